From an optimization exercise on the open Yosys and OpenROAD flow, aimed at small area; shortcuts taken in it are not production practice. Only simulation tests tie the RTL to the original design; equivalence was not proved. The runs stand in the order in which they began. Some may have run side by side, so a run need not build on the results above it, and the first need not be the original design. Not every run is shown, and edits may drop behaviour that the tests do not exercise.

## flow/config.mk

```make
export PLATFORM = sky130hd
export DESIGN_NAME = rvPipe
export DESIGN_NICKNAME = rvPipe
export VERILOG_FILES = /design/flow/design.v
export SDC_FILE = /design/flow/constraint.sdc
export NUM_CORES = 4
export LEC_CHECK = 0
export CAP_MARGIN = 20
export CORE_MARGIN = 2
export CORE_UTILIZATION = 30
export SLEW_MARGIN = 20
```

## flow/run.sh

```bash
#!/bin/bash
# synth_recipe.tcl (not shown) runs the flow's synth.tcl, then flattens the netlist and writes it again
# the make line also repeats each setting of config.mk as NAME=value (left out here)
make -C /OpenROAD-flow-scripts/flow DESIGN_CONFIG=/design/flow/config.mk WORK_HOME=/design/flow/orfs CLKGATE_MAP_FILE= SYNTH_SCRIPT=/design/flow/synth_recipe.tcl finish
```

## flow/design.v

```verilog
package rvIsaPkg;
    typedef logic [31:0] word_t;
    typedef logic [31:0] addr_t;
    typedef logic [31:0] instr_t;
    typedef logic [4:0]  regAddr_t;
    localparam logic [6:0] OPCODE_OP     = 7'b0110011;
    localparam logic [6:0] OPCODE_OP_IMM = 7'b0010011;
    localparam logic [6:0] OPCODE_STORE  = 7'b0100011;
    localparam logic [2:0] F3_ADD = 3'b000;  
    localparam logic [2:0] F3_SLT = 3'b010;
    localparam logic [2:0] F3_XOR = 3'b100;
    localparam logic [2:0] F3_OR  = 3'b110;
    localparam logic [2:0] F3_AND = 3'b111;
    localparam logic [2:0] F3_SW  = 3'b010;
    localparam logic [6:0] F7_SUB = 7'b0100000;
    localparam int RD_LSB     = 7;
    localparam int FUNCT3_LSB = 12;
    localparam int RS1_LSB    = 15;
    localparam int RS2_LSB    = 20;
    localparam int FUNCT7_LSB = 25;
    localparam instr_t NOP_INSTR = 32'h0000_0013;  
endpackage
package rvCorePkg;
    typedef logic [2:0] aluOp_t;
    localparam aluOp_t ALU_ADD = 3'd0;
    localparam aluOp_t ALU_SUB = 3'd1;
    localparam aluOp_t ALU_AND = 3'd2;
    localparam aluOp_t ALU_OR  = 3'd3;
    localparam aluOp_t ALU_XOR = 3'd4;
    localparam aluOp_t ALU_SLT = 3'd5;  
    typedef logic [1:0] fwdSel_t;
    localparam fwdSel_t FWD_RF  = 2'd0;  
    localparam fwdSel_t FWD_WB  = 2'd1;  
    localparam fwdSel_t FWD_MEM = 2'd2;  
    localparam logic [31:0] PC_STEP  = 32'd4;
    localparam logic [31:0] RESET_PC = 32'd0;
endpackage
`timescale 1ns/10ps
module fetchStage (
    input  logic            clk,
    input  logic            rstN,
    output rvIsaPkg::addr_t pc,
    output logic            idValid
);
    always_ff @(posedge clk or negedge rstN) begin
        if (!rstN) begin
            pc <= rvCorePkg::RESET_PC;
        end else begin
            pc <= pc + rvCorePkg::PC_STEP;
        end
    end
    always_ff @(posedge clk or negedge rstN) begin
        if (!rstN) begin
            idValid <= 1'b0;
        end else begin
            idValid <= 1'b1;
        end
    end
endmodule
`timescale 1ns/10ps
module regFile (
    input  logic               clk,
    input  logic               rstN,
    input  rvIsaPkg::regAddr_t rs1Addr,
    input  rvIsaPkg::regAddr_t rs2Addr,
    input  rvIsaPkg::regAddr_t wbRd,
    input  rvIsaPkg::word_t    wbResult,
    input  logic               wbRegWrite,
    output rvIsaPkg::word_t    rs1Data,
    output rvIsaPkg::word_t    rs2Data
);
    rvIsaPkg::word_t regs [31:1];  
    always_ff @(posedge clk or negedge rstN) begin
        if (!rstN) begin
            for (int i = 1; i < 32; i++) begin
                regs[i] <= '0;
            end
        end else if (wbRegWrite && (wbRd != '0)) begin
            regs[wbRd] <= wbResult;
        end
    end
    assign rs1Data = (rs1Addr == '0) ? '0 :
                     (wbRegWrite && (wbRd == rs1Addr)) ? wbResult : regs[rs1Addr];
    assign rs2Data = (rs2Addr == '0) ? '0 :
                     (wbRegWrite && (wbRd == rs2Addr)) ? wbResult : regs[rs2Addr];
endmodule
`timescale 1ns/10ps
module decodeStage (
    input  logic                clk,
    input  logic                rstN,
    input  rvIsaPkg::instr_t    instr,
    input  logic                idValid,
    input  rvIsaPkg::regAddr_t  wbRd,
    input  rvIsaPkg::word_t     wbResult,
    input  logic                wbRegWrite,
    output rvIsaPkg::regAddr_t  exRs1,
    output rvIsaPkg::regAddr_t  exRs2,
    output rvIsaPkg::regAddr_t  exRd,
    output rvIsaPkg::word_t     exRs1Data,
    output rvIsaPkg::word_t     exRs2Data,
    output rvIsaPkg::word_t     exImm,
    output rvCorePkg::aluOp_t   exAluOp,
    output logic                exUseImm,
    output logic                exRegWrite,
    output logic                exStore
);
    rvIsaPkg::instr_t   idInstr;
    rvIsaPkg::regAddr_t rs1Addr, rs2Addr, rd;
    rvIsaPkg::word_t    rs1Data, rs2Data, imm;
    rvCorePkg::aluOp_t  aluOp;
    logic [2:0]         funct3;
    logic [6:0]         funct7;
    logic               useImm, legal, isStore;
    assign idInstr = idValid ? instr : rvIsaPkg::NOP_INSTR;  
    assign rs1Addr = idInstr[rvIsaPkg::RS1_LSB +: 5];
    assign rs2Addr = idInstr[rvIsaPkg::RS2_LSB +: 5];
    assign rd      = idInstr[rvIsaPkg::RD_LSB +: 5];
    assign funct3  = idInstr[rvIsaPkg::FUNCT3_LSB +: 3];
    assign funct7  = idInstr[rvIsaPkg::FUNCT7_LSB +: 7];
    regFile regFileInst (
        .clk        (clk),
        .rstN       (rstN),
        .rs1Addr    (rs1Addr),
        .rs2Addr    (rs2Addr),
        .wbRd       (wbRd),
        .wbResult   (wbResult),
        .wbRegWrite (wbRegWrite),
        .rs1Data    (rs1Data),
        .rs2Data    (rs2Data)
    );
    always_comb begin
        aluOp   = rvCorePkg::ALU_ADD;
        useImm  = 1'b0;
        legal   = 1'b1;
        isStore = 1'b0;
        imm = {{20{idInstr[31]}}, idInstr[rvIsaPkg::RS2_LSB +: 12]};  
        case (idInstr[6:0])
            rvIsaPkg::OPCODE_OP, rvIsaPkg::OPCODE_OP_IMM: begin
                useImm = (idInstr[6:0] == rvIsaPkg::OPCODE_OP_IMM);
                case (funct3)
                    rvIsaPkg::F3_ADD: aluOp = rvCorePkg::ALU_ADD;
                    rvIsaPkg::F3_SLT: aluOp = rvCorePkg::ALU_SLT;
                    rvIsaPkg::F3_XOR: aluOp = rvCorePkg::ALU_XOR;
                    rvIsaPkg::F3_OR:  aluOp = rvCorePkg::ALU_OR;
                    rvIsaPkg::F3_AND: aluOp = rvCorePkg::ALU_AND;
                    default:          legal = 1'b0;  
                endcase
                if (!useImm) begin
                    if ((funct3 == rvIsaPkg::F3_ADD) && (funct7 == rvIsaPkg::F7_SUB)) begin
                        aluOp = rvCorePkg::ALU_SUB;
                    end else if (funct7 != 7'b0) begin
                        legal = 1'b0;
                    end
                end
            end
            rvIsaPkg::OPCODE_STORE: begin
                useImm  = 1'b1;  
                isStore = (funct3 == rvIsaPkg::F3_SW);
                legal   = isStore;  
                imm = {{20{idInstr[31]}}, idInstr[rvIsaPkg::FUNCT7_LSB +: 7],
                       idInstr[rvIsaPkg::RD_LSB +: 5]};
            end
            default: legal = 1'b0;
        endcase
    end
    always_ff @(posedge clk or negedge rstN) begin
        if (!rstN) begin
            exAluOp    <= rvCorePkg::ALU_ADD;
            exUseImm   <= 1'b0;
            exRegWrite <= 1'b0;
            exStore    <= 1'b0;
        end else begin
            exAluOp    <= aluOp;
            exUseImm   <= useImm;
            exRegWrite <= legal && !isStore && (rd != '0);  
            exStore    <= legal && isStore;
        end
    end
    always_ff @(posedge clk) begin
        exRs1     <= rs1Addr;
        exRs2     <= rs2Addr;
        exRd      <= rd;
        exRs1Data <= rs1Data;
        exRs2Data <= rs2Data;
        exImm     <= imm;
    end
endmodule
`timescale 1ns/10ps
module executeStage (
    input  logic               clk,
    input  logic               rstN,
    input  rvIsaPkg::regAddr_t exRs1,
    input  rvIsaPkg::regAddr_t exRs2,
    input  rvIsaPkg::regAddr_t exRd,
    input  rvIsaPkg::word_t    exRs1Data,
    input  rvIsaPkg::word_t    exRs2Data,
    input  rvIsaPkg::word_t    exImm,
    input  rvCorePkg::aluOp_t  exAluOp,
    input  logic               exUseImm,
    input  logic               exRegWrite,
    input  logic               exStore,
    input  rvIsaPkg::regAddr_t wbRd,
    input  rvIsaPkg::word_t    wbResult,
    input  logic               wbRegWrite,
    output rvIsaPkg::regAddr_t memRd,
    output rvIsaPkg::word_t    memResult,
    output rvIsaPkg::word_t    memStoreData,
    output logic               memRegWrite,
    output logic               memStore
);
    rvCorePkg::fwdSel_t fwdA, fwdB;
    rvIsaPkg::word_t    opA, rs2Val, opB, aluOut;
    assign fwdA = (memRegWrite && (memRd == exRs1)) ? rvCorePkg::FWD_MEM :
                  (wbRegWrite && (wbRd == exRs1))   ? rvCorePkg::FWD_WB  : rvCorePkg::FWD_RF;
    assign fwdB = (memRegWrite && (memRd == exRs2)) ? rvCorePkg::FWD_MEM :
                  (wbRegWrite && (wbRd == exRs2))   ? rvCorePkg::FWD_WB  : rvCorePkg::FWD_RF;
    always_comb begin
        case (fwdA)
            rvCorePkg::FWD_MEM: opA = memResult;
            rvCorePkg::FWD_WB:  opA = wbResult;
            default:            opA = exRs1Data;
        endcase
        case (fwdB)
            rvCorePkg::FWD_MEM: rs2Val = memResult;
            rvCorePkg::FWD_WB:  rs2Val = wbResult;
            default:            rs2Val = exRs2Data;  
        endcase
    end
    assign opB = exUseImm ? exImm : rs2Val;
    always_comb begin
        case (exAluOp)
            rvCorePkg::ALU_SUB: aluOut = opA - opB;
            rvCorePkg::ALU_AND: aluOut = opA & opB;
            rvCorePkg::ALU_OR:  aluOut = opA | opB;
            rvCorePkg::ALU_XOR: aluOut = opA ^ opB;
            rvCorePkg::ALU_SLT: aluOut = {31'b0, $signed(opA) < $signed(opB)};
            default:            aluOut = opA + opB;
        endcase
    end
    always_ff @(posedge clk or negedge rstN) begin
        if (!rstN) begin
            memRegWrite <= 1'b0;
            memStore    <= 1'b0;
        end else begin
            memRegWrite <= exRegWrite;
            memStore    <= exStore;
        end
    end
    always_ff @(posedge clk) begin
        memRd        <= exRd;
        memResult    <= aluOut;
        memStoreData <= rs2Val;
    end
endmodule
`timescale 1ns/10ps
module memWbStage (
    input  logic               clk,
    input  logic               rstN,
    input  rvIsaPkg::regAddr_t memRd,
    input  rvIsaPkg::word_t    memResult,
    input  rvIsaPkg::word_t    memStoreData,
    input  logic               memRegWrite,
    input  logic               memStore,
    output rvIsaPkg::word_t    dMemAddr,
    output rvIsaPkg::word_t    dMemData,
    output logic               dMemWrite,
    output rvIsaPkg::regAddr_t wbRd,
    output rvIsaPkg::word_t    wbResult,
    output logic               wbRegWrite
);
    assign dMemAddr  = memResult;     
    assign dMemData  = memStoreData;
    assign dMemWrite = memStore;
    always_ff @(posedge clk or negedge rstN) begin
        if (!rstN) begin
            wbRegWrite <= 1'b0;
        end else begin
            wbRegWrite <= memRegWrite;
        end
    end
    always_ff @(posedge clk) begin
        wbRd     <= memRd;
        wbResult <= memResult;
    end
endmodule
`timescale 1ns/10ps
module rvPipe (
    input  logic             clk,
    input  logic             rstN,
    output rvIsaPkg::addr_t  instrAddr,
    input  rvIsaPkg::instr_t instr,
    output rvIsaPkg::word_t  dMemAddr,
    output rvIsaPkg::word_t  dMemData,
    output logic             dMemWrite
);
    rvIsaPkg::addr_t    pc;
    logic               idValid;
    rvIsaPkg::regAddr_t exRs1, exRs2, exRd, memRd, wbRd;
    rvIsaPkg::word_t    exRs1Data, exRs2Data, exImm;
    rvIsaPkg::word_t    memResult, memStoreData, wbResult;
    rvCorePkg::aluOp_t  exAluOp;
    logic               exUseImm, exRegWrite, exStore;
    logic               memRegWrite, memStore, wbRegWrite;
    assign instrAddr = pc;
    fetchStage fetchStageInst (
        .clk     (clk),
        .rstN    (rstN),
        .pc      (pc),
        .idValid (idValid)
    );
    decodeStage decodeStageInst (
        .clk(clk), .rstN(rstN), .instr(instr), .idValid(idValid),
        .wbRd(wbRd), .wbResult(wbResult), .wbRegWrite(wbRegWrite),
        .exRs1(exRs1), .exRs2(exRs2), .exRd(exRd),
        .exRs1Data(exRs1Data), .exRs2Data(exRs2Data), .exImm(exImm),
        .exAluOp(exAluOp), .exUseImm(exUseImm),
        .exRegWrite(exRegWrite), .exStore(exStore)
    );
    executeStage executeStageInst (
        .clk(clk), .rstN(rstN),
        .exRs1(exRs1), .exRs2(exRs2), .exRd(exRd),
        .exRs1Data(exRs1Data), .exRs2Data(exRs2Data), .exImm(exImm),
        .exAluOp(exAluOp), .exUseImm(exUseImm),
        .exRegWrite(exRegWrite), .exStore(exStore),
        .wbRd(wbRd), .wbResult(wbResult), .wbRegWrite(wbRegWrite),
        .memRd(memRd), .memResult(memResult), .memStoreData(memStoreData),
        .memRegWrite(memRegWrite), .memStore(memStore)
    );
    memWbStage memWbStageInst (
        .clk(clk), .rstN(rstN),
        .memRd(memRd), .memResult(memResult), .memStoreData(memStoreData),
        .memRegWrite(memRegWrite), .memStore(memStore),
        .dMemAddr(dMemAddr), .dMemData(dMemData), .dMemWrite(dMemWrite),
        .wbRd(wbRd), .wbResult(wbResult), .wbRegWrite(wbRegWrite)
    );
endmodule
```

## flow/constraint.sdc

```tcl
create_clock -name core_clock -period 7.0 [get_ports {clk}]
set_input_delay 1.4000 -clock core_clock [delete_from_list [all_inputs] [get_ports {clk}]]
set_output_delay 1.4000 -clock core_clock [all_outputs]
set_load 0.01 [all_outputs]
```

==> reports/qor.txt, run 1 <==
status -> complete, no violations
Worst Setup End Kind -> register
clk latency of the worst-skew pair -> 0.81 ns
vias per inst -> 6.577
largest net degree at the start of global routing -> 168
clock sink count -> 1229
DR pass1 iterations -> 12
max_cap viols -> 0
first-pass GRT wire length -> 413.0 mm
Routed Antenna Nets -> 0
slowest CP cell -> dfxtp_1
TritonCTS Buffers -> 140
Max Fclk -> 0.1694 GHz
row count -> 167
top cell type's share of synthesized area -> 41.57%
Final HPWL DP -> 173.9 mm
WHS Path Cells -> 0
WL/cell -> 35.84 um
crit path DAT -> 6.57 ns
final slew viol count -> 0
DRT Wirelength -> 298.0 mm
starting density of the core -> 30.09%
clk slew on worst S/H paths -> 0.06 ns
Post-CTS Resized -> 0
CTS Hold Buffers Added -> 0
post-synth top area cell -> dfrtp_1
top layer in use -> met5
routed wl met3 -> 47.44 mm
Post-CTS Setup Bufs -> 0
die area -> 210700 um^2
cell count after synthesis -> 5518
# nets final -> 5621
overflow left after global routing -> 0
Synth Flop Type -> dfrtp_1
setup_tns -> 0 ns
Period Utilization, post-route -> 84.31%
Async S/R FF share, synth -> 83.97%
EDFF count, synth -> 0
sequential cell area fraction in the yosys report -> 47.92%
Period minus WS final -> 5.902 ns
Yosys cell types -> 89
TritonCTS clock tree -> built
drt drc -> 0
HP Class -> reg2reg
ranking of synthesized cells by area -> dfrtp_1 (42%), mux2_2 (18%), dfxtp_1 (6.3%)
Area Overhead vs Synth -> 16.28%
Critical Path, Cell by Cell -> xor2_1 > nor4_1 > and3_2 > buf_4 > mux2i_1 > o21ai_0 > mux2i_1 > ha_1 > inv_1 > or4_1 > o211ai_1 > nand2_1 > o21ai_1 > a2111oi_0 > a2111oi_0 > a21oi_1
number of global-route vias before repair -> 52330
reg2reg path depth -> 16
met2 WL -> 117.2 mm
RSZ-0062 raised after global routing -> no
number of H-tree levels -> 4
CP Launch Type -> register
Post-Layout Cell Count -> 8314
Via Count -> 54680
share of cells above drive strength 1 -> 28.23%
Max stage delay on crit path -> 0.63 ns
Syn Std Cell Area -> 62120 um^2
initial antenna violation count -> 22
crit path launch -> memWbStageInst.wbRd[3]
gpl congestion -> 0.9534
top-count cell post-synth -> dfrtp_1
CP required -> 7.67 ns
Placed Cells -> 8049
Synth Warn # -> 6
clock buffer depth -> 3
DIE WIDTH -> 459.1 um
Avg Inst Size Synth -> 11.26 um^2
worst setup path class -> reg2reg
met1 WL -> 110.9 mm
synth cell count leaders -> dfrtp_1 (1032), mux2_2 (1001), a22oi_1 (427), clkbuf_1 (404), nor2_1 (256)
Tightest Pin Transition -> 1.288 ns
Min-Delay Startpoint -> decodeStageInst.exRd[0]
num ports -> 131
hold_ws -> 0.3354 ns
number of synthesized register bits -> 1229
DIE HEIGHT -> 459.1 um
Final Hold Viols -> 0
FF-to-FF Start -> memWbStageInst.wbRd[3]
final setup violating endpoints -> 0
Total Routing Usage GR -> 27.37%
buffers added on ports -> 128
iteration-0 DRC count of the detailed router -> 9256
root buf cell -> clkbuf_16
Slew headroom -> 13.92%
Core ar. -> 206400 um^2
clock skew -> 0.02988 ns
CP Max Fanout -> 11
worst paths after layout:
path	to	slack [ns]
max	executeStageInst.memResult[23]	1.10
min	executeStageInst.memRd[0]	0.34
max reg2reg	executeStageInst.memResult[23]	1.10
min reg2reg	executeStageInst.memRd[0]	0.34
max in group asynchronous	decodeStageInst.regFileInst.regs[23][3]	4.75
min in group asynchronous	decodeStageInst.regFileInst.regs[11][28]	0.63
flip-flops by register name, summed over array words and instances (netlist names), 12 cells and up:
name and cells:
fetchStageInst.pc 30, executeStageInst.memStoreData 32, decodeStageInst.exRs1Data 32, decodeStageInst.regFileInst.regs 992
decodeStageInst.exImm 12, memWbStageInst.wbResult 32, executeStageInst.memResult 32, decodeStageInst.exRs2Data 32
worst max-delay path, delay by kind of cell (launching register included):
family,cells,cell delay (ns)
buf+inv,2,0.44
simple gates,4,1.44
xor+xnor,1,0.13
flops,1,0.63
fa+ha+maj,1,0.55
mux,2,0.36
compound gates,6,2.22
logic make-up (layout without fill, tap and decap cells):
kind of cell               count (synthesis)  in the layout  share of synthesized area, %
muxes                                   1144           1144                         20.45
xor gates and xnor gates                  66             66                        0.9305
and+or+nand+nor                          902            902                         7.079
DFF                                     1229           1229                         47.92
AOI/OAI and AO/OA                       1449           1449                         17.69
other                                      2             10                       0.01209
buffers and inverters                    627            711                         3.901
adders and majority gates                 99             99                         2.018
metal layers:
metal	vias to the layer above	global-route usage (%)
li1	21000	-
met1	27370	34.54
met2	4805	37.74
met3	1492	13.20
met4	18	15.52
met5	-	0.2985
layout by cell type (no fill, tap or decap), types with 190 or more instances in the layout:
master    count
mux2_2     1001
dfxtp_1     190
a21oi_1     190
buf_4       191
a22oi_1     427
dfrtp_1    1030
nor2_1      197
nand2_1     210
a221oi_1    212
a22o_1      193
through the flow:
step / utilization [%] / worst slack, ns / cell area (um^2)
global route: 34.99 / 0.6549 / 72230
detailed placement: 32.57 / 1.161 / 67230
floorplan: - / 2.337 / 62130
finish: 34.99 / 1.098 / 72240
CTS: 34.96 / 1.156 / 72180
global placement: 32.56 / 1.094 / 67230
area by class of cell:
class,count,area [um^2]
inverters,117,439.2
well taps,2704,3383
flip-flops and latches,1229,29780
fillers,20350,134200
repair buffers,337,3088
clock inverters,65,940.9
diodes,7,17.52
multi-input cells,3663,30580
clock buffers,192,4011
Power of run 1 is not shown: the default activity estimate is doubtful for this run.
==> run 2: changes to the inputs <==
==> flow/design.v (replaced) <==
package rvIsaPkg;
    typedef logic [31:0] word_t;
    typedef logic [31:0] addr_t;
    typedef logic [31:0] instr_t;
    typedef logic [4:0]  regAddr_t;
    localparam logic [6:0] OPCODE_OP     = 7'b0110011;
    localparam logic [6:0] OPCODE_OP_IMM = 7'b0010011;
    localparam logic [6:0] OPCODE_STORE  = 7'b0100011;
    localparam logic [2:0] F3_ADD = 3'b000;  
    localparam logic [2:0] F3_SLT = 3'b010;
    localparam logic [2:0] F3_XOR = 3'b100;
    localparam logic [2:0] F3_OR  = 3'b110;
    localparam logic [2:0] F3_AND = 3'b111;
    localparam logic [2:0] F3_SW  = 3'b010;
    localparam logic [6:0] F7_SUB = 7'b0100000;
    localparam int RD_LSB     = 7;
    localparam int FUNCT3_LSB = 12;
    localparam int RS1_LSB    = 15;
    localparam int RS2_LSB    = 20;
    localparam int FUNCT7_LSB = 25;
    localparam instr_t NOP_INSTR = 32'h0000_0013;  
endpackage
package rvCorePkg;
    typedef logic [2:0] aluOp_t;
    localparam aluOp_t ALU_ADD = 3'd0;
    localparam aluOp_t ALU_SUB = 3'd1;
    localparam aluOp_t ALU_AND = 3'd2;
    localparam aluOp_t ALU_OR  = 3'd3;
    localparam aluOp_t ALU_XOR = 3'd4;
    localparam aluOp_t ALU_SLT = 3'd5;  
    typedef logic [1:0] fwdSel_t;
    localparam fwdSel_t FWD_RF  = 2'd0;  
    localparam fwdSel_t FWD_WB  = 2'd1;  
    localparam fwdSel_t FWD_MEM = 2'd2;  
    localparam logic [31:0] PC_STEP  = 32'd4;
    localparam logic [31:0] RESET_PC = 32'd0;
endpackage
`timescale 1ns/10ps
module fetchStage (
    input  logic            clk,
    input  logic            rstN,
    output rvIsaPkg::addr_t pc,
    output logic            idValid
);
    logic [31:2] pcWord, pcNext;
    logic [31:2] pcCarry;
    always_comb begin
        pcCarry[2] = 1'b1;
        for (int i = 3; i < 32; i++) begin
            pcCarry[i] = pcCarry[i-1] & pcWord[i-1];
        end
    end
    assign pcNext = pcWord ^ pcCarry;
    always_ff @(posedge clk or negedge rstN) begin
        if (!rstN) begin
            pcWord <= '0;
        end else begin
            pcWord <= pcNext;
        end
    end
    assign pc = {pcWord, 2'b00};
    always_ff @(posedge clk or negedge rstN) begin
        if (!rstN) begin
            idValid <= 1'b0;
        end else begin
            idValid <= 1'b1;
        end
    end
endmodule
`timescale 1ns/10ps
module regReadPort (
    input  logic [31:1][31:0] regs,
    input  logic [31:1]       sel,
    output rvIsaPkg::word_t   data
);
    logic [10:0][31:0] grp;
    always_comb begin
        for (int g = 0; g < 10; g++) begin
            grp[g] = ({32{sel[3*g+1]}} & regs[3*g+1]) |
                     ({32{sel[3*g+2]}} & regs[3*g+2]) |
                     ({32{sel[3*g+3]}} & regs[3*g+3]);
        end
        grp[10] = {32{sel[31]}} & regs[31];
    end
    assign data = (grp[0] | grp[1] | grp[2] | grp[3]) |
                  (grp[4] | grp[5] | grp[6] | grp[7]) |
                  (grp[8] | grp[9] | grp[10]);
endmodule
module regFile (
    input  logic               clk,
    input  logic               rstN,
    input  rvIsaPkg::regAddr_t rs1Addr,
    input  rvIsaPkg::regAddr_t rs2Addr,
    input  rvIsaPkg::regAddr_t wbRd,
    input  rvIsaPkg::word_t    wbResult,
    input  logic               wbRegWrite,  
    output rvIsaPkg::word_t    rs1Data,
    output rvIsaPkg::word_t    rs2Data
);
    logic [31:1][31:0] regs;
    logic [31:1]       valid, we, sel1, sel2;
    logic [3:0] wrHi, rd1Hi, rd2Hi;
    logic [7:0] wrLo, rd1Lo, rd2Lo;
    always_comb begin
        for (int k = 0; k < 4; k++) begin
            wrHi[k]  = wbRegWrite && (wbRd[4:3] == k[1:0]);
            rd1Hi[k] = (rs1Addr[4:3] == k[1:0]);
            rd2Hi[k] = (rs2Addr[4:3] == k[1:0]);
        end
        for (int k = 0; k < 8; k++) begin
            wrLo[k]  = (wbRd[2:0] == k[2:0]);
            rd1Lo[k] = (rs1Addr[2:0] == k[2:0]);
            rd2Lo[k] = (rs2Addr[2:0] == k[2:0]);
        end
        for (int i = 1; i < 32; i++) begin
            we[i]   = wrHi[i/8] && wrLo[i%8];
            sel1[i] = valid[i] && rd1Hi[i/8] && rd1Lo[i%8];
            sel2[i] = valid[i] && rd2Hi[i/8] && rd2Lo[i%8];
        end
    end
    always_ff @(posedge clk or negedge rstN) begin
        if (!rstN) begin
            valid <= '0;
        end else begin
            valid <= valid | we;
        end
    end
    always_ff @(posedge clk) begin
        for (int i = 1; i < 32; i++) begin
            if (we[i]) begin
                regs[i] <= wbResult;
            end
        end
    end
    regReadPort readPort1 (.regs(regs), .sel(sel1), .data(rs1Data));
    regReadPort readPort2 (.regs(regs), .sel(sel2), .data(rs2Data));
endmodule
`timescale 1ns/10ps
module decodeStage (
    input  logic               clk,
    input  logic               rstN,
    input  rvIsaPkg::instr_t   instr,
    input  logic               idValid,
    output rvIsaPkg::regAddr_t exRs1,
    output rvIsaPkg::regAddr_t exRs2,    
    output rvIsaPkg::regAddr_t exRd,     
    output logic [6:0]         exImmHi,  
    output logic [2:0]         exFunct3,
    output logic               exUseImm,
    output logic               exRegWrite,
    output logic               exStore
);
    logic [6:0] opcode, funct7;
    logic [2:0] funct3;
    logic [4:0] rd;
    logic       isOp, isOpImm, isStore, f3Ok, legalAlu;
    assign opcode = instr[6:0];
    assign funct3 = instr[rvIsaPkg::FUNCT3_LSB +: 3];
    assign funct7 = instr[rvIsaPkg::FUNCT7_LSB +: 7];
    assign rd     = instr[rvIsaPkg::RD_LSB +: 5];
    assign isOp    = (opcode == rvIsaPkg::OPCODE_OP);
    assign isOpImm = (opcode == rvIsaPkg::OPCODE_OP_IMM);
    assign isStore = (opcode == rvIsaPkg::OPCODE_STORE);
    assign f3Ok = (funct3 == rvIsaPkg::F3_ADD) || (funct3 == rvIsaPkg::F3_SLT) ||
                  (funct3 == rvIsaPkg::F3_XOR) || (funct3 == rvIsaPkg::F3_OR)  ||
                  (funct3 == rvIsaPkg::F3_AND);
    assign legalAlu = f3Ok && (isOpImm ||
                      (isOp && ((funct7 == 7'b0) ||
                                ((funct7 == rvIsaPkg::F7_SUB) && (funct3 == rvIsaPkg::F3_ADD)))));
    always_ff @(posedge clk or negedge rstN) begin
        if (!rstN) begin
            exRegWrite <= 1'b0;
            exStore    <= 1'b0;
        end else begin
            exRegWrite <= idValid && legalAlu && (rd != '0);  
            exStore    <= idValid && isStore && (funct3 == rvIsaPkg::F3_SW);
        end
    end
    always_ff @(posedge clk) begin
        exRs1    <= instr[rvIsaPkg::RS1_LSB +: 5];
        exRs2    <= instr[rvIsaPkg::RS2_LSB +: 5];
        exRd     <= rd;
        exImmHi  <= funct7;
        exFunct3 <= isStore ? rvIsaPkg::F3_ADD : funct3;  
        exUseImm <= !isOp;
    end
endmodule
`timescale 1ns/10ps
module executeStage (
    input  logic               clk,
    input  logic               rstN,
    input  rvIsaPkg::regAddr_t exRs2,
    input  rvIsaPkg::regAddr_t exRd,
    input  logic [6:0]         exImmHi,
    input  logic [2:0]         exFunct3,
    input  logic               exUseImm,
    input  logic               exStore,
    input  rvIsaPkg::word_t    rs1Data,
    input  rvIsaPkg::word_t    rs2Data,
    output rvIsaPkg::word_t    aluOut,
    output rvIsaPkg::word_t    dMemAddr,
    output rvIsaPkg::word_t    dMemData,
    output logic               dMemWrite
);
    rvIsaPkg::word_t imm, opB, opBx, gen, prop, sum;
    logic [31:0]     grpG, grpP, carry;
    logic            inv, lt;
    assign imm  = {{20{exImmHi[6]}}, exImmHi, exStore ? exRd : exRs2};
    assign opB  = exUseImm ? imm : rs2Data;
    assign inv  = (!exUseImm && exImmHi[5]) || (exFunct3[2:1] == 2'b01);
    assign opBx = opB ^ {32{inv}};
    assign gen  = rs1Data & opBx;
    assign prop = rs1Data ^ opBx;
    always_comb begin
        grpG    = gen;
        grpP    = prop;
        grpG[0] = gen[0] | (prop[0] & inv);
        for (int l = 0; l < 5; l++) begin
            for (int i = 0; i < 32; i++) begin
                if (i[l]) begin
                    grpG[i] = grpG[i] | (grpP[i] & grpG[((i >> l) << l) - 1]);
                    grpP[i] = grpP[i] & grpP[((i >> l) << l) - 1];
                end
            end
        end
    end
    assign carry = {grpG[30:0], inv};
    assign sum   = prop ^ carry;
    assign lt    = prop[31] ? sum[31] : rs1Data[31];
    always_comb begin
        case (exFunct3)
            rvIsaPkg::F3_SLT: aluOut = {31'b0, lt};
            rvIsaPkg::F3_XOR: aluOut = prop;
            rvIsaPkg::F3_OR:  aluOut = prop | gen;
            rvIsaPkg::F3_AND: aluOut = gen;
            default:          aluOut = sum;
        endcase
    end
    always_ff @(posedge clk or negedge rstN) begin
        if (!rstN) begin
            dMemWrite <= 1'b0;
        end else begin
            dMemWrite <= exStore;
        end
    end
    always_ff @(posedge clk) begin
        dMemAddr <= sum;
        dMemData <= rs2Data;
    end
endmodule
`timescale 1ns/10ps
module rvPipe (
    input  logic             clk,
    input  logic             rstN,
    output rvIsaPkg::addr_t  instrAddr,
    input  rvIsaPkg::instr_t instr,
    output rvIsaPkg::word_t  dMemAddr,
    output rvIsaPkg::word_t  dMemData,
    output logic             dMemWrite
);
    logic               idValid;
    rvIsaPkg::regAddr_t exRs1, exRs2, exRd;
    logic [6:0]         exImmHi;
    logic [2:0]         exFunct3;
    logic               exUseImm, exRegWrite, exStore;
    rvIsaPkg::word_t    rs1Data, rs2Data, aluOut;
    fetchStage fetchStageInst (
        .clk     (clk),
        .rstN    (rstN),
        .pc      (instrAddr),
        .idValid (idValid)
    );
    decodeStage decodeStageInst (
        .clk(clk), .rstN(rstN), .instr(instr), .idValid(idValid),
        .exRs1(exRs1), .exRs2(exRs2), .exRd(exRd), .exImmHi(exImmHi),
        .exFunct3(exFunct3), .exUseImm(exUseImm),
        .exRegWrite(exRegWrite), .exStore(exStore)
    );
    regFile regFileInst (
        .clk        (clk),
        .rstN       (rstN),
        .rs1Addr    (exRs1),
        .rs2Addr    (exRs2),
        .wbRd       (exRd),
        .wbResult   (aluOut),
        .wbRegWrite (exRegWrite),
        .rs1Data    (rs1Data),
        .rs2Data    (rs2Data)
    );
    executeStage executeStageInst (
        .clk(clk), .rstN(rstN),
        .exRs2(exRs2), .exRd(exRd), .exImmHi(exImmHi), .exFunct3(exFunct3),
        .exUseImm(exUseImm), .exStore(exStore),
        .rs1Data(rs1Data), .rs2Data(rs2Data), .aluOut(aluOut),
        .dMemAddr(dMemAddr), .dMemData(dMemData), .dMemWrite(dMemWrite)
    );
endmodule
==> flow/flow/run.sh (new file) <==
#!/bin/bash
# Own layout flow: the standard flow, except that synthesis maps the logic
# with an area-oriented ABC script and no adder cells (each module on its own),
# ports are buffered with the smallest buffer, and CTS adds no dummy loads.
# Each step's full output goes to a log file in the work folder.
set -euo pipefail
W=$(pwd)

# 1. synthesis (the registers come out as in the standard flow's own synthesis)
OWN_ABC_SCRIPT="$W/flow/area.abc" bash standard.sh \
  SYNTH_SCRIPT="$W/flow/synth_own.tcl" SYNTH_HIERARCHICAL=1 SYNTH_MINIMUM_KEEP_SIZE=0 \
  ADDER_MAP_FILE= synth > "$W/own_synth.log" 2>&1

# 2. floorplan to final layout
bash standard.sh \
  BUFFER_PORTS_ARGS="-buffer_cell sky130_fd_sc_hd__buf_1" \
  CTS_ARGS="-sink_clustering_enable -repair_clock_nets -dont_use_dummy_load -buf_list sky130_fd_sc_hd__clkbuf_8 -sink_clustering_size 16 -sink_clustering_max_diameter 50" \
  finish > "$W/own_layout.log" 2>&1

test -s "$W/out/final.def"
==> flow/flow/area.abc (new file) <==
strash
&get -n
&nf -R 1000
&put
==> flow/flow/synth_own.tcl (new file) <==
# The standard flow's synthesis script (synth_recipe.tcl), with one change: ABC maps the
# logic with the script named by OWN_ABC_SCRIPT instead of ORFS's speed script.
proc synth {args} { yosys synth -nofsm -noshare {*}$args }
set own_f [open $::env(SCRIPTS_DIR)/synth.tcl]
set own_txt [read $own_f]
close $own_f
set own_txt [string map [list {log_cmd abc {*}$abc_args} {log_cmd abc {*}[lreplace $abc_args 1 1 $::env(OWN_ABC_SCRIPT)]}] $own_txt]
if { [string first OWN_ABC_SCRIPT $own_txt] < 0 } { error "could not place the ABC script" }
eval $own_txt
# left out here: clear keep_hierarchy, flatten, clean up, hide names made inside functions, write 1_2_yosys.v
==> flow/standard.sh (new file) <==
#!/bin/bash
# synth_recipe.tcl (not shown) runs the flow's synth.tcl, then flattens the netlist and writes it again
# the make line also repeats each setting of config.mk as NAME=value (left out here)
make -C /OpenROAD-flow-scripts/flow DESIGN_CONFIG=/design/flow/config.mk WORK_HOME=/design/flow/orfs CLKGATE_MAP_FILE= SYNTH_SCRIPT=/design/flow/synth_recipe.tcl "${@:-finish}"
--- a/flow/config.mk
+++ b/flow/config.mk
@@ -8,4 +8,8 @@
 export CAP_MARGIN = 20
 export CORE_MARGIN = 2
-export CORE_UTILIZATION = 30
+export CORE_UTILIZATION = 65
+export CTS_BUF_LIST = sky130_fd_sc_hd__clkbuf_8
+export CTS_CLUSTER_DIAMETER = 50
+export CTS_CLUSTER_SIZE = 16
+export SETUP_SLACK_MARGIN = 0.4
 export SLEW_MARGIN = 20
removed: flow/run.sh
==> run 2 against run 1 <==
Compared with the run above:
- utilization is 38 points higher
- still clean on timing, DRC and antenna
- routed wire length is 44% lower
- clock-buffer cell count is 88 lower
- area after synthesis is 27% lower
- synthesized cell count is 50% lower
- maximum frequency is 8.5% lower
- global-route usage is 18 points higher
- register-to-register slack worse by 0.55 ns
==> reports/qor.txt, run 2 <==
drt drc -> 0 (unchanged)
Synth Warn # -> 11 (+5)
Core ar. -> 69660 um^2 (-66%)
met2 WL -> 70.88 mm (-40%)
Final HPWL DP -> 105.1 mm (-40%)
clk latency of the worst-skew pair -> 0.76 ns (-0.05 ns)
hold_ws -> 0.4925 ns (+0.1571 ns)
final setup violating endpoints -> 0 (unchanged)
TritonCTS Buffers -> 104 (-26%)
top-count cell post-synth -> edfxtp_1
CP Max Fanout -> 15 (+4)
clk slew on worst S/H paths -> 0.08 ns (+0.02 ns)
ranking of synthesized cells by area -> edfxtp_1 (65%), a222oi_1 (14%), dfxtp_1 (4.0%)
sequential cell area fraction in the yosys report -> 72.94% (+25 points)
clock sink count -> 1147 (-6.7%)
routed wl met3 -> 29.96 mm (-37%)
gpl congestion -> 0.9890 (+3.7%)
overflow left after global routing -> 0 (unchanged)
Max Fclk -> 0.1550 GHz (-8.5%)
worst setup path class -> reg2reg
Final Hold Viols -> 0 (unchanged)
top cell type's share of synthesized area -> 65.41% (+24 points)
max FFs per register -> 992 (unchanged)
initial antenna violation count -> 8 (-64%)
final core utilization -> 72.58% (+38 points)
first-pass GRT wire length -> 229.8 mm (-44%)
share of cells above drive strength 1 -> 11.57% (-17 points)
Worst Setup End Kind -> register
fillers -> 4517 (-78%)
top layer in use -> met5
die area -> 72200 um^2 (-66%)
CP required -> 7.43 ns (-0.24 ns)
largest net degree at the start of global routing -> 66 (-61%)
number of global-route vias before repair -> 33360 (-36%)
WL/cell -> 40.14 um (+12%)
number of H-tree levels -> 3 (-1)
DIE WIDTH -> 268.7 um (-41%)
Routed Antenna Nets -> 0 (unchanged)
max_cap viols -> 0 (unchanged)
largest reg by FF count -> regFileInst.regs
HP Class -> reg2reg
DIE HEIGHT -> 268.7 um (-41%)
Multi-input gate area -> 12540 um^2 (-59%)
EDFF count, synth -> 992 (+992)
Tightest Pin Transition -> 1.151 ns (-0.1370 ns)
Period Utilization, post-route -> 92.17% (+7.9 points)
final slew viol count -> 0 (unchanged)
most common cell after layout, fill and taps aside -> edfxtp_1
final setup margin -> 0.5484 ns (-0.5499 ns)
post-synth top area cell -> edfxtp_1
Period minus WS final -> 6.452 ns (+0.5499 ns)
buffers added on ports -> 128 (unchanged)
synth cell count leaders -> edfxtp_1 (992), a222oi_1 (640), nand4_1 (196), nor2_1 (136), nand2_1 (127)
# nets final -> 3226 (-43%)
clock buffer depth -> 3 (unchanged)
DRT Wirelength -> 166.0 mm (-44%)
crit path DAT -> 6.88 ns (+0.31 ns)
Syn Std Cell Area -> 45540 um^2 (-27%)
Area Overhead vs Synth -> 11.03%
number of synthesized register bits -> 1147 (-6.7%)
Async S/R FF share, synth -> 5.667% (-78 points)
met1 WL -> 51.94 mm (-53%)
Slew headroom -> 23.26% (+9.3 points)
Via Count -> 35240 (-36%)
clock skew -> 0.1034 ns (+0.07355 ns)
iteration-0 DRC count of the detailed router -> 10450 (+13%)
TritonCTS clock tree -> built
starting density of the core -> 65.37% (+35 points)
Avg Inst Size Synth -> 16.49 um^2 (+47%)
Yosys cell types -> 48 (-46%)
cell count after synthesis -> 2761 (-50%)
row count -> 97 (-42%)
RSZ-0062 raised after global routing -> no
vias per inst -> 8.522 (+30%)
status -> complete, no violations
pre-CTS setup slack -> 0.3034 ns (-0.8572 ns)
WHS Path Cells -> 1 (+1)
Top Registers -> regFileInst.regs: 992 flops, executeStageInst.dMemAddr: 32 flops, executeStageInst.dMemData: 32 flops
Total Routing Usage GR -> 45.24% (+18 points)
most frequent cells in the layout -> edfxtp_1 (992), a222oi_1 (640), nand4_1 (196), buf_4 (186)
reg2reg path depth -> 20 (+4)
Sequential Area -> 33220 um^2 (+12%)
root buf cell -> clkbuf_8
num ports -> 131 (unchanged)
setup_tns -> 0 ns (unchanged)
DR pass1 iterations -> 15 (+3)
Synth Flop Type -> edfxtp_1
CP Launch Type -> register
## run 2: per-stage QoR
step,cell area (um^2),instances
after floorplan,45540,2762
after global placement,49040,4024
after detailed placement,49040,4024
after CTS,50480,4128
after global routing,50550,4132
final,50560,4135
## run 2: repair_timing
| item | 4_1_cts | 5_1_grt |
|---|---|---|
| setup endpoints to repair | 94 | 427 |
| gates cloned | 0 | 1 |
| pin swaps | 0 | 3 |
| hold buffers | 0 | 0 |
| resized for setup | 5 | 22 |
| setup buffers | 0 | 1 |
## run 2: path summary, 6_finish.rpt
path	from	end	slack, ns
max in group asynchronous	rstN	regFileInst.valid[31]	5.40
worst max register to register	decodeStageInst.exRs1[0]	regFileInst.regs[960]	0.55
worst min-delay path	fetchStageInst.pcWord[31]	fetchStageInst.pcWord[31]	0.49
min in group asynchronous	rstN	fetchStageInst.pcWord[11]	0.85
worst max-delay path	decodeStageInst.exRs1[0]	regFileInst.regs[960]	0.55
worst min register to register	fetchStageInst.pcWord[31]	fetchStageInst.pcWord[31]	0.49
## run 2: Yosys stat by module, one instance, submodules excluded, a selection
module	flops+latches	cells inside	times used
regFile	1023	1187	1
regReadPort	0	480	2
executeStage	65	466	1
fetchStage	31	100	1
decodeStage	28	48	1
## run 2: area by class of cell
type	instances	area share (%)
flip-flops and latches	1147	65.70
well taps	940	2.326
diodes	5	0.02475
clock buffers	104	2.831
inverters	22	0.1633
multi-input cells	1592	24.81
repair buffers	325	4.150
## run 2: cell families (layout without fill, tap and decap cells)
group	count (synthesis)	in the layout	share of synthesized area, %
simple gates	627	627	7.193
buf+inv	24	451	0.2143
other cells	2	8	0.01649
compound gates	794	795	16.22
flops	1147	1147	72.94
mux	43	43	1.030
xor+xnor	124	124	2.385
## run 2: worst max-delay path, stage by stage, from the launching register on
cell and delay, ns:
dfxtp_1 0.45, and3b_1 0.28, and3_1 0.58, buf_4 0.39
a222oi_1 0.43, nand4_1 0.30, nor2_1 0.59, nand4_1 0.25
or2_0 0.28, nand2_1 0.15, nor2_1 0.09, a311o_1 0.45
a41oi_2 0.37, o41ai_2 0.13, buf_4 0.15, nand2b_1 0.06
o21ai_0 0.18, o32ai_1 0.43, o21ai_2 0.08, buf_4 0.19
o21ai_2 0.29
## run 2: routing by layer
metal  global-route usage [%]  vias up
met5                        0        -
met4                    29.67        4
met3                    16.09      792
met2                    65.55     3906
met1                    58.16    16980
li1                         -    13560
Power of run 2 is not shown: the default activity estimate is doubtful for this run.
==> run 3: changes to the inputs <==
--- a/flow/design.v
+++ b/flow/design.v
@@ -203,11 +203,13 @@
     output logic               dMemWrite
 );
-    rvIsaPkg::word_t imm, opB, opBx, gen, prop, sum;
+    rvIsaPkg::word_t opBx, gen, prop, sum, rs2Part, immPart;
     logic [31:0]     grpG, grpP, carry;
-    logic            inv, lt;
-    assign imm  = {{20{exImmHi[6]}}, exImmHi, exStore ? exRd : exRs2};
-    assign opB  = exUseImm ? imm : rs2Data;
+    logic [11:0]     imm;
+    logic            inv, lt, kP, kG, kC;
+    assign imm  = {exImmHi, exStore ? exRd : exRs2};
     assign inv  = (!exUseImm && exImmHi[5]) || (exFunct3[2:1] == 2'b01);
-    assign opBx = opB ^ {32{inv}};
+    assign rs2Part = rs2Data & {32{!exUseImm}};
+    assign immPart = exUseImm ? ({{20{imm[11]}}, imm} ^ {32{inv}}) : {32{inv}};
+    assign opBx = rs2Part ^ immPart;
     assign gen  = rs1Data & opBx;
     assign prop = rs1Data ^ opBx;
@@ -226,14 +228,13 @@
     end
     assign carry = {grpG[30:0], inv};
+    assign lt    = prop[31] ? !carry[31] : rs1Data[31];
     assign sum   = prop ^ carry;
-    assign lt    = prop[31] ? sum[31] : rs1Data[31];
-    always_comb begin
-        case (exFunct3)
-            rvIsaPkg::F3_SLT: aluOut = {31'b0, lt};
-            rvIsaPkg::F3_XOR: aluOut = prop;
-            rvIsaPkg::F3_OR:  aluOut = prop | gen;
-            rvIsaPkg::F3_AND: aluOut = gen;
-            default:          aluOut = sum;
-        endcase
+    assign kC = (exFunct3 == rvIsaPkg::F3_ADD);
+    assign kP = (exFunct3 == rvIsaPkg::F3_ADD) || (exFunct3 == rvIsaPkg::F3_XOR) ||
+                (exFunct3 == rvIsaPkg::F3_OR);
+    assign kG = (exFunct3 == rvIsaPkg::F3_OR) || (exFunct3 == rvIsaPkg::F3_AND);
+    always_comb begin
+        aluOut    = (prop & {32{kP}}) ^ (gen & {32{kG}}) ^ (carry & {32{kC}});
+        aluOut[0] = aluOut[0] | ((exFunct3 == rvIsaPkg::F3_SLT) && lt);
     end
     always_ff @(posedge clk or negedge rstN) begin
==> flow/flow/area.abc (replaced) <==
strash
 &get -n
 &dch
 &nf -R 1000 -p
 &put
==> run 3 against run 2 <==
Compared with the run above:
- still clean
- area after synthesis is 0.79% lower
- utilization is 0.058 points higher
- critical path depth is 1 lower
- critical path type unchanged
==> reports/qor.txt, run 3 <==
most common cell after layout, fill and taps aside -> edfxtp_1
final slew viol count -> 0 (unchanged)
# nets final -> 3171 (-1.7%)
Top Registers -> regFileInst.regs: 992 flops, executeStageInst.dMemAddr: 32 flops, executeStageInst.dMemData: 32 flops
pre-CTS setup slack -> 0.2190 ns (-0.08436 ns)
largest reg by FF count -> regFileInst.regs
met3 Track Usage GR -> 13.81% (-2.3 points)
crit path DAT -> 6.87 ns (about the same)
worst setup path class -> reg2reg
clock skew -> 0.07683 ns (-0.02660 ns)
Tightest Pin Transition -> 1.043 ns (-0.1085 ns)
met2 usage -> 63.56% (-2.0 points)
Worst Setup End Kind -> register
iteration-0 DRC count of the detailed router -> 10310 (-1.3%)
initial antenna violation count -> 6 (-2)
cell count after synthesis -> 2758 (-0.11%)
Post-Layout Cell Count -> 4072 (-1.5%)
ranking of synthesized cells by area -> edfxtp_1 (66%), a222oi_1 (14%), dfxtp_1 (4.0%)
CTS Hold Buffers Added -> 0 (unchanged)
hold path endpoint -> fetchStageInst.pcWord[31]
Slew headroom -> 30.28% (+7.0 points)
setup_tns -> 0 ns (unchanged)
RR Endpoint -> regFileInst.regs[832]
synth cell count leaders -> edfxtp_1 (992), a222oi_1 (640), nand4_1 (194), nor2_1 (139), nand2_1 (134)
RSZ-0062 raised after global routing -> no
HP Class -> reg2reg
WL/cell -> 38.74 um (-3.5%)
Core ar. -> 68710 um^2 (-1.4%)
Period Utilization, post-route -> 91.41% (-0.75 points)
CP Launch Type -> register
DR pass1 iterations -> 13 (-2)
number of synthesized register bits -> 1147 (unchanged)
buffers added on ports -> 128 (unchanged)
root buf cell -> clkbuf_8
CP Max Fanout -> 31 (+16)
status -> complete, no violations
Min-Delay Startpoint -> fetchStageInst.pcWord[31]
Syn Std Cell Area -> 45180 um^2 (-0.79%)
post-synth top area cell -> edfxtp_1
clock sink count -> 1147 (unchanged)
final setup violating endpoints -> 0 (unchanged)
Period minus WS final -> 6.399 ns (-0.05271 ns)
CP required -> 7.47 ns (+0.04 ns)
max FFs per register -> 992 (unchanged)
TritonCTS Buffers -> 98 (-5.8%)
Yosys cell types -> 39 (-19%)
DIE WIDTH -> 267.7 um (-0.39%)
Final HPWL DP -> 94.30 mm (-10%)
row count -> 96 (-1.0%)
num ports -> 131 (unchanged)
overflow left after global routing -> 0 (unchanged)
Total Routing Usage GR -> 43.78% (-1.5 points)
number of global-route vias before repair -> 33430 (+0.21%)
drt drc -> 0 (unchanged)
most frequent cells in the layout -> edfxtp_1 (992), a222oi_1 (640), nand4_1 (194), buf_4 (150), nand2_1 (134)
DRT Wirelength -> 157.7 mm (-5.0%)
clock buffer depth -> 3 (unchanged)
Avg Inst Size Synth -> 16.38 um^2 (-0.68%)
share of cells above drive strength 1 -> 10.18% (-1.4 points)
die area -> 71640 um^2 (-0.78%)
gpl congestion -> 1.037 (+4.9%)
busiest grt layer -> met2
FF-to-FF Start -> decodeStageInst.exRs2[1]
Reg2Reg Setup Slack -> 0.60 ns (+0.05 ns)
sequential cell area fraction in the yosys report -> 73.52% (+0.58 points)
top cell type's share of synthesized area -> 65.93% (+0.52 points)
vias per inst -> 8.393 (-1.5%)
TritonCTS clock tree -> built
Final Hold Viols -> 0 (unchanged)
clk latency of the worst-skew pair -> 0.77 ns (about the same)
Area Overhead vs Synth -> 10.46%
clk slew on worst S/H paths -> 0.09 ns (about the same)
Synth Warn # -> 11 (unchanged)
number of H-tree levels -> 3 (unchanged)
Placed Cells -> 3966 (-1.4%)
WHS Path Cells -> 1 (unchanged)
fillers -> 4397 (-2.7%)
starting density of the core -> 65.76% (+0.39 points)
Routed Antenna Nets -> 0 (unchanged)
top-count cell post-synth -> edfxtp_1
largest net degree at the start of global routing -> 66 (unchanged)
max_cap viols -> 0 (unchanged)
Async S/R FF share, synth -> 5.667% (unchanged)
Max Fclk -> 0.1563 GHz (+0.82%)
Via Count -> 34180 (-3.0%)
reg2reg path depth -> 19 (-5.0%)
met1 Track Usage GR -> 57.26% (-0.90 points)
EDFF count, synth -> 992 (unchanged)
DIE HEIGHT -> 267.7 um (-0.39%)
final setup margin -> 0.6011 ns (+0.05271 ns)
Synth Flop Type -> edfxtp_1
first-pass GRT wire length -> 222.6 mm (-3.1%)
-- run 3: timing repair --
item	CTS	global route
setup buffers	0	1
gates resized for setup	1	3
setup endpoints to repair	31	141
pin swaps	0	3
gates cloned	0	1
hold endpoints to repair	0	0
-- run 3: worst max-delay path by stage --
| stage | start | to | depth (start not counted) |
|---|---|---|---|
| global placement | decodeStageInst.exRs2[0] | regFileInst.regs[55] | 24 |
| floorplan | decodeStageInst.exRs2[0] | regFileInst.regs[0] | 20 |
| detailed placement | decodeStageInst.exRs2[0] | regFileInst.regs[87] | 24 |
| CTS | decodeStageInst.exRs2[0] | regFileInst.regs[662] | 23 |
| global route | decodeStageInst.exRs2[0] | regFileInst.regs[662] | 23 |
| finish | decodeStageInst.exRs2[1] | regFileInst.regs[832] | 19 |
-- run 3: per-stage QoR --
stage          instance area [um^2]  utilization, %  hold slack, ns
2_1_floorplan                 45190               -          0.4493
3_3_place_gp                  48460           70.53          0.4648
3_5_place_dp                  48460           70.53          0.4702
4_1_cts                       49820           72.51          0.4856
5_1_grt                       49900           72.63          0.5041
6_report                      49910           72.64          0.4812
-- run 3: cells by family (layout without fill, tap and decap cells) --
kind of cell	Yosys count	after routing	synth area share, %
other	2	9	0.01662
XOR/XNOR	114	115	2.210
flip-flops	1147	1147	73.52
AND/OR/NAND/NOR	663	663	7.676
buffers and inverters	17	392	0.1578
AO/OA/AOI/OAI	815	815	16.42
-- run 3: layer usage --
metal / wire length, um / part of all wire, % / vias up
met5: 10 / 0.0063 / -
met4: 12540 / 8.0 / 2
met3: 27260 / 17 / 688
met2: 68450 / 43 / 3736
met1: 49480 / 31 / 16370
li1: - / - / 13380
-- run 3: final cells by class --
| class | instances | area (um^2) | area share [%] |
|---|---|---|---|
| sequential | 1147 | 33220 | 66.56 |
| multi-input combinational | 1596 | 12480 | 25.00 |
| timing repair buffer | 279 | 1628 | 3.262 |
| clock buffer | 98 | 1349 | 2.703 |
| tap | 931 | 1165 | 2.334 |
| inverter | 15 | 56.30 | 0.1128 |
| antenna | 6 | 15.01 | 0.03008 |
-- run 3: critical path, cell delays in order, from the launching register on --
cell and delay [ns]:
dfxtp_1 0.47, and3b_1 0.26, and3_1 0.24, buf_4 0.30
a222oi_1 0.40, nand4_1 0.20, nor2_1 0.38, nand4_1 0.40
a21oi_1 0.25, a31oi_1 0.08, xnor2_1 0.49, o21a_1 0.27
o21a_1 0.16, a21oi_1 0.08, a21oi_1 0.63, o31ai_1 0.18
a311o_1 0.34, o21a_1 0.35, o31ai_4 0.23, buf_4 0.37
-- run 3: Yosys stat by module, one instance, submodules excluded, a selection --
module	cells inside	area (um^2)
regReadPort	480	4044
fetchStage	93	1186
decodeStage	49	688.2
regFile	1187	31510
executeStage	469	3709
Power of run 3 is not shown: the default activity estimate is doubtful for this run.
==> run 4: changes to the inputs <==
--- a/flow/config.mk
+++ b/flow/config.mk
@@ -8,8 +8,8 @@
 export CAP_MARGIN = 20
 export CORE_MARGIN = 2
-export CORE_UTILIZATION = 65
+export CORE_UTILIZATION = 75
 export CTS_BUF_LIST = sky130_fd_sc_hd__clkbuf_8
 export CTS_CLUSTER_DIAMETER = 50
 export CTS_CLUSTER_SIZE = 16
-export SETUP_SLACK_MARGIN = 0.4
+export SETUP_SLACK_MARGIN = 0.3
 export SLEW_MARGIN = 20
==> run 4 against run 3 <==
Compared with the run above:
- still clean on timing, DRC and antenna
- sequential cell count is the same
- synthesized cell count is the same
- design area shrank 0.57%
- maximum frequency shrank 3.9%
- area after synthesis is the same
==> reports/qor.txt, run 4 <==
row count -> 89 (-7.3%)
final slew viol count -> 0 (unchanged)
max FFs per register -> 992 (unchanged)
Yosys cell types -> 39 (unchanged)
buffers added on ports -> 128 (unchanged)
Area Overhead vs Synth -> 9.831%
Period minus WS final -> 6.659 ns (+0.2604 ns)
largest reg by FF count -> regFileInst.regs
clk slew on worst S/H paths -> 0.09 ns (about the same)
Top delay family on crit path -> simple AND/OR/NAND/NOR gates
DIE HEIGHT -> 249.4 um (-6.8%)
Final Hold Viols -> 0 (unchanged)
clock buffer depth -> 3 (unchanged)
DRT Wirelength -> 158.4 mm (+0.41%)
Critical Path, Cell by Cell -> nor3b_1 > and3_1 > buf_4 > a222oi_1 > nand4_1 > nor2_1 > nand4_1 > a21oi_1 > xnor2_1 > xor2_1 > clkinv_1 > o21ai_0 > buf_4 > a31oi_1 > o2111ai_2 > nand2_1 > o21ai_0 > nand2_1 > xnor2_4 > buf_4
Avg Inst Size Synth -> 16.38 um^2 (unchanged)
most frequent cells in the layout -> edfxtp_1 (992), a222oi_1 (640), nand4_1 (194), buf_4 (142), nand2_1 (134)
most common cell after layout, fill and taps aside -> edfxtp_1
Most common cell on crit path -> buf_4
post-synth top area cell -> edfxtp_1
status -> complete, no violations
Total Routing Usage GR -> 50.14% (+6.4 points)
cell count after synthesis -> 2758 (unchanged)
DR pass1 iterations -> 17 (+4)
pre-CTS setup slack -> 0.2958 ns (+0.07676 ns)
final setup violating endpoints -> 0 (unchanged)
Tightest Pin Transition -> 1.207 ns (+0.1649 ns)
setup_tns -> 0 ns (unchanged)
drt drc -> 0 (unchanged)
clk latency of the worst-skew pair -> 0.76 ns (about the same)
largest net degree at the start of global routing -> 66 (unchanged)
Worst Setup End Kind -> register
crit path DAT -> 7.15 ns (+0.28 ns)
Core ar. -> 59240 um^2 (-14%)
worst setup path class -> reg2reg
slowest CP cell -> nor3b_1
clock skew -> 0.08913 ns (+0.01229 ns)
iteration-0 DRC count of the detailed router -> 13290 (+29%)
top cell type's share of synthesized area -> 65.93% (unchanged)
vias per inst -> 9.166 (+9.2%)
overflow left after global routing -> 0 (unchanged)
die area -> 62220 um^2 (-13%)
first-pass GRT wire length -> 225.6 mm (+1.4%)
number of buffers and inverters on the critical path -> 4 (+2)
root buf cell -> clkbuf_8
Routed Antenna Nets -> 0 (unchanged)
Period Utilization, post-route -> 95.13% (+3.7 points)
starting density of the core -> 76.27% (+11 points)
gpl congestion -> 1.042 (+0.40%)
Placed Cells -> 3799 (-4.2%)
CP Launch Type -> register
number of H-tree levels -> 3 (unchanged)
diodes inserted -> 0 (-6)
TritonCTS Buffers -> 92 (-6.1%)
Syn Std Cell Area -> 45180 um^2 (unchanged)
CP required -> 7.49 ns (+0.02 ns)
CTS Hold Buffers Added -> 0 (unchanged)
# nets final -> 3159 (-0.38%)
num ports -> 131 (unchanged)
Via Count -> 35710 (+4.5%)
number of global-route vias before repair -> 34780 (+4.0%)
initial antenna violation count -> 1 (-5)
Max stage delay on crit path -> 0.60 ns (-0.03 ns)
Slew headroom -> 19.50% (-11 points)
sequential cell area fraction in the yosys report -> 73.52% (unchanged)
number of synthesized register bits -> 1147 (unchanged)
Top Registers -> regFileInst.regs: 992 flops, executeStageInst.dMemAddr: 32 flops, executeStageInst.dMemData: 32 flops
TritonCTS clock tree -> built
synth cell count leaders -> edfxtp_1 (992), a222oi_1 (640), nand4_1 (194), nor2_1 (139), nand2_1 (134)
WL/cell -> 40.65 um (+4.9%)
clock sink count -> 1147 (unchanged)
Post-Layout Cell Count -> 3896 (-4.3%)
Synth Warn # -> 11 (unchanged)
max_cap viols -> 0 (unchanged)
final setup margin -> 0.3407 ns (-0.2604 ns)
ranking of synthesized cells by area -> edfxtp_1 (66%), a222oi_1 (14%), dfxtp_1 (4.0%)
RSZ-0062 raised after global routing -> no
Async S/R FF share, synth -> 5.667% (unchanged)
DIE WIDTH -> 249.4 um (-6.8%)
Final HPWL DP -> 92.82 mm (-1.6%)
Max Fclk -> 0.1502 GHz (-3.9%)
share of cells above drive strength 1 -> 9.926% (-0.25 points)
CP Max Fanout -> 30 (-3.2%)
EDFF count, synth -> 992 (unchanged)
HP Class -> reg2reg
Synth Flop Type -> edfxtp_1
top-count cell post-synth -> edfxtp_1
==> run 4: area by class of cell <==
class                           count  area (um^2)
Tap cell                          773        967.2
Inverter                           15        56.30
Timing Repair Buffer              272         1588
Fill cell                        2806         9618
Clock buffer                       92         1266
Sequential cell                  1147        33220
Multi-Input combinational cell   1597        12530
==> run 4: logic make-up (layout without fill, tap and decap cells) <==
group	after synthesis	after routing	share of synthesized area, %
AO/OA/AOI/OAI	815	815	16.42
XOR/XNOR	114	116	2.210
other	2	3	0.01662
AND/OR/NAND/NOR	663	663	7.676
buffers and inverters	17	379	0.1578
flip-flops	1147	1147	73.52
==> run 4: worst paths after layout <==
path,from,endpoint,slack [ns],cells past startpoint
worst max-delay path,decodeStageInst.exRs2[0],regFileInst.regs[798],0.34,20
min in group asynchronous,rstN,fetchStageInst.pcWord[2],0.84,2
worst max register to register,decodeStageInst.exRs2[0],regFileInst.regs[798],0.34,20
max in group asynchronous,rstN,regFileInst.valid[24],5.46,2
worst min-delay path,fetchStageInst.pcWord[31],fetchStageInst.pcWord[31],0.48,1
worst min register to register,fetchStageInst.pcWord[31],fetchStageInst.pcWord[31],0.48,1
==> run 4: through the flow <==
stage          hold slack [ns]  utilization [%]  cell area [um^2]
6_report                0.4788            83.76             49620
5_1_grt                 0.5011            83.76             49620
4_1_cts                 0.4767            83.55             49490
3_5_place_dp            0.4660            81.37             48210
3_3_place_gp            0.4630            81.35             48190
2_1_floorplan           0.4493                -             45190
==> run 4: what timing repair did <==
item / 4_1_cts / 5_1_grt
setup buffers: 0 / 3
gates resized for setup: 2 / 8
pin swaps: 0 / 3
hold endpoints to repair: 0 / 0
gates cloned: 0 / 2
endpoints found under the setup margin: 44 / 185
==> run 4: layer usage <==
metal	global-route usage (%)	up-vias	share of wire, %
met5	0	-	0.010
met4	35.42	2	10
met3	19.06	1179	20
met2	71.23	4915	41
met1	64.36	16260	28
li1	-	13360	-
==> run 4: Yosys stat by module (local to each module, per instance), excerpt <==
| module | cell area (um^2) | times used |
|---|---|---|
| decodeStage | 688.2 | 1 |
| regReadPort | 4044 | 2 |
| executeStage | 3709 | 1 |
| regFile | 31510 | 1 |
| fetchStage | 1186 | 1 |
Power of run 4 is not shown: the default activity estimate is doubtful for this run.
==> run 5: changes to the inputs <==
--- a/flow/design.v
+++ b/flow/design.v
@@ -95,19 +95,20 @@
     input  rvIsaPkg::word_t    wbResult,
     input  logic               wbRegWrite,  
+    input  logic               wbClear,     
     output rvIsaPkg::word_t    rs1Data,
     output rvIsaPkg::word_t    rs2Data
 );
     logic [31:1][31:0] regs;
-    logic [31:1]       valid, we, sel1, sel2;
+    logic [31:1]       we, sel1, sel2;
     logic [3:0] wrHi, rd1Hi, rd2Hi;
     logic [7:0] wrLo, rd1Lo, rd2Lo;
     always_comb begin
         for (int k = 0; k < 4; k++) begin
-            wrHi[k]  = wbRegWrite && (wbRd[4:3] == k[1:0]);
+            wrHi[k]  = (wbRegWrite && (wbRd[4:3] == k[1:0])) || wbClear;
             rd1Hi[k] = (rs1Addr[4:3] == k[1:0]);
             rd2Hi[k] = (rs2Addr[4:3] == k[1:0]);
         end
         for (int k = 0; k < 8; k++) begin
-            wrLo[k]  = (wbRd[2:0] == k[2:0]);
+            wrLo[k]  = (wbRd[2:0] == k[2:0]) || wbClear;
             rd1Lo[k] = (rs1Addr[2:0] == k[2:0]);
             rd2Lo[k] = (rs2Addr[2:0] == k[2:0]);
@@ -115,13 +116,6 @@
         for (int i = 1; i < 32; i++) begin
             we[i]   = wrHi[i/8] && wrLo[i%8];
-            sel1[i] = valid[i] && rd1Hi[i/8] && rd1Lo[i%8];
-            sel2[i] = valid[i] && rd2Hi[i/8] && rd2Lo[i%8];
-        end
-    end
-    always_ff @(posedge clk or negedge rstN) begin
-        if (!rstN) begin
-            valid <= '0;
-        end else begin
-            valid <= valid | we;
+            sel1[i] = rd1Hi[i/8] && rd1Lo[i%8];
+            sel2[i] = rd2Hi[i/8] && rd2Lo[i%8];
         end
     end
@@ -196,4 +190,5 @@
     input  logic               exUseImm,
     input  logic               exStore,
+    input  logic               exClear,    
     input  rvIsaPkg::word_t    rs1Data,
     input  rvIsaPkg::word_t    rs2Data,
@@ -230,11 +225,11 @@
     assign lt    = prop[31] ? !carry[31] : rs1Data[31];
     assign sum   = prop ^ carry;
-    assign kC = (exFunct3 == rvIsaPkg::F3_ADD);
-    assign kP = (exFunct3 == rvIsaPkg::F3_ADD) || (exFunct3 == rvIsaPkg::F3_XOR) ||
-                (exFunct3 == rvIsaPkg::F3_OR);
-    assign kG = (exFunct3 == rvIsaPkg::F3_OR) || (exFunct3 == rvIsaPkg::F3_AND);
+    assign kC = !exClear && (exFunct3 == rvIsaPkg::F3_ADD);
+    assign kP = !exClear && ((exFunct3 == rvIsaPkg::F3_ADD) || (exFunct3 == rvIsaPkg::F3_XOR) ||
+                             (exFunct3 == rvIsaPkg::F3_OR));
+    assign kG = !exClear && ((exFunct3 == rvIsaPkg::F3_OR) || (exFunct3 == rvIsaPkg::F3_AND));
     always_comb begin
         aluOut    = (prop & {32{kP}}) ^ (gen & {32{kG}}) ^ (carry & {32{kC}});
-        aluOut[0] = aluOut[0] | ((exFunct3 == rvIsaPkg::F3_SLT) && lt);
+        aluOut[0] = aluOut[0] | (!exClear && (exFunct3 == rvIsaPkg::F3_SLT) && lt);
     end
     always_ff @(posedge clk or negedge rstN) begin
@@ -286,4 +281,5 @@
         .wbResult   (aluOut),
         .wbRegWrite (exRegWrite),
+        .wbClear    (!idValid),      
         .rs1Data    (rs1Data),
         .rs2Data    (rs2Data)
@@ -292,5 +288,5 @@
         .clk(clk), .rstN(rstN),
         .exRs2(exRs2), .exRd(exRd), .exImmHi(exImmHi), .exFunct3(exFunct3),
-        .exUseImm(exUseImm), .exStore(exStore),
+        .exUseImm(exUseImm), .exStore(exStore), .exClear(!idValid),
         .rs1Data(rs1Data), .rs2Data(rs2Data), .aluOut(aluOut),
         .dMemAddr(dMemAddr), .dMemData(dMemData), .dMemWrite(dMemWrite)
--- a/flow/config.mk
+++ b/flow/config.mk
@@ -8,8 +8,8 @@
 export CAP_MARGIN = 20
 export CORE_MARGIN = 2
-export CORE_UTILIZATION = 75
+export CORE_UTILIZATION = 65
 export CTS_BUF_LIST = sky130_fd_sc_hd__clkbuf_8
 export CTS_CLUSTER_DIAMETER = 50
 export CTS_CLUSTER_SIZE = 16
-export SETUP_SLACK_MARGIN = 0.3
+export SETUP_SLACK_MARGIN = 0.4
 export SLEW_MARGIN = 20
==> run 5 against run 4 <==
Compared with the run above:
- design area is 1.5% lower
- highest routed layer unchanged
- utilization is 11 points lower
- non-clock buffer count is 14 higher
- sequential cell count is 31 lower
- hold slack better by 0.0015 ns
- routed wire length is 1.4% higher
- clock skew is 0.028 ns higher
- synthesized cell count is 1.9% lower
- still clean
==> reports/qor.txt, run 5 <==
Min-Delay Startpoint -> fetchStageInst.pcWord[31]
Yosys cell types -> 41 (+5.1%)
overflow left after global routing -> 0 (unchanged)
die area -> 69930 um^2 (+12%)
Tightest Pin Transition -> 1.151 ns (-0.05633 ns)
final slew viol count -> 0 (unchanged)
DR pass1 iterations -> 14 (-3)
max FFs per register -> 992 (unchanged)
CP required -> 7.51 ns (+0.02 ns)
ranking of synthesized cells by area -> edfxtp_1 (68%), a222oi_1 (15%), dfxtp_1 (4.1%)
max_cap viols -> 0 (unchanged)
Worst Setup End Kind -> register
final setup violating endpoints -> 0 (unchanged)
Area Overhead vs Synth -> 10.89%
CP Max Fanout -> 25 (-17%)
buffers added on ports -> 128 (unchanged)
CP Launch Type -> register
Period minus WS final -> 6.405 ns (-0.2545 ns)
Period Utilization, post-route -> 91.50% (-3.6 points)
row count -> 95 (+6.7%)
DRT Wirelength -> 160.7 mm (+1.4%)
Async S/R FF share, synth -> 3.047% (-2.6 points)
crit path DAT -> 6.91 ns (-0.24 ns)
Final HPWL DP -> 98.91 mm (+6.6%)
Total Routing Usage GR -> 45.20% (-4.9 points)
initial antenna violation count -> 6 (+5)
vias per inst -> 8.550 (-6.7%)
Post-CTS Resized -> 1 (-1)
root buf cell -> clkbuf_8
DIE WIDTH -> 264.5 um (+6.0%)
most common cell after layout, fill and taps aside -> edfxtp_1
number of global-route vias before repair -> 32560 (-6.4%)
clk latency of the worst-skew pair -> 0.77 ns (about the same)
Final Hold Viols -> 0 (unchanged)
post-synth top area cell -> edfxtp_1
Syn Std Cell Area -> 44090 um^2 (-2.4%)
largest reg by FF count -> regFileInst.regs
worst setup path class -> reg2reg
clock sink count -> 1116 (-2.7%)
FF-to-FF Start -> decodeStageInst.exRs1[4]
clock skew -> 0.1174 ns (+0.02824 ns)
fillers -> 4229 (+51%)
Max Fclk -> 0.1561 GHz (+4.0%)
Synth Warn # -> 11 (unchanged)
number of synthesized register bits -> 1116 (-2.7%)
clock buffer depth -> 3 (unchanged)
crit path launch -> decodeStageInst.exRs1[4]
number of H-tree levels -> 3 (unchanged)
TritonCTS clock tree -> built
Post-CTS Setup Bufs -> 0 (unchanged)
RSZ-0062 raised after global routing -> no
WL/cell -> 40.58 um (-0.18%)
Routed Antenna Nets -> 0 (unchanged)
most frequent cells in the layout -> edfxtp_1 (992), a222oi_1 (640), nand4_1 (195), buf_4 (156), nand2_1 (132)
gpl congestion -> 1.045 (+0.36%)
status -> complete, no violations
setup_tns -> 0 ns (unchanged)
Slew headroom -> 23.17% (+3.7 points)
share of cells above drive strength 1 -> 12.49% (+2.6 points)
EDFF count, synth -> 992 (unchanged)
top cell type's share of synthesized area -> 67.56% (+1.6 points)
starting density of the core -> 65.65% (-11 points)
sequential cell area fraction in the yosys report -> 73.58% (about the same)
num ports -> 131 (unchanged)
drt drc -> 0 (unchanged)
clk slew on worst S/H paths -> 0.10 ns (about the same)
HP Class -> reg2reg
top-count cell post-synth -> edfxtp_1
Via Count -> 33850 (-5.2%)
Synth Flop Type -> edfxtp_1
synth cell count leaders -> edfxtp_1 (992), a222oi_1 (640), nor2_1 (206), nand4_1 (195), nand2_1 (132)
first-pass GRT wire length -> 224.2 mm (-0.60%)
DIE HEIGHT -> 264.5 um (+6.0%)
iteration-0 DRC count of the detailed router -> 11280 (-15%)
TritonCTS Buffers -> 92 (unchanged)
Top Registers -> regFileInst.regs: 992 flops, executeStageInst.dMemAddr: 32 flops, executeStageInst.dMemData: 32 flops
Core ar. -> 67160 um^2 (+13%)
CTS Hold Buffers Added -> 0 (unchanged)
Avg Inst Size Synth -> 16.30 um^2 (-0.50%)
largest net degree at the start of global routing -> 40 (-39%)
cell count after synthesis -> 2705 (-1.9%)
# nets final -> 3118 (-1.3%)
## run 5: cell count changes after synthesis, sizes merged, moves of 4 or more
cell,delta
a31oi,+7
and3,-66
and3b,-4
clkinv,+7
dfrtp,-31
nor2,+67
nor2b,-5
nor3,-5
nor3b,-4
o21ai,-4
or2,-26
xnor2,-15
xor2,+15
## run 5: final timing paths
path                                        endpoint  slack [ns]  cells after the start
setup / recovery               regFileInst.regs[531]        0.60                     20
hold / removal             fetchStageInst.pcWord[31]        0.48                      1
setup reg to reg               regFileInst.regs[531]        0.60                     20
hold reg to reg            fetchStageInst.pcWord[31]        0.48                      1
max in group asynchronous   fetchStageInst.pcWord[9]        5.71                      1
min in group asynchronous  fetchStageInst.pcWord[24]        0.75                      1
## run 5: area by class of cell
| type | instances | area (um^2) | area share [%] |
|---|---|---|---|
| repair buffers | 286 | 1684 | 3.444 |
| clock buffers | 92 | 1266 | 2.590 |
| flip-flops and latches | 1116 | 32440 | 66.35 |
| multi-input cells | 1566 | 12320 | 25.19 |
| well taps | 873 | 1092 | 2.234 |
| diodes | 4 | 10.01 | 0.02047 |
| inverters | 22 | 82.58 | 0.1689 |
## run 5: kinds of logic (layout without fill, tap and decap cells)
| family | after synthesis | count (layout) | share of synthesized area, % |
|---|---|---|---|
| flip-flops | 1116 | 1116 | 73.58 |
| AO/OA/AOI/OAI | 820 | 820 | 16.91 |
| AND/OR/NAND/NOR | 628 | 628 | 6.989 |
| XOR/XNOR | 114 | 114 | 2.264 |
| buffers and inverters | 24 | 400 | 0.2213 |
| other | 2 | 7 | 0.01703 |
| adder cells (fa/ha/maj) | 1 | 1 | 0.02270 |
## run 5: through the flow
stage,instances,utilization [%],setup slack (ns),instance area (um^2),hold slack (ns)
3_3_place_gp,3862,70.83,0.4382,47570,0.4576
4_1_cts,3955,72.76,0.5427,48860,0.4840
6_report,3959,72.80,0.5951,48890,0.4803
2_1_floorplan,2706,-,0.4177,44130,0.4719
3_5_place_dp,3863,70.86,0.2146,47590,0.4677
5_1_grt,3956,72.79,0.4116,48890,0.5017
## run 5: critical path, cell delays in order, from the launching register on
cell	delay [ns]
dfxtp_1	0.38
nand2b_1	0.45
nor2_2	0.23
buf_4	0.35
a222oi_1	0.48
nand4_1	0.42
nor2_1	0.91
nand4_1	0.28
xnor2_1	0.45
nor2_1	0.07
nand2_1	0.08
o211ai_1	0.12
nand2_1	0.10
nand3_1	0.08
a31oi_1	0.23
buf_4	0.22
nor2_1	0.07
o31ai_1	0.31
nor2_1	0.13
xor2_2	0.35
buf_4	0.40
## run 5: metal layers
metal | track usage [%] | up-vias | part of all wire (%)
met5 | 1.040 | - | 0.060
met4 | 27.23 | 6 | 7.2
met3 | 18.08 | 682 | 20
met2 | 63.90 | 3898 | 42
met1 | 59.21 | 16110 | 31
li1 | - | 13150 | -
## run 5: modules after synthesis, one instance, submodules excluded
| module | cell area (um^2) | cells | flip-flops and latches |
|---|---|---|---|
| regReadPort | 4044 | 480 | 0 |
| rvPipe | 3.754 | 1 | 0 |
| decodeStage | 688.2 | 49 | 28 |
| regFile | 30400 | 1129 | 992 |
| fetchStage | 1186 | 93 | 31 |
| executeStage | 3731 | 473 | 65 |
Power of run 5 is not shown: the default activity estimate is doubtful for this run.

port drivers added, routing unchanged:
The flow's constraints put no driver on any port. The routed layouts listed below were extracted and timed again, unchanged, in two steps.
Step 1: set_driving_cell puts a clkbuf_16 on clk and a buf_2 on each other input, an assumption about the parent block.
Step 2, shift: input delay + t, output delay - t, t = (earliest + latest rising clock arrival at the registers) / 2. This alone moves slack from input paths to output paths.
Three values: ideal ports, drivers, drivers and shift; two values: the first two.
run	t (ns)	slack for setup (ns)	worst setup path at the end	latest minus earliest clock arrival (ns)	pins driven straight from the clock port
run 1	0.888	1.098 / 1.098 / 0.970	input to register	0.047 / 0.046	1
run 2	0.773	0.548 / 0.548 / 0.548	register to register	0.104 / 0.103	1
run 3	0.806	0.601 / 0.601 / 0.601	register to register	0.076 / 0.077	1
run 4	0.781	0.341 / 0.341 / 0.341	register to register	0.089 / 0.089	1
run 5	0.780	0.595 / 0.595 / 0.595	register to register	0.118 / 0.118	1
After both steps every run listed still meets setup and hold. The setup slack of run 1, which loses most, moves by 0.000 ns with the drivers and by -0.128 ns with both steps.
